This is an optimization exercise on Yosys and OpenROAD, whose aim is small area, a short achievable clock period and few clock cycles per item, not a production implementation.
Function was checked by simulation only, so behaviour that the tests miss may differ from the original.
Runs are listed by start time; runs that overlapped did not see each other's results, and the first one shown may already differ from the original design.
Some runs may be left out. An edit can pass the tests and still lose a function that they never use.
Power figures rest on the tool's default switching activity, not on a simulated workload.

## flow/run.sh

```bash
#!/bin/bash
# synth_recipe.tcl (not shown) runs the flow's synth.tcl, then flattens the netlist and writes it again
# the make line also repeats each setting of config.mk as NAME=value (left out here)
make -C /OpenROAD-flow-scripts/flow DESIGN_CONFIG=/design/flow/config.mk WORK_HOME=/design/flow/orfs CLKGATE_MAP_FILE= SYNTH_SCRIPT=/design/flow/synth_recipe.tcl finish
```

## flow/config.mk

```make
export PLATFORM = sky130hd
export DESIGN_NAME = multi_queue_urgent_front_deque
export DESIGN_NICKNAME = multi_queue_urgent_front_deque
export VERILOG_FILES = /design/flow/design.v
export SDC_FILE = /design/flow/constraint.sdc
export NUM_CORES = 4
export LEC_CHECK = 0
export CAP_MARGIN = 20
export CORE_MARGIN = 2
export CORE_UTILIZATION = 40
export SLEW_MARGIN = 20
export SYNTH_MEMORY_MAX_BITS = 8192
```

## flow/constraint.sdc

```tcl
create_clock -name core_clock -period 5.0 [get_ports {clock}]
set_input_delay 1.0000 -clock core_clock [delete_from_list [all_inputs] [get_ports {clock}]]
set_output_delay 1.0000 -clock core_clock [all_outputs]
set_load 0.01 [all_outputs]
```

## flow/design.v

```verilog
`timescale 1ns / 1ps
package qdq_pkg;
   localparam int NUM_QUEUES  = 32;
   localparam int QUEUE_DEPTH = 8;
   localparam int TAG_BITS    = 16;
   localparam int QADDR_BITS = (NUM_QUEUES > 1) ? $clog2(NUM_QUEUES) : 1;
   localparam int CNT_BITS   = $clog2(QUEUE_DEPTH + 1);
   localparam int QIDX_W   = 5;
   localparam int TAG_W    = 16;
   localparam int COUNT_W  = 4;
   localparam logic OP_ADD  = 1'b0;
   localparam logic OP_TAKE = 1'b1;
   typedef enum logic [1:0] {
      STAT_ADDED = 2'd0,
      STAT_FULL  = 2'd1,
      STAT_TAKEN = 2'd2,
      STAT_EMPTY = 2'd3
   } status_type;
   typedef struct packed {
      logic [TAG_BITS-1:0] tag;
      logic                urgent;
   } entry_type;
   localparam int ENTRY_BITS = TAG_BITS + 1;
   localparam int ROW_BITS   = QUEUE_DEPTH * ENTRY_BITS;
   typedef logic [ROW_BITS-1:0] row_type;
   typedef struct packed {
      row_type              row;
      logic [CNT_BITS-1:0]  count;
      logic                 write;
      status_type           status;
      entry_type            head;
   } update_type;
endpackage
`timescale 1ns / 1ps
module qdq_row_mem (
   input  logic                          clock,
   input  logic                          rd_en,
   input  logic [qdq_pkg::QADDR_BITS-1:0] rd_addr,
   output qdq_pkg::row_type              rd_data,
   input  logic                          wr_en,
   input  logic [qdq_pkg::QADDR_BITS-1:0] wr_addr,
   input  qdq_pkg::row_type              wr_data
);
   qdq_pkg::row_type mem [qdq_pkg::NUM_QUEUES];
   qdq_pkg::row_type rd_data_ff;
   always_ff @(posedge clock) begin
      if (wr_en) begin
         mem[wr_addr] <= wr_data;
      end
      if (rd_en) begin
         rd_data_ff <= mem[rd_addr];
      end
   end
   assign rd_data = rd_data_ff;
endmodule
`timescale 1ns / 1ps
module qdq_count_mem (
   input  logic                          clock,
   input  logic                          reset,
   input  logic                          rd_en,
   input  logic [qdq_pkg::QADDR_BITS-1:0] rd_addr,
   output logic [qdq_pkg::CNT_BITS-1:0]   rd_data,
   input  logic                          wr_en,
   input  logic [qdq_pkg::QADDR_BITS-1:0] wr_addr,
   input  logic [qdq_pkg::CNT_BITS-1:0]   wr_data
);
   logic [qdq_pkg::CNT_BITS-1:0]   mem [qdq_pkg::NUM_QUEUES];
   logic [qdq_pkg::NUM_QUEUES-1:0] valid_ff;
   logic [qdq_pkg::CNT_BITS-1:0]   rd_data_ff;
   always_ff @(posedge clock) begin
      if (wr_en) begin
         mem[wr_addr] <= wr_data;
      end
      if (rd_en) begin
         rd_data_ff <= valid_ff[rd_addr] ? mem[rd_addr] : '0;
      end
   end
   always_ff @(posedge clock) begin
      if (reset) begin
         valid_ff <= '0;
      end else if (wr_en) begin
         valid_ff[wr_addr] <= 1'b1;
      end
   end
   assign rd_data = rd_data_ff;
endmodule
`timescale 1ns / 1ps
module qdq_shift (
   input  logic                        op,
   input  logic                        in_range,
   input  logic [qdq_pkg::TAG_BITS-1:0] tag,
   input  logic                        urgent,
   input  logic [qdq_pkg::CNT_BITS-1:0] count,
   input  qdq_pkg::row_type            row,
   output qdq_pkg::update_type         upd
);
   qdq_pkg::entry_type new_entry;
   logic               full;
   logic               empty;
   always_comb begin
      new_entry.tag    = tag;
      new_entry.urgent = urgent;
      full  = (count >= qdq_pkg::CNT_BITS'(qdq_pkg::QUEUE_DEPTH));
      empty = (count == '0);
      upd.row    = row;
      upd.count  = count;
      upd.write  = 1'b0;
      upd.status = qdq_pkg::STAT_EMPTY;
      upd.head   = '0;
      if (!in_range) begin
         upd.count  = '0;
         upd.status = (op == qdq_pkg::OP_ADD) ? qdq_pkg::STAT_FULL : qdq_pkg::STAT_EMPTY;
      end else if (op == qdq_pkg::OP_ADD) begin
         if (full) begin
            upd.status = qdq_pkg::STAT_FULL;
         end else begin
            upd.status = qdq_pkg::STAT_ADDED;
            upd.write  = 1'b1;
            upd.count  = count + 1'b1;
            if (urgent) begin
               upd.row[0 +: qdq_pkg::ENTRY_BITS] = new_entry;
               for (int k = 1; k < qdq_pkg::QUEUE_DEPTH; k++) begin
                  upd.row[k*qdq_pkg::ENTRY_BITS +: qdq_pkg::ENTRY_BITS] = row[(k-1)*qdq_pkg::ENTRY_BITS +: qdq_pkg::ENTRY_BITS];
               end
            end else begin
               for (int k = 0; k < qdq_pkg::QUEUE_DEPTH; k++) begin
                  if (qdq_pkg::CNT_BITS'(k) == count) begin
                     upd.row[k*qdq_pkg::ENTRY_BITS +: qdq_pkg::ENTRY_BITS] = new_entry;
                  end
               end
            end
         end
      end else begin
         if (empty) begin
            upd.status = qdq_pkg::STAT_EMPTY;
         end else begin
            upd.status = qdq_pkg::STAT_TAKEN;
            upd.write  = 1'b1;
            upd.count  = count - 1'b1;
            upd.head   = row[0 +: qdq_pkg::ENTRY_BITS];
            for (int k = 0; k + 1 < qdq_pkg::QUEUE_DEPTH; k++) begin
               upd.row[k*qdq_pkg::ENTRY_BITS +: qdq_pkg::ENTRY_BITS] = row[(k+1)*qdq_pkg::ENTRY_BITS +: qdq_pkg::ENTRY_BITS];
            end
         end
      end
   end
endmodule
`timescale 1ns / 1ps
module multi_queue_urgent_front_deque (
   input  logic        clock,
   input  logic        reset,
   input  logic        req_tvalid,
   output logic        req_tready,
   input  logic [23:0] req_tdata,   
   input  logic        req_tuser,   
   output logic        rsp_tvalid,
   input  logic        rsp_tready,
   output logic [23:0] rsp_tdata,   
   output logic [1:0]  rsp_tuser    
);
   typedef enum logic {
      S_IDLE,
      S_EXEC
   } state_type;
   state_type state_ff;
   logic                        op_ff;
   logic [qdq_pkg::QIDX_W-1:0]  qidx_ff;
   logic [qdq_pkg::TAG_W-1:0]   tag_ff;
   logic                        urg_ff;
   logic                        rsp_valid_ff;
   qdq_pkg::status_type         rsp_status_ff;
   logic [qdq_pkg::TAG_W-1:0]   rsp_tag_ff;
   logic                        rsp_urg_ff;
   logic [qdq_pkg::COUNT_W-1:0] rsp_cnt_ff;
   logic                        req_accept;
   logic                        in_range;
   logic [qdq_pkg::QADDR_BITS-1:0] rd_addr;
   logic [qdq_pkg::QADDR_BITS-1:0] wr_addr;
   qdq_pkg::row_type            row_rd;
   logic [qdq_pkg::CNT_BITS-1:0] cnt_rd;
   qdq_pkg::update_type         upd;
   logic                        do_write;
   assign req_tready = (state_ff == S_IDLE) && (!rsp_valid_ff || rsp_tready);
   assign req_accept = req_tvalid && req_tready;
   assign rd_addr  = qdq_pkg::QADDR_BITS'(req_tdata[4:0]);
   assign wr_addr  = qdq_pkg::QADDR_BITS'(qidx_ff);
   assign in_range = (32'(qidx_ff) < 32'(qdq_pkg::NUM_QUEUES));
   assign do_write = (state_ff == S_EXEC) && upd.write;
   qdq_row_mem u_row_mem (
      .clock   (clock),
      .rd_en   (req_accept),
      .rd_addr (rd_addr),
      .rd_data (row_rd),
      .wr_en   (do_write),
      .wr_addr (wr_addr),
      .wr_data (upd.row)
   );
   qdq_count_mem u_count_mem (
      .clock   (clock),
      .reset   (reset),
      .rd_en   (req_accept),
      .rd_addr (rd_addr),
      .rd_data (cnt_rd),
      .wr_en   (do_write),
      .wr_addr (wr_addr),
      .wr_data (upd.count)
   );
   qdq_shift u_shift (
      .op       (op_ff),
      .in_range (in_range),
      .tag      (qdq_pkg::TAG_BITS'(tag_ff)),
      .urgent   (urg_ff),
      .count    (cnt_rd),
      .row      (row_rd),
      .upd      (upd)
   );
   always_ff @(posedge clock) begin
      if (req_accept) begin
         op_ff   <= req_tuser;
         qidx_ff <= req_tdata[4:0];
         tag_ff  <= req_tdata[20:5];
         urg_ff  <= req_tdata[21];
      end
   end
   always_ff @(posedge clock) begin
      if (reset) begin
         state_ff     <= S_IDLE;
         rsp_valid_ff <= 1'b0;
      end else begin
         case (state_ff)
            S_IDLE: begin
               if (rsp_valid_ff && rsp_tready) begin
                  rsp_valid_ff <= 1'b0;
               end
               if (req_accept) begin
                  state_ff <= S_EXEC;
               end
            end
            S_EXEC: begin
               rsp_valid_ff  <= 1'b1;
               rsp_status_ff <= upd.status;
               rsp_tag_ff    <= qdq_pkg::TAG_W'(upd.head.tag);
               rsp_urg_ff    <= upd.head.urgent;
               rsp_cnt_ff    <= qdq_pkg::COUNT_W'(upd.count);
               state_ff      <= S_IDLE;
            end
            default: begin
               state_ff <= S_IDLE;
            end
         endcase
      end
   end
   assign rsp_tvalid = rsp_valid_ff;
   assign rsp_tdata  = {3'b000, rsp_cnt_ff, rsp_urg_ff, rsp_tag_ff};
   assign rsp_tuser  = rsp_status_ff;
endmodule
```

==> flow_summary.json, run 1 <==
{
  "dpl.cell_count": 13860,
  "grt_start_max_net_pins": 94,
  "detailedRoute.firstPassIterationCount": 6,
  "die-height_um": 677.8,
  "fp.dieArea_um2": 459400,
  "core.rowCount": 247,
  "insertion_delay_ns": 1.02,
  "dominant_combinational_cell_family_by_area_after_synthesis": "multiplexers",
  "cts_buffer_depth": 4,
  "vdd_drop_max_mv": 0.3718,
  "globalRouteOverflowTotal": 0,
  "grt_antenna_before_repair": 8,
  "clkTransAtPathRegs_ns": 0.06,
  "clock-skew-final_ns": 0.09733,
  "initial_core_util_pct": 40.13,
  "power.leakage_nw": 64.80,
  "routabilityCongestion": 0.7673,
  "setup_repair_after_global_routing_missed_its_margin": "no",
  "setup.worst_path.start_class": "register",
  "setup_viol_count_final": 0,
  "antenna_left": 0,
  "post-route-min-period_ns": 4.103,
  "seq_area_frac_synth_pct": 77.54,
  "reg2reg_depth": 9,
  "yosys_warnings": 4,
  "timing.fmax_mhz": 243.7,
  "place.detailed.hpwl_mm": 242.0,
  "fin_crit_sh_pct": 82.05,
  "cts_resized": 0,
  "synth_compound_gate_area_share_pct": 1.434,
  "run_status": "no timing/DRC/antenna violations",
  "yosys-top-cells-area": "edfxtp_1, mux4_2, nand2_1",
  "critPathMaxFanout": 40,
  "tritoncts": "built",
  "post_synth_num_cell_types": 44,
  "detail_route.wl_per_cell_um": 32.87,
  "floorplan.core_area_um2": 452400,
  "place.port_buffers": 51,
  "synth-edff-count": 4666,
  "yosys.area_share.adder_pct": 0.06202,
  "finish.utilization_pct": 45.90,
  "crit_type": "reg2reg",
  "timing.critical_path.to_type": "register",
  "post_cts.repair.setup_buffers": 0,
  "tritoncts.num_buffers": 468,
  "final_hold_viol_count": 0,
  "routed_wl_mm": 483.6,
  "dr.first_iter.drc_count": 11470,
  "detail_route.vias_per_cell": 5.919,
  "r2r-end": "u_row_mem.mem[29][121]$_DFFE_PP_",
  "clock_sink_count": 4700,
  "finish.cell_count_without_fillers": 14720,
  "timing_max_transition_violations_final": 0,
  "area_fraction_in_and_or_nand_and_nor_cells_after_synthesis_pct": 1.712,
  "boundaryPins": 57,
  "layout-drive-gt1-share_pct": 29.23,
  "via_count": 87100,
  "place_area_um2": 192600,
  "layout.cells.most_common": "edfxtp_1",
  "syn2layout_area_growth_pct": 14.37,
  "synth_mux_area_share_pct": 17.99,
  "stdcell_area_um2": 207700,
  "syn-instance-count": 7894,
  "num-fill-cells": 36980,
  "critPathCapture": "u_row_mem.mem[29][121]$_DFFE_PP_",
  "finish.net_count": 8393,
  "launch_point_of_the_critical_path": "u_count_mem.rd_data_ff[0]$_SDFFCE_PN0P_",
  "post_cts_hold_buffer_count": 0,
  "syn-mean-instance-area_um2": 23.00,
  "critical_path_arrival_ns": 4.67,
  "min-delay-path-class": "reg2reg",
  "worst_ep_required_time_ns": 5.57,
  "worst_r2r_startpoint": "u_count_mem.rd_data_ff[0]$_SDFFCE_PN0P_",
  "most-common-layout-cells": "edfxtp_1, mux4_2, clkbuf_16, nand2_1, buf_4",
  "clock_tree.htree_level_count": 5,
  "netlist_area_before_placement_um2": 181600,
  "die_x_um": 677.8,
  "grt.total_usage_pct": 20.65,
  "drc": 0,
  "hold_ws_ns": 0.4665,
  "postSynth.asyncResetShare_pct": 0,
  "power_per_unit_of_standard_cell_area_nw_per_um2": 403.9,
  "global_route_wire_length_before_repair_mm": 677.9,
  "synth-xor-area-share_pct": 0.02894,
  "clk_root_buffer_cell": "clkbuf_16",
  "synth.ff_latch_count": 4700,
  "number_of_global_route_vias_before_repair": 88250,
  "max-cap-violations": 0,
  "worst-r2r-setup-slack_ns": 0.90,
  "max-slew-margin-rel_pct": 21.98,
  "worst_slew_pin_slew_ns": 1.168,
  "synth_largest_type_area_fraction_pct": 77.16,
  "library_cell_occupying_the_most_area_in_the_post_synthesis_netlist": "edfxtp_1",
  "synth-main-ff-cell": "edfxtp_1"
}
==> how the worst min path moves through the flow <==
stage                                     startpoint  slack (ns)                                     to  cells past startpoint
2_1_floorplan                        op_ff$_DFFE_PP_        0.42             rsp_status_ff[1]$_DFFE_PP_                      0
3_3_place_gp   u_count_mem.valid_ff[22]$_SDFFE_PP0P_        0.44  u_count_mem.valid_ff[22]$_SDFFE_PP0P_                      2
3_5_place_dp   u_count_mem.valid_ff[31]$_SDFFE_PP0P_        0.45  u_count_mem.valid_ff[31]$_SDFFE_PP0P_                      2
4_1_cts                                 req_tdata[3]        0.41                   qidx_ff[3]$_DFFE_PP_                      1
5_1_grt                                 req_tdata[3]        0.46                   qidx_ff[3]$_DFFE_PP_                      1
6_report       u_count_mem.valid_ff[30]$_SDFFE_PP0P_        0.47  u_count_mem.valid_ff[30]$_SDFFE_PP0P_                      2
==> kinds of logic after synthesis <==
kind of cell | Yosys count
other cells | 1
mux | 1531
flops | 4700
compound gates | 434
buf+inv | 464
xor+xnor | 6
simple gates | 749
fa+ha+maj | 9
==> sequential cells by signal (all words and copies together) (netlist names) <==
signal / flops
state_ff: 1
u_row_mem.rd_data_ff: 136
rsp_cnt_ff: 4
op_ff: 1
u_row_mem.mem: 4352
tag_ff: 16
qidx_ff: 5
rsp_urg_ff: 1
rsp_status_ff: 2
u_count_mem.rd_data_ff: 4
u_count_mem.valid_ff: 32
rsp_valid_ff: 1
rsp_tag_ff: 16
urg_ff: 1
u_count_mem.mem: 128
==> synth_stat cells, types with 24 or more instances <==
master / n
edfxtp_1: 4666
mux4_2: 1386
nand2_1: 468
clkbuf_1: 240
nor2_1: 188
a21oi_1: 152
mux2i_1: 145
buf_2: 113
a22oi_1: 102
o21ai_0: 99
buf_4: 38
buf_1: 36
dfxtp_1: 34
buf_6: 28
nor2b_1: 24
==> through the flow <==
step / total power [mW] / setup WS, ns / setup TNS, ns
floorplan: 48.89 / -0.8166 / -3758.41
finish: 83.88 / 0.8973 / 0
detailed placement: 50.82 / 1.041 / 0
global route: 86.18 / 0.8650 / 0
CTS: 84.32 / 0.9887 / 0
global placement: 50.63 / 1.093 / 0
==> worst max-delay path, cell delays in order, from the launching register on <==
cell and delay [ns]:
edfxtp_1 0.51, inv_1 0.16, ha_1 0.28, or3b_2 0.23, nand2_1 0.09, nand2_1 0.39, nand3_1 0.14, buf_4 0.26
nor2_4 0.61, buf_4 0.88
==> report_power, final <==
part | switching (mW) | internal, mW
combinational | 3.32 | 1.78
clock | 14.7 | 19.1
sequential | 0.281 | 44.7
==> final cells by class <==
| cell class | count | area, µm² | share of cell area, % |
|---|---|---|---|
| Antenna cell | 4 | 10.01 | 0.004820 |
| Clock buffer | 596 | 12380 | 5.961 |
| Clock inverter | 254 | 2268 | 1.092 |
| Inverter | 8 | 42.54 | 0.02049 |
| Multi-Input combinational cell | 2732 | 39620 | 19.08 |
| Sequential cell | 4700 | 140800 | 67.80 |
| Tap cell | 5976 | 7477 | 3.601 |
| Timing Repair Buffer | 445 | 5074 | 2.443 |
==> layer usage <==
metal	vias up	track usage, %	share of wire [%]
met5	-	0	0
met2	3950	34.59	50
met4	0	5.299	2.7
met3	715	2.825	7.5
met1	47970	28.70	40
li1	34470	-	-
Testbench counts, summed over its fixed seeds: cycles 32,008, items 16,000.
==> inputs of run 2 (changes only) <==
==> flow/design.v (replaced) <==
`timescale 1ns / 1ps
package qdq_pkg;
   localparam int NUM_QUEUES  = 32;
   localparam int QUEUE_DEPTH = 8;
   localparam int TAG_BITS    = 16;
   localparam int QADDR_BITS = (NUM_QUEUES > 1) ? $clog2(NUM_QUEUES) : 1;
   localparam int CNT_BITS   = $clog2(QUEUE_DEPTH + 1);
   localparam int QIDX_W   = 5;
   localparam int TAG_W    = 16;
   localparam int COUNT_W  = 4;
   localparam logic OP_ADD  = 1'b0;
   localparam logic OP_TAKE = 1'b1;
   typedef enum logic [1:0] {
      STAT_ADDED = 2'd0,
      STAT_FULL  = 2'd1,
      STAT_TAKEN = 2'd2,
      STAT_EMPTY = 2'd3
   } status_type;
   typedef struct packed {
      logic [TAG_BITS-1:0] tag;
      logic                urgent;
   } entry_type;
   localparam int ENTRY_BITS = TAG_BITS + 1;
   localparam int ROW_BITS   = QUEUE_DEPTH * ENTRY_BITS;
   typedef logic [ROW_BITS-1:0] row_type;
   typedef struct packed {
      row_type              row;
      logic [CNT_BITS-1:0]  count;
      logic                 write;
      status_type           status;
      entry_type            head;
   } update_type;
endpackage
`timescale 1ns / 1ps
module qdq_row_mem (
   input  logic                                clock,
   input  logic [qdq_pkg::NUM_QUEUES-1:0]      qsel,
   input  logic [qdq_pkg::QUEUE_DEPTH-1:0]     slot_we,
   input  logic [qdq_pkg::ENTRY_BITS-1:0]      wr_data,
   input  logic [qdq_pkg::QUEUE_DEPTH-1:0]     slot_rd,
   output logic [qdq_pkg::ENTRY_BITS-1:0]      rd_data
);
   localparam int NQ = qdq_pkg::NUM_QUEUES;
   localparam int ND = qdq_pkg::QUEUE_DEPTH;
   localparam int EW = qdq_pkg::ENTRY_BITS;
   logic [NQ*ND*EW-1:0] mem;
   logic [ND*EW-1:0]    col;
   for (genvar q = 0; q < NQ; q++) begin : g_q
      for (genvar s = 0; s < ND; s++) begin : g_s
         always_ff @(posedge clock) begin
            if (qsel[q] && slot_we[s]) begin
               mem[(q*ND+s)*EW +: EW] <= wr_data;
            end
         end
      end
   end
   always_comb begin
      col = '0;
      for (int s = 0; s < ND; s++) begin
         for (int q = 0; q < NQ; q++) begin
            col[s*EW +: EW] = col[s*EW +: EW] | ({EW{qsel[q]}} & mem[(q*ND+s)*EW +: EW]);
         end
      end
      rd_data = '0;
      for (int s = 0; s < ND; s++) begin
         rd_data = rd_data | ({EW{slot_rd[s]}} & col[s*EW +: EW]);
      end
   end
endmodule
`timescale 1ns / 1ps
module qdq_count_mem (
   input  logic                          clock,
   input  logic                          reset,
   input  logic [4:0]                    rd_addr,
   output logic [3:0]                    rd_cnt,
   output logic [2:0]                    rd_head,
   input  logic [qdq_pkg::NUM_QUEUES-1:0] wr_sel,
   input  logic [3:0]                    wr_cnt,
   input  logic [2:0]                    wr_head
);
   localparam int NQ = qdq_pkg::NUM_QUEUES;
   logic [3:0] cnt_ff  [NQ];
   logic [2:0] head_ff [NQ];
   for (genvar q = 0; q < NQ; q++) begin : g_q
      always_ff @(posedge clock) begin
         if (reset || wr_sel[q]) begin
            cnt_ff[q]  <= reset ? 4'd0 : wr_cnt;
            head_ff[q] <= reset ? 3'd0 : wr_head;
         end
      end
   end
   assign rd_cnt  = cnt_ff[rd_addr];
   assign rd_head = head_ff[rd_addr];
endmodule
`timescale 1ns / 1ps
module qdq_shift #(
   parameter int W = 23
) (
   input  logic         clock,
   input  logic         reset,
   input  logic         in_valid,
   input  logic [W-1:0] in_data,
   input  logic         acc,
   input  logic         out_ready,
   output logic         out_valid,
   output logic [W-1:0] out_data,
   output logic         ready_ff
);
   logic [W-1:0] d0_ff, d1_ff, d2_ff;
   logic         v0_ff, v1_ff, v2_ff;    
   logic         pop;
   logic [1:0]   n_now, n_next;
   logic [2:0]   owed_next;
   assign pop       = v0_ff && out_ready;
   assign out_valid = v0_ff;
   assign out_data  = d0_ff;
   always_comb begin
      n_now     = 2'(v0_ff) + 2'(v1_ff) + 2'(v2_ff);
      n_next    = n_now - 2'(pop) + 2'(in_valid);
      owed_next = 3'(n_next) + 3'(acc);
   end
   always_ff @(posedge clock) begin
      if (reset) begin
         v0_ff    <= 1'b0;
         v1_ff    <= 1'b0;
         v2_ff    <= 1'b0;
         ready_ff <= 1'b1;
      end else begin
         v0_ff    <= (n_next >= 2'd1);
         v1_ff    <= (n_next >= 2'd2);
         v2_ff    <= (n_next >= 2'd3);
         ready_ff <= (owed_next < 3'd3);
      end
      if (pop || !v0_ff) d0_ff <= v1_ff ? d1_ff : in_data;
      if (pop)           d1_ff <= v2_ff ? d2_ff : in_data;
      else if (!v1_ff)   d1_ff <= in_data;
      if (pop || !v2_ff) d2_ff <= in_data;
   end
endmodule
`timescale 1ns / 1ps
module multi_queue_urgent_front_deque (
   input  logic        clock,
   input  logic        reset,
   input  logic        req_tvalid,
   output logic        req_tready,
   input  logic [23:0] req_tdata,   
   input  logic        req_tuser,   
   output logic        rsp_tvalid,
   input  logic        rsp_tready,
   output logic [23:0] rsp_tdata,   
   output logic [1:0]  rsp_tuser    
);
   localparam int NQ = qdq_pkg::NUM_QUEUES;
   localparam int ND = qdq_pkg::QUEUE_DEPTH;
   localparam int EW = qdq_pkg::ENTRY_BITS;
   localparam int RW = EW + qdq_pkg::COUNT_W + 2;    
   logic          ready_ff;
   logic          acc;
   logic          v1_ff;
   logic [4:0]    qidx_ff;
   logic [NQ-1:0] qsel_ff;      
   logic [EW-1:0] ent_ff;       
   logic [3:0]    cnt_new_ff;
   logic [2:0]    head_new_ff;
   logic [ND-1:0] slot_we_ff;
   logic [ND-1:0] slot_rd_ff;
   logic [1:0]    status_ff;
   logic [4:0]    qin;
   logic [3:0]    cnt_mem, cnt, cnt_new;
   logic [2:0]    head_mem, head, head_new;
   logic [ND-1:0] slot_we, slot_rd;
   logic [1:0]    status;
   logic          fwd;
   assign req_tready = ready_ff;
   assign acc        = req_tvalid && ready_ff;
   assign qin        = req_tdata[4:0];
   qdq_count_mem u_state (
      .clock    (clock),
      .reset    (reset),
      .rd_addr  (qin),
      .rd_cnt   (cnt_mem),
      .rd_head  (head_mem),
      .wr_sel   (qsel_ff),
      .wr_cnt   (cnt_new_ff),
      .wr_head  (head_new_ff)
   );
   assign fwd  = v1_ff && (qidx_ff == qin);
   assign cnt  = fwd ? cnt_new_ff  : cnt_mem;
   assign head = fwd ? head_new_ff : head_mem;
   qdq_shift_ctl u_ctl (
      .take     (req_tuser),
      .urgent   (req_tdata[21]),
      .cnt      (cnt),
      .head     (head),
      .cnt_new  (cnt_new),
      .head_new (head_new),
      .slot_we  (slot_we),
      .slot_rd  (slot_rd),
      .status   (status)
   );
   always_ff @(posedge clock) begin
      if (reset) begin
         v1_ff   <= 1'b0;
         qsel_ff <= '0;
      end else begin
         v1_ff   <= acc;
         qsel_ff <= acc ? (NQ'(1) << qin) : '0;
      end
      qidx_ff     <= qin;
      ent_ff      <= req_tdata[21:5];
      cnt_new_ff  <= cnt_new;
      head_new_ff <= head_new;
      slot_we_ff  <= slot_we;
      slot_rd_ff  <= slot_rd;
      status_ff   <= status;
   end
   logic [EW-1:0] rd_entry;
   qdq_row_mem u_store (
      .clock    (clock),
      .qsel     (qsel_ff),
      .slot_we  (slot_we_ff),
      .wr_data  (ent_ff),
      .slot_rd  (slot_rd_ff),
      .rd_data  (rd_entry)
   );
   qdq_shift #(.W(RW)) u_out (
      .clock    (clock),
      .reset    (reset),
      .in_valid (v1_ff),
      .in_data  ({status_ff, cnt_new_ff, rd_entry}),
      .acc      (acc),
      .out_ready(rsp_tready),
      .out_valid(rsp_tvalid),
      .out_data ({rsp_tuser, rsp_tdata[20:0]}),
      .ready_ff (ready_ff)
   );
   assign rsp_tdata[23:21] = 3'b000;
endmodule
module qdq_shift_ctl (
   input  logic       take,
   input  logic       urgent,
   input  logic [3:0] cnt,
   input  logic [2:0] head,
   output logic [3:0] cnt_new,
   output logic [2:0] head_new,
   output logic [7:0] slot_we,
   output logic [7:0] slot_rd,
   output logic [1:0] status
);
   logic       full, empty;
   logic       do_add, do_take;
   logic [2:0] head_m1, head_p1, tail, widx;
   always_comb begin
      full    = cnt[3];
      empty   = (cnt == 4'd0);
      do_add  = !take && !full;
      do_take = take && !empty;
      head_m1 = head - 3'd1;
      head_p1 = head + 3'd1;
      tail    = head + cnt[2:0];
      widx    = urgent ? head_m1 : tail;
      for (int s = 0; s < 8; s++) begin
         slot_we[s] = do_add && (widx == 3'(s));
         slot_rd[s] = do_take && (head == 3'(s));
      end
      if (do_add)       cnt_new = cnt + 4'd1;
      else if (do_take) cnt_new = cnt - 4'd1;
      else              cnt_new = cnt;
      if (do_add && urgent) head_new = head_m1;
      else if (do_take)     head_new = head_p1;
      else                  head_new = head;
      if (take) status = empty ? qdq_pkg::STAT_EMPTY : qdq_pkg::STAT_TAKEN;
      else      status = full  ? qdq_pkg::STAT_FULL  : qdq_pkg::STAT_ADDED;
   end
endmodule
--- a/flow/config.mk
+++ b/flow/config.mk
@@ -7,2 +7,3 @@
 export LEC_CHECK = 0
+export ABC_CLOCK_PERIOD_IN_PS = 2500
 export CAP_MARGIN = 20
@@ -10,2 +11,3 @@
 export CORE_UTILIZATION = 40
+export SETUP_SLACK_MARGIN = 2.3
 export SLEW_MARGIN = 20
==> flow_summary.json, run 2 <==
{
  "num-fill-cells": 34200,
  "place_area_um2": 182900,
  "clk_root_buffer_cell": "clkbuf_16",
  "finish.net_count": 10150,
  "syn-instance-count": 9074,
  "seq_area_frac_synth_pct": 82.55,
  "largest-register": "u_store.mem",
  "slowest_stage": "nand4_1",
  "clock-skew-final_ns": 0.04777,
  "detailedRoute.firstPassIterationCount": 8,
  "vdd_drop_max_mv": 0.3364,
  "check-failures": "antenna violations",
  "layout.cells.most_common": "edfxtp_1",
  "power_per_unit_of_standard_cell_area_nw_per_um2": 396.7,
  "worst_path_dominant_cell_family": "simple AND/OR/NAND/NOR gates",
  "place.detailed.hpwl_mm": 351.9,
  "post_synth_num_cell_types": 77,
  "grt_start_max_net_pins": 240,
  "via_count": 107900,
  "post-place-ws_ns": 0.08226,
  "worst-path-buf-inv": 2,
  "layout-drive-gt1-share_pct": 23.06,
  "core.rowCount": 239,
  "library_cell_occupying_the_most_area_in_the_post_synthesis_netlist": "edfxtp_1",
  "max-slew-margin-rel_pct": 9.068,
  "syn-mean-instance-area_um2": 18.82,
  "reg_top3": "u_store.mem (4352), u_state.cnt_ff (128), u_state.head_ff (96)",
  "post-synth-top-count-cell": "edfxtp_1",
  "timing_max_transition_violations_final": 0,
  "max-cap-violations": 0,
  "run_status": "complete, but fails checks",
  "insertion_delay_ns": 0.99,
  "min-delay-path-class": "in2reg",
  "routed_wl_mm": 667.4,
  "setup.worst_path.start_class": "register",
  "clock_sink_count": 4729,
  "synth-edff-count": 4622,
  "routabilityCongestion": 0.8909,
  "critical-path-max-stage-delay_ns": 0.61,
  "netlist_area_before_placement_um2": 170700,
  "dr.first_iter.drc_count": 21120,
  "synth.ff_latch_count": 4729,
  "finish.utilization_pct": 48.84,
  "postSynth.asyncResetShare_pct": 0,
  "detail_route.wl_per_cell_um": 41.26,
  "tritoncts.num_buffers": 451,
  "most-common-layout-cells": "edfxtp_1, a22oi_1, buf_4, clkbuf_16, a22o_1",
  "worst_ep_required_time_ns": 5.75,
  "synth-main-ff-cell": "edfxtp_1",
  "worst_slew_pin_slew_ns": 1.364,
  "die_x_um": 657.3,
  "finalWorstSetupSlack_ns": 1.347,
  "yosys_warnings": 7,
  "grt_antenna_before_repair": 37,
  "detail_route.vias_per_cell": 6.671,
  "fp.dieArea_um2": 432100,
  "power.leakage_nw": 67.44,
  "globalRouteOverflowTotal": 0,
  "syn2layout_area_growth_pct": 21.39,
  "largest_register_ff_count": 4352,
  "global_route_wire_length_before_repair_mm": 877.3,
  "stdcell_area_um2": 207200,
  "post-route-min-period_ns": 3.653,
  "initial_core_util_pct": 40.23,
  "timing.critical_path.to_type": "register",
  "totalPowerFinal_mw": 82.21,
  "setup_viol_count_final": 0,
  "setup_repair_after_global_routing_missed_its_margin": "yes",
  "fin_crit_sh_pct": 73.06,
  "clkTransAtPathRegs_ns": 0.06,
  "number_of_global_route_vias_before_repair": 101300,
  "clock_tree.htree_level_count": 5,
  "critical_path_arrival_ns": 4.40,
  "crit_type": "reg2reg",
  "synth_commonest_cells": "edfxtp_1, a22oi_1, clkbuf_1",
  "boundaryPins": 57,
  "grt.total_usage_pct": 29.52,
  "timing.fmax_mhz": 273.8,
  "die-height_um": 657.3,
  "worstPathCellList": "buf_6 > buf_16 > a22o_1 > a221oi_2 > nand3_2 > o41ai_4 > nand4_1 > or2_4 > mux2_4",
  "post_cts_hold_buffer_count": 0,
  "place.port_buffers": 51,
  "drc": 0,
  "cts_buffer_depth": 4,
  "hold_ws_ns": 0.1910,
  "critPathMaxFanout": 20,
  "yosys-top-cells-area": "edfxtp_1, a22oi_1, a22o_1",
  "final_hold_viol_count": 0,
  "floorplan.core_area_um2": 424300,
  "synth_largest_type_area_fraction_pct": 81.30,
  "tritoncts": "built",
  "antenna_left": 1
}
==> run 2: cell types whose count changed after synthesis, moves of 219 or more <==
cell / delta
nand3_1: +291
nand2_1: -436
and2_1: +266
nand4_1: +328
clkbuf_1: +219
a22o_1: +455
mux4_2: -1386
a221oi_1: +436
a22oi_1: +1178
==> run 2: metrics by stage <==
stage	instances	setup TNS, ns
2_1_floorplan	9076	0
3_3_place_gp	14850	-0.001057
3_5_place_dp	14860	0
4_1_cts	16020	0
5_1_grt	16160	0
6_report	16180	0
==> run 2: final timing paths <==
path                               start                   endpoint  slack [ns]  depth (start not counted)
setup reg to reg  qsel_ff[20]$_SDFF_PP0_  u_out.d0_ff[16]$_DFFE_PP_        1.35                          9
hold / removal              req_tdata[2]         qidx_ff[2]$_DFF_P_        0.19                          1
setup / recovery  qsel_ff[20]$_SDFF_PP0_  u_out.d0_ff[16]$_DFFE_PP_        1.35                          9
hold reg to reg     status_ff[1]$_DFF_P_  u_out.d2_ff[22]$_DFFE_PP_        0.45                          0
==> run 2: repair_timing <==
| item | in CTS | in global routing |
|---|---|---|
| gates resized for setup | 571 | 297 |
| cloned | 31 | 15 |
| setup buffers | 289 | 119 |
| pin swaps | 196 | 195 |
| setup endpoints to repair | 461 | 113 |
==> run 2: power by group <==
group	total [mW]	switching, mW	internal [mW]
logic	3.40	2.22	1.19
clock network	34.0	15.1	18.9
registers	44.9	0.573	44.3
==> run 2: area by class of cell <==
cell class                 count  area (µm²)  area share [%]
clock inverter               281        2421           1.168
tap                         5663        7086           3.419
sequential                  4729      141100           68.11
inverter                      21       97.59         0.04709
multi-input combinational   3708       30570           14.75
clock buffer                 560       12020           5.800
timing repair buffer        1190       13840           6.680
antenna                       24       60.06         0.02898
==> run 2: logic make-up (layout without fill, tap and decap cells) <==
| group | count (synthesis) | after routing | synth area share, % |
|---|---|---|---|
| flops | 4729 | 4729 | 82.55 |
| buf+inv | 639 | 2052 | 1.483 |
| fa+ha+maj | 17 | 17 | 0.1334 |
| mux | 62 | 62 | 0.3965 |
| xor+xnor | 10 | 10 | 0.05130 |
| simple gates | 1172 | 1172 | 3.962 |
| other cells | 1 | 27 | 0.002196 |
| compound gates | 2444 | 2444 | 11.42 |
==> run 2: layer usage <==
layer / global-route usage [%] / up-vias / wire [µm]
met5: 0 / - / 97
met4: 16.14 / 16 / 44320
li1: - / 40620 / -
met3: 7.988 / 1692 / 99060
met2: 44.20 / 9938 / 291900
met1: 39.23 / 55640 / 232000
Testbench counts for the RTL of run 2, summed over its fixed seeds: cycles 16,016, items 16,000.
==> inputs of run 3 (changes only) <==
--- a/flow/design.v
+++ b/flow/design.v
@@ -34,3 +34,5 @@
 `timescale 1ns / 1ps
-module qdq_row_mem (
+module qdq_row_mem #(
+   parameter int NG = 1
+) (
    input  logic                                clock,
@@ -38,5 +40,5 @@
    input  logic [qdq_pkg::QUEUE_DEPTH-1:0]     slot_we,
-   input  logic [qdq_pkg::ENTRY_BITS-1:0]      wr_data,
+   input  logic [NG*qdq_pkg::ENTRY_BITS-1:0]   wr_data,
    input  logic [qdq_pkg::QUEUE_DEPTH-1:0]     slot_rd,
-   output logic [qdq_pkg::ENTRY_BITS-1:0]      rd_data
+   output logic [2*qdq_pkg::ENTRY_BITS-1:0]    rd_part
 );
@@ -47,2 +49,3 @@
    logic [ND*EW-1:0]    col;
+   logic [2*EW-1:0]     part;
    for (genvar q = 0; q < NQ; q++) begin : g_q
@@ -51,3 +54,3 @@
             if (qsel[q] && slot_we[s]) begin
-               mem[(q*ND+s)*EW +: EW] <= wr_data;
+               mem[(q*ND+s)*EW +: EW] <= wr_data[(q/(NQ/NG))*EW +: EW];
             end
@@ -63,7 +66,10 @@
       end
-      rd_data = '0;
+      part = '0;
       for (int s = 0; s < ND; s++) begin
-         rd_data = rd_data | ({EW{slot_rd[s]}} & col[s*EW +: EW]);
+         part[(s/(ND/2))*EW +: EW] = part[(s/(ND/2))*EW +: EW] | ({EW{slot_rd[s]}} & col[s*EW +: EW]);
       end
    end
+   always_ff @(posedge clock) begin
+      rd_part <= part;
+   end
 endmodule
@@ -96,3 +102,4 @@
 module qdq_shift #(
-   parameter int W = 23
+   parameter int W = 23,
+   parameter int N = 4
 ) (
@@ -102,20 +109,29 @@
    input  logic [W-1:0] in_data,
-   input  logic         acc,
+   input  logic         in_req,
+   output logic         in_ready,
+   output logic         acc,
    input  logic         out_ready,
    output logic         out_valid,
-   output logic [W-1:0] out_data,
-   output logic         ready_ff
+   output logic [W-1:0] out_data
 );
-   logic [W-1:0] d0_ff, d1_ff, d2_ff;
-   logic         v0_ff, v1_ff, v2_ff;    
+   logic [W-1:0] d_ff [N];
+   logic [N-1:0] v_ff;                  
+   logic [N-1:0] owed_ff;               
+   logic [N-1:0] v_next, owed_next;
+   logic         empty_ff;              
+   logic         room_ff;               
+   logic         full_busy_ff;          
    logic         pop;
-   logic [1:0]   n_now, n_next;
-   logic [2:0]   owed_next;
-   assign pop       = v0_ff && out_ready;
-   assign out_valid = v0_ff;
-   assign out_data  = d0_ff;
+   assign pop       = !empty_ff && out_ready;
+   assign out_valid = v_ff[0];
+   assign out_data  = d_ff[0];
+   assign in_ready  = room_ff || (full_busy_ff && out_ready);
+   assign acc       = in_req && in_ready;
    always_comb begin
-      n_now     = 2'(v0_ff) + 2'(v1_ff) + 2'(v2_ff);
-      n_next    = n_now - 2'(pop) + 2'(in_valid);
-      owed_next = 3'(n_next) + 3'(acc);
+      if (pop && !in_valid)      v_next = v_ff >> 1;
+      else if (!pop && in_valid) v_next = {v_ff[N-2:0], 1'b1};
+      else                       v_next = v_ff;
+      if (pop && !acc)           owed_next = owed_ff >> 1;
+      else if (!pop && acc)      owed_next = {owed_ff[N-2:0], 1'b1};
+      else                       owed_next = owed_ff;
    end
@@ -123,16 +139,24 @@
       if (reset) begin
-         v0_ff    <= 1'b0;
-         v1_ff    <= 1'b0;
-         v2_ff    <= 1'b0;
-         ready_ff <= 1'b1;
+         v_ff         <= '0;
+         owed_ff      <= '0;
+         empty_ff     <= 1'b1;
+         room_ff      <= 1'b1;
+         full_busy_ff <= 1'b0;
       end else begin
-         v0_ff    <= (n_next >= 2'd1);
-         v1_ff    <= (n_next >= 2'd2);
-         v2_ff    <= (n_next >= 2'd3);
-         ready_ff <= (owed_next < 3'd3);
-      end
-      if (pop || !v0_ff) d0_ff <= v1_ff ? d1_ff : in_data;
-      if (pop)           d1_ff <= v2_ff ? d2_ff : in_data;
-      else if (!v1_ff)   d1_ff <= in_data;
-      if (pop || !v2_ff) d2_ff <= in_data;
+         v_ff         <= v_next;
+         owed_ff      <= owed_next;
+         empty_ff     <= !v_next[0];
+         room_ff      <= !owed_next[N-1];
+         full_busy_ff <= owed_next[N-1] && v_next[0];
+      end
+   end
+   for (genvar i = 0; i < N; i++) begin : g_e
+      always_ff @(posedge clock) begin
+         if (pop) begin
+            if (i + 1 < N && v_ff[(i + 1) % N]) d_ff[i] <= d_ff[(i + 1) % N];
+            else                                d_ff[i] <= in_data;
+         end else if (i == 0 ? empty_ff : !v_ff[i]) begin
+            d_ff[i] <= in_data;
+         end
+      end
    end
@@ -156,22 +180,30 @@
    localparam int RW = EW + qdq_pkg::COUNT_W + 2;    
-   logic          ready_ff;
+   localparam int NG = 4;                            
    logic          acc;
-   logic          v1_ff;
-   logic [4:0]    qidx_ff;
-   logic [NQ-1:0] qsel_ff;      
-   logic [EW-1:0] ent_ff;       
-   logic [3:0]    cnt_new_ff;
-   logic [2:0]    head_new_ff;
-   logic [ND-1:0] slot_we_ff;
-   logic [ND-1:0] slot_rd_ff;
-   logic [1:0]    status_ff;
    logic [4:0]    qin;
-   logic [3:0]    cnt_mem, cnt, cnt_new;
-   logic [2:0]    head_mem, head, head_new;
-   logic [ND-1:0] slot_we, slot_rd;
-   logic [1:0]    status;
-   logic          fwd;
-   assign req_tready = ready_ff;
-   assign acc        = req_tvalid && ready_ff;
-   assign qin        = req_tdata[4:0];
+   logic [3:0]    rd_cnt;
+   logic [2:0]    rd_head;
+   logic          va_ff;
+   logic [4:0]    qia_ff;
+   logic [NQ-1:0] qa_ff;        
+   logic          takea_ff;
+   logic          urga_ff;
+   logic [EW-1:0] enta_ff;      
+   logic [3:0]    cnta_ff;      
+   logic [2:0]    heada_ff;
+   logic          fwdb_a_ff;    
+   logic          fwdc_a_ff;    
+   logic          vb_ff;
+   logic [4:0]    qib_ff;
+   logic [NQ-1:0] qb_ff;
+   logic [NG*EW-1:0] entb_ff;   
+   logic [ND-1:0] slot_web_ff, slot_rdb_ff;
+   logic [3:0]    cntb_ff;      
+   logic [2:0]    headb_ff;     
+   logic [1:0]    statusb_ff;
+   logic          vc_ff;
+   logic [3:0]    cntc_ff;
+   logic [2:0]    headc_ff;
+   logic [1:0]    statusc_ff;
+   assign qin = req_tdata[4:0];
    qdq_count_mem u_state (
@@ -180,14 +212,44 @@
       .rd_addr  (qin),
-      .rd_cnt   (cnt_mem),
-      .rd_head  (head_mem),
-      .wr_sel   (qsel_ff),
-      .wr_cnt   (cnt_new_ff),
-      .wr_head  (head_new_ff)
+      .rd_cnt   (rd_cnt),
+      .rd_head  (rd_head),
+      .wr_sel   (qb_ff),
+      .wr_cnt   (cntb_ff),
+      .wr_head  (headb_ff)
    );
-   assign fwd  = v1_ff && (qidx_ff == qin);
-   assign cnt  = fwd ? cnt_new_ff  : cnt_mem;
-   assign head = fwd ? head_new_ff : head_mem;
+   always_ff @(posedge clock) begin
+      if (reset) begin
+         va_ff <= 1'b0;
+         qa_ff <= '0;
+      end else begin
+         va_ff <= acc;
+         qa_ff <= acc ? (NQ'(1) << qin) : '0;
+      end
+      qia_ff    <= qin;
+      takea_ff  <= req_tuser;
+      urga_ff   <= req_tdata[21];
+      enta_ff   <= req_tdata[21:5];
+      cnta_ff   <= rd_cnt;
+      heada_ff  <= rd_head;
+      fwdb_a_ff <= va_ff && (qia_ff == qin);
+      fwdc_a_ff <= vb_ff && (qib_ff == qin);
+   end
+   logic [3:0]    cnt, cnt_new;
+   logic [2:0]    head, head_new;
+   logic [ND-1:0] slot_we, slot_rd;
+   logic [1:0]    status;
+   always_comb begin
+      if (fwdb_a_ff) begin
+         cnt  = cntb_ff;
+         head = headb_ff;
+      end else if (fwdc_a_ff) begin
+         cnt  = cntc_ff;
+         head = headc_ff;
+      end else begin
+         cnt  = cnta_ff;
+         head = heada_ff;
+      end
+   end
    qdq_shift_ctl u_ctl (
-      .take     (req_tuser),
-      .urgent   (req_tdata[21]),
+      .take     (takea_ff),
+      .urgent   (urga_ff),
       .cnt      (cnt),
@@ -202,30 +264,43 @@
       if (reset) begin
-         v1_ff   <= 1'b0;
-         qsel_ff <= '0;
+         vb_ff <= 1'b0;
+         qb_ff <= '0;
       end else begin
-         v1_ff   <= acc;
-         qsel_ff <= acc ? (NQ'(1) << qin) : '0;
+         vb_ff <= va_ff;
+         qb_ff <= qa_ff;
+      end
+      qib_ff      <= qia_ff;
+      slot_web_ff <= slot_we;
+      slot_rdb_ff <= slot_rd;
+      cntb_ff     <= cnt_new;
+      headb_ff    <= head_new;
+      statusb_ff  <= status;
+   end
+   for (genvar g = 0; g < NG; g++) begin : g_wd
+      always_ff @(posedge clock) begin
+         if (|qa_ff[g*(NQ/NG) +: NQ/NG]) entb_ff[g*EW +: EW] <= enta_ff;
       end
-      qidx_ff     <= qin;
-      ent_ff      <= req_tdata[21:5];
-      cnt_new_ff  <= cnt_new;
-      head_new_ff <= head_new;
-      slot_we_ff  <= slot_we;
-      slot_rd_ff  <= slot_rd;
-      status_ff   <= status;
    end
-   logic [EW-1:0] rd_entry;
-   qdq_row_mem u_store (
+   logic [2*EW-1:0] rd_part;
+   qdq_row_mem #(.NG(NG)) u_store (
       .clock    (clock),
-      .qsel     (qsel_ff),
-      .slot_we  (slot_we_ff),
-      .wr_data  (ent_ff),
-      .slot_rd  (slot_rd_ff),
-      .rd_data  (rd_entry)
+      .qsel     (qb_ff),
+      .slot_we  (slot_web_ff),
+      .wr_data  (entb_ff),
+      .slot_rd  (slot_rdb_ff),
+      .rd_part  (rd_part)
    );
-   qdq_shift #(.W(RW)) u_out (
+   always_ff @(posedge clock) begin
+      if (reset) vc_ff <= 1'b0;
+      else       vc_ff <= vb_ff;
+      cntc_ff    <= cntb_ff;
+      headc_ff   <= headb_ff;
+      statusc_ff <= statusb_ff;
+   end
+   qdq_shift #(.W(RW), .N(4)) u_out (
       .clock    (clock),
       .reset    (reset),
-      .in_valid (v1_ff),
-      .in_data  ({status_ff, cnt_new_ff, rd_entry}),
+      .in_valid (vc_ff),
+      .in_data  ({statusc_ff, cntc_ff, rd_part[EW +: EW] | rd_part[0 +: EW]}),
+      .in_req   (req_tvalid),
+      .in_ready (req_tready),
       .acc      (acc),
@@ -233,4 +308,3 @@
       .out_valid(rsp_tvalid),
-      .out_data ({rsp_tuser, rsp_tdata[20:0]}),
-      .ready_ff (ready_ff)
+      .out_data ({rsp_tuser, rsp_tdata[20:0]})
    );
--- a/flow/config.mk
+++ b/flow/config.mk
@@ -7,7 +7,8 @@
 export LEC_CHECK = 0
-export ABC_CLOCK_PERIOD_IN_PS = 2500
 export CAP_MARGIN = 20
 export CORE_MARGIN = 2
-export CORE_UTILIZATION = 40
-export SETUP_SLACK_MARGIN = 2.3
+export CORE_UTILIZATION = 60
+export CTS_CLUSTER_DIAMETER = 100
+export CTS_CLUSTER_SIZE = 25
+export SETUP_SLACK_MARGIN = 2.7
 export SLEW_MARGIN = 20
==> flow_summary.json, run 3 <==
{
  "synth-edff-count": 4667,
  "timing_max_transition_violations_final": 0,
  "drc": 0,
  "tritoncts": "built",
  "run_status": "no timing/DRC/antenna violations",
  "clock_sink_count": 4919,
  "power_per_unit_of_standard_cell_area_nw_per_um2": 341.8,
  "post-synth-top-count-cell": "edfxtp_1",
  "floorplan.core_area_um2": 291300,
  "cts_buffer_depth": 4,
  "power.leakage_nw": 63.95,
  "critical_path_arrival_ns": 3.65,
  "timing.critical_path.to_type": "register",
  "synth.ff_latch_count": 4919,
  "largest_register_ff_count": 4352,
  "max-cap-violations": 0,
  "clkTransAtPathRegs_ns": 0.10,
  "detail_route.wl_per_cell_um": 52.92,
  "place.detailed.hpwl_mm": 390.9,
  "crit_type": "reg2reg",
  "vdd_drop_max_mv": 0.3205,
  "synth_commonest_cells": "edfxtp_1, a22oi_1, nand4_1",
  "synth_largest_type_area_fraction_pct": 79.72,
  "synth-xor-area-share_pct": 0.06975,
  "global_route_wire_length_before_repair_mm": 966.4,
  "area_fraction_in_and_or_nand_and_nor_cells_after_synthesis_pct": 4.356,
  "fin_crit_sh_pct": 58.00,
  "min-delay-path-class": "in2reg",
  "detailedRoute.firstPassIterationCount": 12,
  "layout-drive-gt1-share_pct": 19.18,
  "dominant_combinational_cell_family_by_area_after_synthesis": "compound AO/OA/AOI/OAI gates",
  "largest-register": "u_store.mem",
  "most-common-layout-cells": "edfxtp_1, a22oi_1, buf_4, nand4_1, clkbuf_16",
  "core.rowCount": 198,
  "seq_area_frac_synth_pct": 82.59,
  "via_count": 118000,
  "routed_wl_mm": 762.8,
  "routabilityCongestion": 0.9202,
  "die_x_um": 545.3,
  "grt_start_max_net_pins": 65,
  "syn-mean-instance-area_um2": 18.39,
  "hold_ws_ns": 0.3065,
  "antenna_left": 0,
  "setup_viol_count_final": 0,
  "post-route-min-period_ns": 2.900,
  "clock_tree.htree_level_count": 4,
  "library_cell_occupying_the_most_area_in_the_post_synthesis_netlist": "edfxtp_1",
  "timing.fmax_mhz": 344.8,
  "dr.first_iter.drc_count": 30670,
  "finish.net_count": 10380,
  "worst_slew_pin_slew_ns": 1.245,
  "critPathMaxFanout": 12,
  "synth_mux_area_share_pct": 0.4512,
  "grt_antenna_before_repair": 95,
  "detail_route.vias_per_cell": 8.182,
  "grt.total_usage_pct": 49.04,
  "yosys-top-cells-area": "edfxtp_1, a22oi_1, dfxtp_1",
  "globalRouteOverflowTotal": 0,
  "fp.dieArea_um2": 297300,
  "num-fill-cells": 18730,
  "worst_ep_required_time_ns": 5.75,
  "syn-instance-count": 9562,
  "post_cts_hold_buffer_count": 0,
  "final_hold_viol_count": 0,
  "reg_top3": "u_store.mem (4352), u_state.cnt_ff (128), u_state.head_ff (96)",
  "netlist_area_before_placement_um2": 175800,
  "post_synth_num_cell_types": 68,
  "synth_compound_gate_area_share_pct": 10.99,
  "fin_setup_tns_ns": 0,
  "setup_repair_after_global_routing_missed_its_margin": "yes",
  "boundaryPins": 57,
  "synth-main-ff-cell": "edfxtp_1",
  "place.port_buffers": 51,
  "clock-skew-final_ns": 0.05508,
  "die-height_um": 545.3,
  "max-slew-margin-rel_pct": 16.72,
  "postSynth.asyncResetShare_pct": 0,
  "clk_root_buffer_cell": "clkbuf_16",
  "layout.cells.most_common": "edfxtp_1",
  "initial_core_util_pct": 60.34,
  "number_of_global_route_vias_before_repair": 105300,
  "yosys_warnings": 8,
  "insertion_delay_ns": 1.01,
  "syn2layout_area_growth_pct": 14.82,
  "setup.worst_path.start_class": "register",
  "tritoncts.num_buffers": 218,
  "yosys.area_share.adder_pct": 0.1110
}
-- run 3: changes by cell type in the layout (fill, tap and decap cells not counted), sizes merged, moves of 38 or more --
cell / before / now
dfxtp: 107 / 252
a22oi: 1280 / 2189
a221oi: 453 / 3
a21oi: 15 / 59
nand4: 328 / 582
nand2: 32 / 77
clkinv: 219 / 1
clkbuf: 575 / 379
a22o: 455 / 7
nor2: 66 / 116
nor2b: 10 / 56
nand3: 298 / 12
nand2b: 5 / 43
edfxtp: 4622 / 4667
-- run 3: final timing paths --
| path | start | end | slack [ns] | cells past startpoint |
|---|---|---|---|---|
| worst max register to register | qb_ff[26]$_SDFF_PP0_ | u_store.rd_part[0]$_DFF_P_ | 2.10 | 5 |
| worst min-delay path | req_tdata[2] | qia_ff[2]$_DFF_P_ | 0.31 | 1 |
| worst min register to register | statusb_ff[0]$_DFF_P_ | statusc_ff[0]$_DFF_P_ | 0.33 | 0 |
| worst max-delay path | qb_ff[26]$_SDFF_PP0_ | u_store.rd_part[0]$_DFF_P_ | 2.10 | 5 |
-- run 3: metrics by stage --
stage	total power [mW]	cells	setup WS (ns)	cell area (µm²)	util, %
final	68.99	14420	2.100	201900	69.29
after global routing	69.97	14370	2.304	201700	69.25
after CTS	68.40	14130	2.385	197200	67.67
after detailed placement	48.48	13480	1.339	184500	63.31
after global placement	48.44	13470	1.353	184300	63.27
after floorplan	47.27	9564	2.406	175900	-
-- run 3: cells by family after synthesis --
| group | Yosys count |
|---|---|
| flops | 4919 |
| compound gates | 2580 |
| simple gates | 1302 |
| buf+inv | 656 |
| mux | 75 |
| fa+ha+maj | 15 |
| xor+xnor | 14 |
| other cells | 1 |
-- run 3: cell type report --
type | count | area [µm²] | share of cell area, %
tap | 3900 | 4880 | 2.417
multi-input combinational | 3990 | 31040 | 15.38
sequential | 4919 | 145300 | 72.00
clock buffer | 343 | 6116 | 3.030
clock inverter | 2 | 17.52 | 0.008678
timing repair buffer | 1187 | 14250 | 7.058
antenna | 54 | 135.1 | 0.06694
inverter | 21 | 78.83 | 0.03905
-- run 3: power breakdown --
group          total [mW]  switching (mW)  internal (mW)
clock                21.1            12.6           8.45
sequential           45.7           0.373           45.3
combinational        2.24            1.65          0.594
total                69.0            14.7           54.3
-- run 3: per-layer routing --
metal | GRT usage (%) | up-vias | share of wire [%] | wire length [µm]
met5 | 0.08013 | - | 0.13 | 1007
met4 | 30.83 | 52 | 8.4 | 64070
met1 | 65.20 | 58780 | 32 | 241200
met3 | 21.34 | 2992 | 20 | 149900
li1 | - | 41410 | - | -
met2 | 66.41 | 14720 | 40 | 306600
-- run 3: what timing repair did --
action | in CTS | in global routing
setup buffers | 279 | 192
endpoints found under the setup margin | 3213 | 404
pin swaps | 136 | 217
resized for setup | 651 | 370
cloned | 25 | 39
endpoints found under the hold margin | 0 | 0
-- run 3: worst max-delay path: stages, from the launching register on --
cell and delay, ns:
dfxtp_4 0.43, buf_8 0.20, a22oi_2 0.18, nand4_1 0.26, o41ai_4 1.08, nand4_1 0.47
Testbench counts for the RTL of run 3, summed over its fixed seeds: cycles 16,032, items 16,000.
==> inputs of run 4 (changes only) <==
--- a/flow/config.mk
+++ b/flow/config.mk
@@ -13,3 +13,3 @@
 export SETUP_SLACK_MARGIN = 2.7
-export SLEW_MARGIN = 20
+export SLEW_MARGIN = 45
 export SYNTH_MEMORY_MAX_BITS = 8192
==> flow_summary.json, run 4 <==
{
  "detailedRoute.firstPassIterationCount": 9,
  "worst_ep_required_time_ns": 5.67,
  "clkTransAtPathRegs_ns": 0.11,
  "layout.cells.most_common": "edfxtp_1",
  "drc": 0,
  "die-height_um": 545.3,
  "library_cell_occupying_the_most_area_in_the_post_synthesis_netlist": "edfxtp_1",
  "setup_viol_count_final": 0,
  "synth-main-ff-cell": "edfxtp_1",
  "clock_tree.htree_level_count": 4,
  "syn-mean-instance-area_um2": 18.39,
  "grt.total_usage_pct": 49.21,
  "cpMostUsedCell": "nand4_1",
  "critical_path_arrival_ns": 3.45,
  "post_cts_hold_buffer_count": 0,
  "fin_setup_tns_ns": 0,
  "postSynth.asyncResetShare_pct": 0,
  "power.leakage_nw": 64.28,
  "finish.net_count": 10400,
  "setup_repair_after_global_routing_missed_its_margin": "yes",
  "grt_antenna_before_repair": 83,
  "cts_buffer_depth": 4,
  "critPathMaxFanout": 57,
  "initial_core_util_pct": 60.34,
  "yosys-top-cells-area": "edfxtp_1, a22oi_1, dfxtp_1",
  "fin_crit_sh_pct": 55.49,
  "routed_wl_mm": 754.3,
  "max-slew-margin-rel_pct": 39.31,
  "syn-instance-count": 9562,
  "slowest_stage": "o41ai_4",
  "hold_ws_ns": 0.2729,
  "worst_slew_pin_slew_ns": 0.9104,
  "largest_register_ff_count": 4352,
  "boundaryPins": 57,
  "post-route-min-period_ns": 2.775,
  "run_status": "no timing/DRC/antenna violations",
  "clock_sink_count": 4919,
  "clock-skew-final_ns": 0.04392,
  "vdd_drop_max_mv": 0.3521,
  "yosys_warnings": 8,
  "tritoncts.num_buffers": 218,
  "fp.dieArea_um2": 297300,
  "max-cap-violations": 0,
  "synth.ff_latch_count": 4919,
  "place.port_buffers": 51,
  "worst-path-buf-inv": 2,
  "crit_type": "reg2reg",
  "final_hold_viol_count": 0,
  "power_per_unit_of_standard_cell_area_nw_per_um2": 340.7,
  "via_count": 117500,
  "floorplan.core_area_um2": 291300,
  "timing.fmax_mhz": 360.4,
  "reg_top3": "u_store.mem (4352), u_state.cnt_ff (128), u_state.head_ff (96)",
  "globalRouteOverflowTotal": 0,
  "die_x_um": 545.3,
  "core.rowCount": 198,
  "worstPathCellList": "buf_12 > a22oi_2 > nand4_1 > o41ai_4 > buf_4 > nand4_1",
  "post-place-ws_ns": 1.378,
  "number_of_global_route_vias_before_repair": 106200,
  "most-common-layout-cells": "edfxtp_1, a22oi_1, buf_4, nand4_1, clkbuf_16",
  "setup.worst_path.start_class": "register",
  "antenna_left": 0,
  "seq_area_frac_synth_pct": 82.59,
  "tritoncts": "built",
  "synth_largest_type_area_fraction_pct": 79.72,
  "syn2layout_area_growth_pct": 15.17,
  "synth-edff-count": 4667,
  "place_area_um2": 185500,
  "grt_start_max_net_pins": 65,
  "min-delay-path-class": "in2reg",
  "stdcell_area_um2": 202500,
  "finalWorstSetupSlack_ns": 2.225,
  "largest-register": "u_store.mem",
  "synth_commonest_cells": "edfxtp_1, a22oi_1, nand4_1",
  "routabilityCongestion": 0.9202,
  "insertion_delay_ns": 1.00,
  "worst_path_dominant_cell_family": "compound AO/OA/AOI/OAI gates",
  "post-synth-top-count-cell": "edfxtp_1",
  "netlist_area_before_placement_um2": 175800,
  "dr.first_iter.drc_count": 30080,
  "detail_route.vias_per_cell": 8.130,
  "clk_root_buffer_cell": "clkbuf_16",
  "post_synth_num_cell_types": 68,
  "critical-path-max-stage-delay_ns": 0.47,
  "timing.critical_path.to_type": "register",
  "layout-drive-gt1-share_pct": 19.36,
  "detail_route.wl_per_cell_um": 52.21,
  "global_route_wire_length_before_repair_mm": 969.7,
  "timing_max_transition_violations_final": 0,
  "place.detailed.hpwl_mm": 396.7
}
[run 4: cell counts after synthesis]
No cell type changed its count.
[run 4: kinds of logic after synthesis]
family,after synthesis,synth area share (%)
muxes,75,0.4512
AOI/OAI and AO/OA,2580,10.99
and+or+nand+nor,1302,4.356
DFF,4919,82.59
adders and majority gates,15,0.1110
buffers and inverters,656,1.433
xor gates and xnor gates,14,0.06975
other,1,0.002133
[run 4: area by class of cell]
type                    count  area (µm²)
fillers                 18630       88870
flip-flops and latches   4919      145300
well taps                3900        4880
repair buffers           1208       14800
clock buffers             343        6116
multi-input cells        3989       31070
inverters                  21       78.83
diodes                     65       162.7
clock inverters             2       17.52
[run 4: final timing paths]
| path | from | to | slack, ns | cells past startpoint |
|---|---|---|---|---|
| max reg2reg | qb_ff[19]$_SDFF_PP0_ | u_store.rd_part[3]$_DFF_P_ | 2.23 | 6 |
| min | req_tdata[2] | qia_ff[2]$_DFF_P_ | 0.27 | 1 |
| min reg2reg | statusb_ff[1]$_DFF_P_ | statusc_ff[1]$_DFF_P_ | 0.33 | 0 |
| max | qb_ff[19]$_SDFF_PP0_ | u_store.rd_part[3]$_DFF_P_ | 2.23 | 6 |
[run 4: metal layers]
layer	GRT usage [%]	up-vias	wire length, µm
li1	-	41490	-
met5	1.699	-	343
met4	29.61	28	60320
met2	67.02	14320	305500
met3	21.32	2826	147400
met1	65.53	58790	240800
[run 4: report_power, final]
group          leakage [nW]  total [mW]  internal [mW]  switching, mW
registers              44.4        45.6           45.3          0.364
logic                  17.0        2.24          0.600           1.64
clock network          2.94        21.1           8.46           12.6
[run 4: through the flow]
| stage | total power [mW] | util [%] | instances |
|---|---|---|---|
| global placement | 48.44 | 63.27 | 13470 |
| global route | 69.94 | 69.45 | 14400 |
| detailed placement | 48.51 | 63.68 | 13520 |
| finish | 68.97 | 69.49 | 14450 |
| floorplan | 47.27 | - | 9564 |
| CTS | 68.42 | 68.54 | 14260 |
[run 4: timing repair]
item	CTS	global route
endpoints found under the setup margin	2104	198
setup buffers	337	101
pin swaps	203	171
resized for setup	750	231
gates cloned	55	19
==> inputs of run 5 (changes only) <==
--- a/flow/design.v
+++ b/flow/design.v
@@ -42,3 +42,3 @@
    input  logic [qdq_pkg::QUEUE_DEPTH-1:0]     slot_rd,
-   output logic [2*qdq_pkg::ENTRY_BITS-1:0]    rd_part
+   output logic [4*qdq_pkg::ENTRY_BITS-1:0]    rd_part
 );
@@ -49,3 +49,3 @@
    logic [ND*EW-1:0]    col;
-   logic [2*EW-1:0]     part;
+   logic [4*EW-1:0]     part;
    for (genvar q = 0; q < NQ; q++) begin : g_q
@@ -68,3 +68,3 @@
       for (int s = 0; s < ND; s++) begin
-         part[(s/(ND/2))*EW +: EW] = part[(s/(ND/2))*EW +: EW] | ({EW{slot_rd[s]}} & col[s*EW +: EW]);
+         part[(s/(ND/4))*EW +: EW] = part[(s/(ND/4))*EW +: EW] | ({EW{slot_rd[s]}} & col[s*EW +: EW]);
       end
@@ -121,4 +121,3 @@
    logic         empty_ff;              
-   logic         room_ff;               
-   logic         full_busy_ff;          
+   logic         ready_ff;              
    logic         pop;
@@ -127,3 +126,3 @@
    assign out_data  = d_ff[0];
-   assign in_ready  = room_ff || (full_busy_ff && out_ready);
+   assign in_ready  = ready_ff;
    assign acc       = in_req && in_ready;
@@ -142,4 +141,3 @@
          empty_ff     <= 1'b1;
-         room_ff      <= 1'b1;
-         full_busy_ff <= 1'b0;
+         ready_ff     <= 1'b1;
       end else begin
@@ -148,4 +146,3 @@
          empty_ff     <= !v_next[0];
-         room_ff      <= !owed_next[N-1];
-         full_busy_ff <= owed_next[N-1] && v_next[0];
+         ready_ff     <= !owed_next[N-1];
       end
@@ -282,3 +279,3 @@
    end
-   logic [2*EW-1:0] rd_part;
+   logic [4*EW-1:0] rd_part;
    qdq_row_mem #(.NG(NG)) u_store (
@@ -298,3 +295,3 @@
    end
-   qdq_shift #(.W(RW), .N(4)) u_out (
+   qdq_shift #(.W(RW), .N(5)) u_out (
       .clock    (clock),
@@ -302,3 +299,3 @@
       .in_valid (vc_ff),
-      .in_data  ({statusc_ff, cntc_ff, rd_part[EW +: EW] | rd_part[0 +: EW]}),
+      .in_data  ({statusc_ff, cntc_ff, rd_part[3*EW +: EW] | rd_part[2*EW +: EW] | rd_part[EW +: EW] | rd_part[0 +: EW]}),
       .in_req   (req_tvalid),
==> flow_summary.json, run 5 <==
{
  "worstPathCellList": "buf_2",
  "boundaryPins": 57,
  "layout-drive-gt1-share_pct": 17.55,
  "post_synth_num_cell_types": 67,
  "worst-path-buf-inv": 1,
  "use_met3_pct": 17.67,
  "fp.dieArea_um2": 300800,
  "antenna_left": 0,
  "critical-path-max-stage-delay_ns": 0.56,
  "die-height_um": 548.4,
  "launch_point_of_the_critical_path": "u_out.d_ff[0][11]$_DFFE_PP_",
  "power.leakage_nw": 64.19,
  "synth.ff_latch_count": 4977,
  "setup_viol_count_final": 0,
  "largest_register_ff_count": 4352,
  "yosys_warnings": 8,
  "area_fraction_in_and_or_nand_and_nor_cells_after_synthesis_pct": 4.352,
  "timing.fmax_mhz": 362.9,
  "clk_root_buffer_cell": "clkbuf_16",
  "die_x_um": 548.4,
  "syn-mean-instance-area_um2": 18.35,
  "layout.cells.most_common": "edfxtp_1",
  "final_hold_viol_count": 0,
  "clock_sink_count": 4977,
  "place.port_buffers": 51,
  "setup_repair_after_global_routing_missed_its_margin": "yes",
  "detail_route.vias_per_cell": 8.062,
  "routabilityCongestion": 0.9367,
  "post_cts_hold_buffer_count": 0,
  "synth_largest_type_area_fraction_pct": 78.80,
  "synth_compound_gate_area_share_pct": 11.07,
  "drc": 0,
  "clock-skew-final_ns": 0.05219,
  "synth-edff-count": 4667,
  "fin_setup_tns_ns": 0,
  "insertion_delay_ns": 1.00,
  "via_count": 116000,
  "critPathMaxFanout": 1,
  "worst_path_dominant_cell_family": "flip-flops",
  "min-delay-path-class": "in2reg",
  "dr.first_iter.drc_count": 29100,
  "postSynth.asyncResetShare_pct": 0,
  "global_route_wire_length_before_repair_mm": 956.6,
  "worst_r2r_startpoint": "qb_ff[14]$_SDFF_PP0_",
  "dominant_combinational_cell_family_by_area_after_synthesis": "compound AO/OA/AOI/OAI gates",
  "clkTransAtPathRegs_ns": 0.10,
  "synth_mux_area_share_pct": 0.5882,
  "syn-instance-count": 9691,
  "synth_commonest_cells": "edfxtp_1, a22oi_1, nand4_1",
  "synth-xor-area-share_pct": 0.07317,
  "yosys-top-cells-area": "edfxtp_1, a22oi_1, dfxtp_1",
  "crit_type": "reg2out",
  "reg_top3": "u_store.mem (4352), u_state.cnt_ff (128), u_out.d_ff (115)",
  "yosys.area_share.adder_pct": 0.1098,
  "seq_area_frac_synth_pct": 82.29,
  "num-fill-cells": 19230,
  "globalRouteOverflowTotal": 0,
  "power_per_unit_of_standard_cell_area_nw_per_um2": 347.8,
  "post-synth-top-count-cell": "edfxtp_1",
  "detail_route.wl_per_cell_um": 51.83,
  "grt.busiest_layer": "met2",
  "number_of_global_route_vias_before_repair": 106400,
  "largest-register": "u_store.mem",
  "cts_buffer_depth": 4,
  "globalRouteMet2Util_pct": 68.02,
  "tritoncts": "built",
  "slowest_stage": "edfxtp_1",
  "timing_max_transition_violations_final": 0,
  "timing.critical_path.to_type": "output pin",
  "place.detailed.hpwl_mm": 410.6,
  "clock_tree.htree_level_count": 4,
  "post-route-min-period_ns": 2.755,
  "max-cap-violations": 0,
  "synth-main-ff-cell": "edfxtp_1",
  "initial_core_util_pct": 60.43,
  "holdCritStartpoint": "req_tdata[0]",
  "finish.net_count": 10350,
  "routed_wl_mm": 745.8,
  "groute.layer.met1.usage_pct": 63.28,
  "setup.worst_path.start_class": "register",
  "detailedRoute.firstPassIterationCount": 8,
  "critical_path_arrival_ns": 1.76,
  "most-common-layout-cells": "edfxtp_1, a22oi_1, buf_4, nand4_1, a22o_1",
  "tritoncts.num_buffers": 221,
  "fin_crit_sh_pct": 55.11,
  "worst_ep_required_time_ns": 4.00,
  "grt.total_usage_pct": 48.10,
  "core.rowCount": 199,
  "syn2layout_area_growth_pct": 12.74,
  "netlist_area_before_placement_um2": 177800,
  "grt_antenna_before_repair": 79,
  "vdd_drop_max_mv": 0.4039,
  "worst_slew_pin_slew_ns": 0.9537,
  "floorplan.core_area_um2": 294300,
  "hold_ws_ns": 0.2995,
  "run_status": "no timing/DRC/antenna violations",
  "max-slew-margin-rel_pct": 36.42,
  "library_cell_occupying_the_most_area_in_the_post_synthesis_netlist": "edfxtp_1",
  "grt_start_max_net_pins": 74
}
## run 5: final cells by class
cell class	instances	area, µm²	area share, %
Clock inverter	1	30.03	0.01498
Multi-Input combinational cell	4054	31370	15.64
Inverter	17	63.81	0.03183
Antenna cell	33	82.58	0.04119
Tap cell	3919	4903	2.446
Clock buffer	352	6192	3.088
Sequential cell	4977	146500	73.07
Timing Repair Buffer	1036	11360	5.664
## run 5: report_power, final
| group | internal (mW) | total, mW | switching (mW) |
|---|---|---|---|
| logic | 0.573 | 2.20 | 1.63 |
| registers | 45.8 | 46.2 | 0.418 |
| clock network | 8.55 | 21.3 | 12.8 |
| total | 54.9 | 69.7 | 14.8 |
## run 5: logic make-up (layout without fill, tap and decap cells)
group,Yosys count,count (layout)
AND/OR/NAND/NOR,1370,1371
other,1,36
XOR/XNOR,14,14
buffers and inverters,663,1406
flip-flops,4977,4977
multiplexers,95,95
adder cells (fa/ha/maj),15,15
AO/OA/AOI/OAI,2556,2556
## run 5: layer usage
metal	wire (µm)	share of wire [%]	up-vias
li1	-	-	41470
met1	235800	32	58260
met2	312200	42	13540
met3	136700	18	2720
met4	60670	8.1	18
met5	490	0.066	-
## run 5: stage by stage
step / setup WS (ns) / total power, mW / instance area (µm²) / instances / util, %
floorplan: 2.419 / 47.81 / 177900 / 9693 / -
global placement: 0.8673 / 49.01 / 186400 / 13650 / 63.35
detailed placement: 1.069 / 49.07 / 187300 / 13690 / 63.66
CTS: 2.244 / 69.17 / 197300 / 14230 / 67.03
global route: 2.237 / 70.75 / 200400 / 14360 / 68.10
finish: 2.245 / 69.73 / 200500 / 14390 / 68.12
## run 5: repair_timing
item | in CTS | in global routing
pin swaps | 69 | 163
gates resized for setup | 427 | 298
cloned | 13 | 20
setup endpoints to repair | 2387 | 300
setup buffers | 176 | 100
## run 5: final timing paths
path / end / depth (start not counted) / slack, ns
worst max-delay path: rsp_tdata[11] / 1 / 2.24
worst min-delay path: qia_ff[0]$_DFF_P_ / 1 / 0.30
worst max register to register: u_store.rd_part[27]$_DFF_P_ / 7 / 2.40
worst min register to register: statusc_ff[0]$_DFF_P_ / 0 / 0.34
Testbench counts for the RTL of run 5, summed over its fixed seeds: cycles 16,032, items 16,000.
==> inputs of run 6 (changes only) <==
--- a/flow/design.v
+++ b/flow/design.v
@@ -39,2 +39,3 @@
    input  logic [qdq_pkg::NUM_QUEUES-1:0]      qsel,
+   input  logic [qdq_pkg::NUM_QUEUES-1:0]      wsel,
    input  logic [qdq_pkg::QUEUE_DEPTH-1:0]     slot_we,
@@ -53,3 +54,3 @@
          always_ff @(posedge clock) begin
-            if (qsel[q] && slot_we[s]) begin
+            if (wsel[q] && slot_we[s]) begin
                mem[(q*ND+s)*EW +: EW] <= wr_data[(q/(NQ/NG))*EW +: EW];
@@ -195,2 +196,3 @@
    logic [NQ-1:0] qb_ff;
+   logic [NQ-1:0] qbw_ff;       
    logic [NG*EW-1:0] entb_ff;   
@@ -261,7 +263,9 @@
       if (reset) begin
-         vb_ff <= 1'b0;
-         qb_ff <= '0;
+         vb_ff  <= 1'b0;
+         qb_ff  <= '0;
+         qbw_ff <= '0;
       end else begin
-         vb_ff <= va_ff;
-         qb_ff <= qa_ff;
+         vb_ff  <= va_ff;
+         qb_ff  <= qa_ff;
+         qbw_ff <= (|slot_we) ? qa_ff : '0;
       end
@@ -283,2 +287,3 @@
       .qsel     (qb_ff),
+      .wsel     (qbw_ff),
       .slot_we  (slot_web_ff),
==> flow_summary.json, run 6 <==
{
  "run_status": "no timing/DRC/antenna violations",
  "worst_ep_required_time_ns": 5.92,
  "floorplan.core_area_um2": 296500,
  "combPwrFrac_pct": 3.1,
  "reg_top3": "u_store.mem (4352), u_state.cnt_ff (128), u_out.d_ff (115)",
  "place.port_buffers": 51,
  "num-fill-cells": 19640,
  "clkTransAtPathRegs_ns": 0.10,
  "grt_start_max_net_pins": 65,
  "yosys.area_share.adder_pct": 0.1093,
  "power.leakage_nw": 63.86,
  "syn2layout_area_growth_pct": 11.99,
  "area_fraction_in_and_or_nand_and_nor_cells_after_synthesis_pct": 4.433,
  "power_per_unit_of_standard_cell_area_nw_per_um2": 350.0,
  "vdd_drop_max_mv": 0.4037,
  "most-common-layout-cells": "edfxtp_1, a22oi_1, buf_4, nand4_1, dfxtp_1",
  "yosys-top-cells-area": "edfxtp_1, a22oi_1, dfxtp_1",
  "setup.worst_path.start_class": "register",
  "tritoncts": "built",
  "layout-drive-gt1-share_pct": 14.89,
  "yosys_warnings": 8,
  "setup_viol_count_final": 0,
  "crit_type": "reg2reg",
  "postSynth.asyncResetShare_pct": 0,
  "via_count": 118300,
  "p_clk_share_pct": 30.6,
  "routabilityCongestion": 0.9566,
  "synth_commonest_cells": "edfxtp_1, a22oi_1, clkbuf_1",
  "post-route-min-period_ns": 2.635,
  "syn-instance-count": 9728,
  "total_switching_power_mw": 14.80,
  "worst_path_dominant_cell_family": "compound AO/OA/AOI/OAI gates",
  "clock_sink_count": 5009,
  "netlist_area_before_placement_um2": 178600,
  "post_cts_hold_buffer_count": 0,
  "detailedRoute.firstPassIterationCount": 18,
  "power.share.switching_pct": 21.13,
  "fin_setup_tns_ns": 0,
  "largest-register": "u_store.mem",
  "dominant_combinational_cell_family_by_area_after_synthesis": "compound AO/OA/AOI/OAI gates",
  "min-delay-path-class": "in2reg",
  "slowest_stage": "dfxtp_4",
  "multiInputGateArea_um2": 30950,
  "critPathMaxFanout": 6,
  "timing.critical_path.to_type": "register",
  "global_route_wire_length_before_repair_mm": 975.2,
  "finalWorstSetupSlack_ns": 2.365,
  "critical_path_arrival_ns": 3.55,
  "insertion_delay_ns": 1.02,
  "die_x_um": 549.6,
  "largest_register_ff_count": 4352,
  "p_int_mw": 55.21,
  "syn-mean-instance-area_um2": 18.36,
  "timing.fmax_mhz": 379.5,
  "die-height_um": 549.6,
  "drc": 0,
  "layout.cells.most_common": "edfxtp_1",
  "synth_compound_gate_area_share_pct": 11.05,
  "post-place-ws_ns": 1.077,
  "worstPathCellList": "mux2i_1 > nor2_1 > a21oi_2 > inv_2 > fa_2 > or2_4 > o211ai_1 > xnor2_4 > buf_12 > nor3_2",
  "synth_largest_type_area_fraction_pct": 78.47,
  "cts_buffer_depth": 4,
  "p_seq_share_pct": 66.3,
  "initial_core_util_pct": 60.23,
  "hold_ws_ns": 0.3048,
  "finish.net_count": 10360,
  "clk_root_buffer_cell": "clkbuf_16",
  "clock-skew-final_ns": 0.07124,
  "regArea_um2": 147200,
  "worst-path-buf-inv": 2,
  "place.detailed.hpwl_mm": 415.4,
  "seq_area_frac_synth_pct": 82.31,
  "routed_wl_mm": 757.5,
  "library_cell_occupying_the_most_area_in_the_post_synthesis_netlist": "edfxtp_1",
  "synth-main-ff-cell": "edfxtp_1",
  "synth.ff_latch_count": 5009,
  "detail_route.vias_per_cell": 8.129,
  "core.rowCount": 200,
  "worst_slew_pin_slew_ns": 0.9508,
  "finish.utilization_pct": 67.45,
  "timing_max_transition_violations_final": 0,
  "dr.first_iter.drc_count": 29670,
  "grt_antenna_before_repair": 116,
  "synth-edff-count": 4667,
  "grt.total_usage_pct": 49.16,
  "antenna_left": 0,
  "max-slew-margin-rel_pct": 36.61,
  "detail_route.wl_per_cell_um": 52.05,
  "setup_repair_after_global_routing_missed_its_margin": "yes",
  "final_hold_viol_count": 0,
  "fp.dieArea_um2": 302000,
  "globalRouteOverflowTotal": 0,
  "number_of_global_route_vias_before_repair": 106600,
  "max-cap-violations": 0,
  "boundaryPins": 57,
  "clock_tree.htree_level_count": 4,
  "synth_mux_area_share_pct": 0.6123,
  "fin_crit_sh_pct": 52.70,
  "post_synth_num_cell_types": 72,
  "synth-xor-area-share_pct": 0.07356,
  "critical-path-max-stage-delay_ns": 0.41,
  "post-synth-top-count-cell": "edfxtp_1",
  "tritoncts.num_buffers": 222
}
run 6: changes by cell type after synthesis, moves of 10 or more:
cell,before,now
and2_1,262,292
a22oi_1,1655,1714
a221oi_1,268,244
nand3_1,198,142
buf_1,149,107
buf_6,5,16
a22o_1,274,247
a32oi_1,2,15
clkbuf_1,371,462
buf_2,116,23
mux2_2,16,26
dfxtp_1,310,342
run 6: repair_timing:
| item | 4_1_cts | 5_1_grt |
|---|---|---|
| gates cloned | 13 | 11 |
| resized for setup | 288 | 200 |
| endpoints found under the hold margin | 0 | 0 |
| setup endpoints to repair | 130 | 121 |
| setup buffers | 134 | 70 |
| pin swaps | 44 | 111 |
run 6: worst paths after layout:
check / startpoint / endpoint / slack, ns / cells after the start
setup / recovery: fwdc_a_ff$_DFF_P_ / slot_web_ff[7]$_DFF_P_ / 2.36 / 10
hold / removal: req_tdata[1] / qia_ff[1]$_DFF_P_ / 0.30 / 1
setup reg to reg: fwdc_a_ff$_DFF_P_ / slot_web_ff[7]$_DFF_P_ / 2.36 / 10
hold reg to reg: statusb_ff[1]$_DFF_P_ / statusc_ff[1]$_DFF_P_ / 0.34 / 0
run 6: layout make-up:
class                      count  area share [%]
antenna                      131          0.1639
multi-input combinational   4094           15.48
clock inverter                 4         0.02127
tap                         3939           2.464
timing repair buffer         976           5.135
inverter                      14         0.02627
sequential                  5009           73.57
clock buffer                 386           3.139
run 6: cells by family (layout without fill, tap and decap cells):
logic type / Yosys count / after routing
compound gates: 2571 / 2571
xor+xnor: 15 / 15
fa+ha+maj: 15 / 15
buf+inv: 627 / 1380
flops: 5009 / 5009
mux: 105 / 105
other cells: 1 / 134
simple gates: 1385 / 1385
run 6: worst reg2reg max path: stages, from the launching register on:
cell and delay (ns):
dfxtp_4 0.41, mux2i_1 0.20, nor2_1 0.07, a21oi_2 0.17, inv_2 0.08, fa_2 0.39, or2_4 0.23, o211ai_1 0.41
xnor2_4 0.26, buf_12 0.23, nor3_2 0.17
run 6: metal layers:
layer / routed length (µm) / GRT usage, %
met3: 144100 / 21.07
met5: 337 / 0.06331
met2: 318500 / 69.16
met1: 237100 / 63.78
met4: 57450 / 29.33
run 6: power by group through the flow:
stage / Combinational (mW) / Clock (mW) / Sequential (mW)
final: 2.17 / 21.5 / 46.4
after global routing: 2.18 / 22.5 / 46.4
after CTS: 1.99 / 21.2 / 46.4
after detailed placement: 1.93 / 0 / 47.3
after global placement: 1.85 / 0 / 47.3
after floorplan: 0.807 / 0 / 47.3
run 6: metrics by stage:
stage | instance area, µm² | total power [mW] | instances
after floorplan | 178800 | 48.08 | 9730
after global placement | 187400 | 49.16 | 13770
after detailed placement | 188400 | 49.26 | 13800
after CTS | 197500 | 69.53 | 14340
after global routing | 199800 | 71.14 | 14460
final | 200000 | 70.01 | 14550
Testbench counts for the RTL of run 6, summed over its fixed seeds: cycles 16,032, items 16,000.
==> inputs of run 7 (changes only) <==
--- a/flow/config.mk
+++ b/flow/config.mk
@@ -7,3 +7,3 @@
 export LEC_CHECK = 0
-export CAP_MARGIN = 20
+export CAP_MARGIN = 40
 export CORE_MARGIN = 2
@@ -12,4 +12,4 @@
 export CTS_CLUSTER_SIZE = 25
-export SETUP_SLACK_MARGIN = 2.7
-export SLEW_MARGIN = 45
+export SETUP_SLACK_MARGIN = 2.9
+export SLEW_MARGIN = 60
 export SYNTH_MEMORY_MAX_BITS = 8192
==> flow_summary.json, run 7 <==
{
  "run_status": "complete, but fails checks",
  "check-failures": "antenna violations",
  "yosys-top-cells-area": "edfxtp_1, a22oi_1, dfxtp_1",
  "synth-main-ff-cell": "edfxtp_1",
  "timing.fmax_mhz": 385.3,
  "clk_root_buffer_cell": "clkbuf_16",
  "synth_commonest_cells": "edfxtp_1, a22oi_1, clkbuf_1",
  "routed_wl_mm": 781.0,
  "clock-skew-final_ns": 0.05677,
  "power.leakage_nw": 67.58,
  "largest-register": "u_store.mem",
  "place.port_buffers": 51,
  "setup_viol_count_final": 0,
  "post_synth_num_cell_types": 72,
  "worst_ep_required_time_ns": 4.00,
  "grt_start_max_net_pins": 57,
  "grt.total_usage_pct": 50.58,
  "syn-instance-count": 9728,
  "worst_slew_pin_slew_ns": 0.7466,
  "place.detailed.hpwl_mm": 430.9,
  "max-slew-margin-rel_pct": 50.16,
  "detail_route.wl_per_cell_um": 52.50,
  "post-synth-top-count-cell": "edfxtp_1",
  "slowest_stage": "edfxtp_1",
  "cts_buffer_depth": 4,
  "dpl.cell_count": 13910,
  "grt_antenna_before_repair": 100,
  "setup_repair_after_global_routing_missed_its_margin": "yes",
  "totalPowerFinal_mw": 70.25,
  "yosys.area_share.adder_pct": 0.1093,
  "postSynth.asyncResetShare_pct": 0,
  "number_of_global_route_vias_before_repair": 108800,
  "die_x_um": 549.6,
  "via_count": 120800,
  "netlist_area_before_placement_um2": 178600,
  "antenna_left": 2,
  "fp.dieArea_um2": 302000,
  "timing_max_transition_violations_final": 0,
  "dominant_combinational_cell_family_by_area_after_synthesis": "compound AO/OA/AOI/OAI gates",
  "initial_core_util_pct": 60.23,
  "floorplan.core_area_um2": 296500,
  "detail_route.vias_per_cell": 8.120,
  "synth_largest_type_area_fraction_pct": 78.47,
  "routabilityCongestion": 0.9816,
  "worstPathCellList": "buf_2",
  "largest_register_ff_count": 4352,
  "num-fill-cells": 18580,
  "multiInputGateArea_um2": 33100,
  "critPathMaxFanout": 1,
  "setup.worst_path.start_class": "register",
  "clkTransAtPathRegs_ns": 0.10,
  "critical-path-max-stage-delay_ns": 0.45,
  "power_per_unit_of_standard_cell_area_nw_per_um2": 337.1,
  "tritoncts.num_buffers": 222,
  "global_route_wire_length_before_repair_mm": 1001,
  "tritoncts": "built",
  "library_cell_occupying_the_most_area_in_the_post_synthesis_netlist": "edfxtp_1",
  "layout.cells.most_common": "edfxtp_1",
  "area_fraction_in_and_or_nand_and_nor_cells_after_synthesis_pct": 4.433,
  "worst-path-buf-inv": 1,
  "detailedRoute.firstPassIterationCount": 7,
  "synth-xor-area-share_pct": 0.07356,
  "globalRouteOverflowTotal": 0,
  "finish.cell_count_without_fillers": 14880,
  "yosys_warnings": 8,
  "timing.critical_path.to_type": "output pin",
  "post-route-min-period_ns": 2.596,
  "fin_crit_sh_pct": 51.91,
  "fin_setup_tns_ns": 0,
  "final_hold_viol_count": 0,
  "synth-edff-count": 4667,
  "dr.first_iter.drc_count": 29810,
  "max-cap-violations": 0,
  "most-common-layout-cells": "edfxtp_1, a22oi_1, buf_4, nand4_1, dfxtp_1",
  "synth.ff_latch_count": 5009,
  "boundaryPins": 57,
  "drc": 0,
  "layout-drive-gt1-share_pct": 20.75,
  "insertion_delay_ns": 1.02,
  "core.rowCount": 200,
  "seq_area_frac_synth_pct": 82.31,
  "worst_path_dominant_cell_family": "flip-flops",
  "reg_top3": "u_store.mem (4352), u_state.cnt_ff (128), u_out.d_ff (115)",
  "synth_compound_gate_area_share_pct": 11.05,
  "critical_path_arrival_ns": 1.60,
  "crit_type": "reg2out",
  "regArea_um2": 147200,
  "clock_sink_count": 5009,
  "finish.net_count": 10700,
  "syn2layout_area_growth_pct": 16.69,
  "clock_tree.htree_level_count": 4,
  "min-delay-path-class": "in2reg",
  "vdd_drop_max_mv": 0.3271,
  "die-height_um": 549.6,
  "synth_mux_area_share_pct": 0.6123,
  "syn-mean-instance-area_um2": 18.36,
  "finish.utilization_pct": 70.28
}
==> run 7: cell types whose count changed in the layout (fill, tap and decap cells not counted), moves of 40 or more <==
cell      previous run  this run
a221oi_2            31       118
buf_6               74       172
a22oi_2             26       158
a22oi_1           1688      1556
buf_16              42       130
buf_12             108       180
buf_8               14        54
a221oi_1           212       120
==> run 7: final timing paths <==
check | from | end | slack, ns | cells past startpoint
worst min register to register | statusb_ff[0]$_DFF_P_ | statusc_ff[0]$_DFF_P_ | 0.34 | 0
worst max-delay path | u_out.d_ff[0][10]$_DFFE_PP_ | rsp_tdata[10] | 2.40 | 1
worst min-delay path | req_tdata[4] | qia_ff[4]$_DFF_P_ | 0.27 | 1
worst max register to register | fwdc_a_ff$_DFF_P_ | slot_web_ff[1]$_DFF_P_ | 2.42 | 8
==> run 7: area by class of cell <==
type	count	area share [%]
clock inverter	4	0.01981
tap	3939	2.365
antenna	121	0.1453
multi-input combinational	4097	15.88
clock buffer	385	3.031
inverter	14	0.02522
sequential	5009	70.62
timing repair buffer	1308	7.906
==> run 7: per-stage QoR <==
step / worst slack (ns) / hold WS, ns / cell area [µm²]
2_1_floorplan: 2.513 / 0.3096 / 178800
3_3_place_gp: 1.246 / 0.3117 / 187600
3_5_place_dp: 1.336 / 0.3179 / 190600
4_1_cts: 2.372 / 0.2471 / 204700
5_1_grt: 2.367 / 0.2454 / 208200
6_report: 2.404 / 0.2722 / 208400
==> run 7: what timing repair did <==
action / 4_1_cts / 5_1_grt
gates resized for setup: 838 / 344
hold buffers: 0 / 0
gates cloned: 61 / 15
setup buffers: 261 / 99
pin swaps: 279 / 248
endpoints found under the setup margin: 129 / 167
==> run 7: cells by family (layout without fill, tap and decap cells) <==
family,Yosys count,count (layout)
flops,5009,5009
compound gates,2571,2572
simple gates,1385,1387
buf+inv,627,1711
mux,105,105
fa+ha+maj,15,15
xor+xnor,15,15
other cells,1,124
==> run 7: report_power, final <==
part / leakage [nW] / internal (mW) / switching (mW)
clock network: 3.02 / 8.66 / 12.9
logic: 19.5 / 0.713 / 1.64
registers: 45.1 / 46.0 / 0.370
total: 67.6 / 55.4 / 14.9
==> run 7: layer usage <==
metal	wire length, µm	GRT usage (%)	up-vias	share of wire (%)
met1	242200	64.87	60120	31
li1	-	-	42400	-
met2	321000	70.07	14920	41
met4	68110	33.50	26	8.7
met5	440	0.2058	-	0.056
met3	149300	22.13	3329	19
==> run 7: worst register-to-register path, delay by kind of cell (launching register included) <==
kind	cells	cell delay [ns]
compound gates	2	0.39
xor+xnor	1	0.28
simple gates	2	0.62
fa+ha+maj	2	0.56
mux	1	0.24
flops	1	0.43
==> inputs of run 8 (changes only) <==
--- a/flow/config.mk
+++ b/flow/config.mk
@@ -7,9 +7,9 @@
 export LEC_CHECK = 0
-export CAP_MARGIN = 40
+export CAP_MARGIN = 20
 export CORE_MARGIN = 2
-export CORE_UTILIZATION = 60
+export CORE_UTILIZATION = 65
 export CTS_CLUSTER_DIAMETER = 100
 export CTS_CLUSTER_SIZE = 25
-export SETUP_SLACK_MARGIN = 2.9
-export SLEW_MARGIN = 60
+export SETUP_SLACK_MARGIN = 2.8
+export SLEW_MARGIN = 45
 export SYNTH_MEMORY_MAX_BITS = 8192
==> flow_summary.json, run 8 <==
{
  "synth-edff-count": 4667,
  "drc": 0,
  "antenna_left": 0,
  "tritoncts.num_buffers": 222,
  "timing_max_transition_violations_final": 0,
  "syn-mean-instance-area_um2": 18.36,
  "netlist_area_before_placement_um2": 178600,
  "worst_r2r_startpoint": "fwdc_a_ff$_DFF_P_",
  "tritoncts": "built",
  "regArea_um2": 147200,
  "vdd_drop_max_mv": 0.3946,
  "dpl.cell_count": 13390,
  "synth_commonest_cells": "edfxtp_1, a22oi_1, clkbuf_1",
  "run_status": "no timing/DRC/antenna violations",
  "final_hold_viol_count": 0,
  "critPathCapture": "slot_web_ff[1]$_DFF_P_",
  "grt.total_usage_pct": 50.82,
  "clkTransAtPathRegs_ns": 0.11,
  "post_cts_hold_buffer_count": 0,
  "power.leakage_nw": 64.74,
  "multiInputGateArea_um2": 31370,
  "most-common-layout-cells": "edfxtp_1, a22oi_1, buf_4, nand4_1, dfxtp_1",
  "crit_type": "reg2reg",
  "grt_antenna_before_repair": 88,
  "syn2layout_area_growth_pct": 12.94,
  "clk_root_buffer_cell": "clkbuf_16",
  "holdCritStartpoint": "req_tdata[1]",
  "grt_start_max_net_pins": 65,
  "layout.cells.most_common": "edfxtp_1",
  "largest_register_ff_count": 4352,
  "floorplan.core_area_um2": 273400,
  "setup_repair_after_global_routing_missed_its_margin": "yes",
  "timing.critical_path.to_type": "register",
  "reg2reg_depth": 8,
  "detailedRoute.firstPassIterationCount": 13,
  "place.port_buffers": 51,
  "globalRouteOverflowTotal": 0,
  "clock-skew-final_ns": 0.05066,
  "initial_core_util_pct": 65.33,
  "hold_ws_ns": 0.2888,
  "die_x_um": 528.2,
  "seq_area_frac_synth_pct": 82.31,
  "worst_ep_required_time_ns": 5.91,
  "syn-instance-count": 9728,
  "synth-main-ff-cell": "edfxtp_1",
  "critical_path_arrival_ns": 3.48,
  "detail_route.wl_per_cell_um": 51.49,
  "worst_slew_pin_slew_ns": 0.9402,
  "fin_crit_sh_pct": 51.42,
  "launch_point_of_the_critical_path": "fwdc_a_ff$_DFF_P_",
  "setup_viol_count_final": 0,
  "clock_tree.htree_level_count": 4,
  "power_per_unit_of_standard_cell_area_nw_per_um2": 346.5,
  "dr.first_iter.drc_count": 30690,
  "worst-r2r-setup-slack_ns": 2.43,
  "num-fill-cells": 16180,
  "routed_wl_mm": 733.2,
  "finish.cell_count_without_fillers": 14240,
  "finish.net_count": 10420,
  "die-height_um": 528.2,
  "insertion_delay_ns": 1.01,
  "place.detailed.hpwl_mm": 385.3,
  "fin_setup_tns_ns": 0,
  "largest-register": "u_store.mem",
  "post-route-min-period_ns": 2.571,
  "fp.dieArea_um2": 279000,
  "yosys_warnings": 8,
  "core.rowCount": 192,
  "clock_sink_count": 5009,
  "max-slew-margin-rel_pct": 37.23,
  "cts_buffer_depth": 4,
  "reg_top3": "u_store.mem (4352), u_state.cnt_ff (128), u_out.d_ff (115)",
  "r2r-end": "slot_web_ff[1]$_DFF_P_",
  "synth_largest_type_area_fraction_pct": 78.47,
  "critPathMaxFanout": 8,
  "setup.worst_path.start_class": "register",
  "timing.fmax_mhz": 389.0,
  "routabilityCongestion": 0.9459,
  "detail_route.vias_per_cell": 8.298,
  "global_route_wire_length_before_repair_mm": 936.3,
  "library_cell_occupying_the_most_area_in_the_post_synthesis_netlist": "edfxtp_1",
  "max-cap-violations": 0,
  "postSynth.asyncResetShare_pct": 0,
  "layout-drive-gt1-share_pct": 16.04,
  "number_of_global_route_vias_before_repair": 107000,
  "yosys-top-cells-area": "edfxtp_1, a22oi_1, dfxtp_1",
  "via_count": 118200,
  "post-synth-top-count-cell": "edfxtp_1",
  "post_synth_num_cell_types": 72,
  "boundaryPins": 57,
  "min-delay-path-class": "in2reg",
  "synth.ff_latch_count": 5009
}
==> run 8: cell count changes in the layout (fill, tap and decap cells not counted), sizes merged, moves of 2 or more <==
cell | previous run | this run
buf | 1248 | 965
bufbuf | 20 | 7
clkbuf | 403 | 425
diode | 121 | 110
inv | 16 | 18
==> run 8: power by group <==
group          leakage (nW)  switching (mW)  internal, mW
Combinational          16.6            1.52         0.609
Clock                  3.03            12.7          8.65
Sequential             45.1           0.385          46.0
==> run 8: logic make-up after synthesis <==
group	Yosys count	synth area share, %
flip-flops	5009	82.31
AO/OA/AOI/OAI	2571	11.05
AND/OR/NAND/NOR	1385	4.433
buffers and inverters	627	1.412
multiplexers	105	0.6123
adder cells (fa/ha/maj)	15	0.1093
XOR/XNOR	15	0.07356
other	1	0.002100
==> run 8: how the worst min path moves through the flow <==
| stage | endpoint | slack, ns | depth (start not counted) |
|---|---|---|---|
| final | qia_ff[1]$_DFF_P_ | 0.29 | 1 |
| after global routing | qia_ff[1]$_DFF_P_ | 0.29 | 1 |
| after CTS | qia_ff[1]$_DFF_P_ | 0.27 | 1 |
| after detailed placement | statusc_ff[0]$_DFF_P_ | 0.31 | 0 |
| after global placement | statusc_ff[1]$_DFF_P_ | 0.31 | 0 |
| after floorplan | statusc_ff[0]$_DFF_P_ | 0.31 | 0 |
==> run 8: layout make-up <==
type,count,area share (%)
clock buffer,388,3.126
multi-input combinational,4095,15.55
antenna,110,0.1365
inverter,14,0.02729
tap,3589,2.226
timing repair buffer,1029,5.941
sequential,5009,72.96
clock inverter,5,0.02916
==> run 8: worst max-delay path, cell delays in order (launching register included) <==
cell and delay, ns:
dfxtp_4 0.43, mux2i_1 0.22, o21a_1 0.18, inv_1 0.13, fa_2 0.36, or2_4 0.23, o211ai_1 0.37, xnor2_4 0.25
nor3b_4 0.33
==> run 8: through the flow <==
step / cell area (µm²) / setup WS [ns] / utilization [%] / total power [mW]
after global placement: 186700 / 0.9878 / 68.29 / 49.10
final: 201700 / 2.429 / 73.78 / 69.89
after global routing: 201500 / 2.353 / 73.70 / 70.99
after floorplan: 178800 / 2.513 / - / 48.09
after detailed placement: 187800 / 1.152 / 68.69 / 49.19
after CTS: 197600 / 2.424 / 72.27 / 69.30
==> run 8: timing repair <==
item	4_1_cts	5_1_grt
setup endpoints to repair	207	139
setup buffers	142	142
gates cloned	16	27
gates resized for setup	349	261
pin swaps	57	145
==> run 8: layer usage <==
layer  wire, µm  track usage (%)
met1     220600            65.15
met2     301000            70.82
met3     146600            22.18
met4      64240            33.26
met5        638           0.7965
==> inputs of run 9 (changes only) <==
--- a/flow/design.v
+++ b/flow/design.v
@@ -191,2 +191,3 @@
    logic [2:0]    heada_ff;
+   logic [2:0]    taila_ff;     
    logic          fwdb_a_ff;    
@@ -201,2 +202,3 @@
    logic [2:0]    headb_ff;     
+   logic [2:0]    tailb_ff;     
    logic [1:0]    statusb_ff;
@@ -205,2 +207,3 @@
    logic [2:0]    headc_ff;
+   logic [2:0]    tailc_ff;
    logic [1:0]    statusc_ff;
@@ -231,2 +234,3 @@
       heada_ff  <= rd_head;
+      taila_ff  <= rd_head + rd_cnt[2:0];
       fwdb_a_ff <= va_ff && (qia_ff == qin);
@@ -236,2 +240,3 @@
    logic [2:0]    head, head_new;
+   logic [2:0]    tail, tail_new;
    logic [ND-1:0] slot_we, slot_rd;
@@ -242,2 +247,3 @@
          head = headb_ff;
+         tail = tailb_ff;
       end else if (fwdc_a_ff) begin
@@ -245,2 +251,3 @@
          head = headc_ff;
+         tail = tailc_ff;
       end else begin
@@ -248,2 +255,3 @@
          head = heada_ff;
+         tail = taila_ff;
       end
@@ -255,4 +263,6 @@
       .head     (head),
+      .tail     (tail),
       .cnt_new  (cnt_new),
       .head_new (head_new),
+      .tail_new (tail_new),
       .slot_we  (slot_we),
@@ -276,2 +286,3 @@
       headb_ff    <= head_new;
+      tailb_ff    <= tail_new;
       statusb_ff  <= status;
@@ -298,2 +309,3 @@
       headc_ff   <= headb_ff;
+      tailc_ff   <= tailb_ff;
       statusc_ff <= statusb_ff;
@@ -319,4 +331,6 @@
    input  logic [2:0] head,
+   input  logic [2:0] tail,
    output logic [3:0] cnt_new,
    output logic [2:0] head_new,
+   output logic [2:0] tail_new,
    output logic [7:0] slot_we,
@@ -327,3 +341,3 @@
    logic       do_add, do_take;
-   logic [2:0] head_m1, head_p1, tail, widx;
+   logic [2:0] head_m1, head_p1, widx;
    always_comb begin
@@ -335,3 +349,2 @@
       head_p1 = head + 3'd1;
-      tail    = head + cnt[2:0];
       widx    = urgent ? head_m1 : tail;
@@ -344,2 +357,4 @@
       else              cnt_new = cnt;
+      if (do_add && !urgent) tail_new = tail + 3'd1;
+      else                   tail_new = tail;
       if (do_add && urgent) head_new = head_m1;
--- a/flow/config.mk
+++ b/flow/config.mk
@@ -9,6 +9,6 @@
 export CORE_MARGIN = 2
-export CORE_UTILIZATION = 65
+export CORE_UTILIZATION = 60
 export CTS_CLUSTER_DIAMETER = 100
 export CTS_CLUSTER_SIZE = 25
-export SETUP_SLACK_MARGIN = 2.8
+export SETUP_SLACK_MARGIN = 2.7
 export SLEW_MARGIN = 45
==> flow_summary.json, run 9 <==
{
  "fp.dieArea_um2": 301400,
  "globalRouteOverflowTotal": 0,
  "fin_setup_tns_ns": 0,
  "antenna_left": 1,
  "synth_largest_type_area_fraction_pct": 78.65,
  "grt_antenna_before_repair": 107,
  "finish.utilization_pct": 67.94,
  "drc": 0,
  "clk_root_buffer_cell": "clkbuf_16",
  "reg2reg_depth": 3,
  "r2r-end": "u_store.mem[3334]$_DFFE_PP_",
  "critical-path-max-stage-delay_ns": 0.46,
  "via_count": 119300,
  "clock-skew-final_ns": 0.04883,
  "check-failures": "antenna violations",
  "routed_wl_mm": 779.3,
  "insertion_delay_ns": 1.01,
  "setup_repair_after_global_routing_missed_its_margin": "yes",
  "core.rowCount": 200,
  "tritoncts": "built",
  "place_area_um2": 188400,
  "library_cell_occupying_the_most_area_in_the_post_synthesis_netlist": "edfxtp_1",
  "synth-main-ff-cell": "edfxtp_1",
  "final_hold_viol_count": 0,
  "path_depth": 1,
  "layout.cells.most_common": "edfxtp_1",
  "syn-instance-count": 9729,
  "netlist_area_before_placement_um2": 178200,
  "finalWorstSetupSlack_ns": 2.381,
  "setup.worst_path.start_class": "register",
  "initial_core_util_pct": 60.14,
  "syn-mean-instance-area_um2": 18.32,
  "min-delay-path-class": "in2reg",
  "worst_ep_required_time_ns": 4.00,
  "detail_route.wl_per_cell_um": 53.26,
  "power.leakage_nw": 64.50,
  "holdCritStartpoint": "req_tdata[1]",
  "post_cts_hold_buffer_count": 0,
  "hold_path_end": "qia_ff[1]$_DFF_P_",
  "slowest_stage": "edfxtp_1",
  "worst_path_dominant_cell_family": "flip-flops",
  "timing_max_transition_violations_final": 0,
  "floorplan.core_area_um2": 296300,
  "hold_path_depth": 1,
  "post_synth_num_cell_types": 67,
  "post-route-min-period_ns": 2.619,
  "syn2layout_area_growth_pct": 12.96,
  "dr.first_iter.drc_count": 31030,
  "worstPathCellList": "buf_2",
  "synth-edff-count": 4667,
  "number_of_global_route_vias_before_repair": 106400,
  "clkTransAtPathRegs_ns": 0.10,
  "worst-r2r-setup-slack_ns": 2.42,
  "reg_top3": "u_store.mem (4352), u_state.cnt_ff (128), u_out.d_ff (115)",
  "cts_buffer_depth": 4,
  "critical_path_arrival_ns": 1.62,
  "run_status": "complete, but fails checks",
  "boundaryPins": 57,
  "worst-path-buf-inv": 1,
  "clock_tree.htree_level_count": 4,
  "die_x_um": 549.0,
  "power_per_unit_of_standard_cell_area_nw_per_um2": 349.1,
  "die-height_um": 549.0,
  "timing.fmax_mhz": 381.8,
  "largest_register_ff_count": 4352,
  "fin_crit_sh_pct": 52.38,
  "finish.net_count": 10470,
  "worst_r2r_startpoint": "qbw_ff[24]$_SDFF_PP0_",
  "most-common-layout-cells": "edfxtp_1, a22oi_1, buf_4, nand4_1, dfxtp_1",
  "grt_start_max_net_pins": 65,
  "worst_slew_pin_slew_ns": 1.057,
  "critPathMaxFanout": 1,
  "synth.ff_latch_count": 5018,
  "clock_sink_count": 5018,
  "setup_viol_count_final": 0,
  "stdcell_area_um2": 201300,
  "largest-register": "u_store.mem",
  "post-synth-top-count-cell": "edfxtp_1",
  "yosys-top-cells-area": "edfxtp_1, a22oi_1, dfxtp_1",
  "yosys_warnings": 8,
  "global_route_wire_length_before_repair_mm": 983.0,
  "crit_type": "reg2out",
  "place.port_buffers": 51,
  "postSynth.asyncResetShare_pct": 0,
  "seq_area_frac_synth_pct": 82.59,
  "synth_commonest_cells": "edfxtp_1, a22oi_1, clkbuf_1",
  "detailedRoute.firstPassIterationCount": 14,
  "tritoncts.num_buffers": 222,
  "max-cap-violations": 0,
  "layout-drive-gt1-share_pct": 15.86,
  "place.detailed.hpwl_mm": 422.7,
  "routabilityCongestion": 0.9707,
  "finish.cell_count_without_fillers": 14630,
  "grt.total_usage_pct": 49.77,
  "dpl.cell_count": 13830,
  "detail_route.vias_per_cell": 8.154,
  "timing.critical_path.to_type": "output pin",
  "vdd_drop_max_mv": 0.3449,
  "post-place-ws_ns": 0.3658,
  "max-slew-margin-rel_pct": 29.42
}
run 9: cell types whose count changed in the layout (fill, tap and decap cells not counted), sizes merged, moves of 14 or more:
cell    previous run  this run
a221oi           244       144
a22o             247       144
a22oi           1714      1973
a32oi             15         1
and3              30        11
buf              965      1016
clkbuf           425       378
diode            110       134
mux2              31        14
nor2             119       150
nor3              15        43
nor3b             17         3
o21ai             93        68
o41ai            118       135
run 9: worst max-delay path by stage:
stage | from | slack (ns) | to
after CTS | u_out.d_ff[0][4]$_DFFE_PP_ | 2.37 | rsp_tdata[4]
final | u_out.d_ff[0][4]$_DFFE_PP_ | 2.38 | rsp_tdata[4]
after floorplan | req_tdata[3] | 1.77 | taila_ff[2]$_DFF_P_
after detailed placement | req_tdata[3] | 0.37 | taila_ff[2]$_DFF_P_
after global routing | u_out.d_ff[0][5]$_DFFE_PP_ | 2.37 | rsp_tdata[5]
after global placement | req_tdata[3] | 0.41 | taila_ff[2]$_DFF_P_
run 9: cell type report:
| cell class | instances | area [µm²] |
|---|---|---|
| Antenna cell | 134 | 335.3 |
| Clock buffer | 350 | 6142 |
| Timing Repair Buffer | 1071 | 11480 |
| Tap cell | 3939 | 4928 |
| Inverter | 21 | 78.83 |
| Fill cell | 19430 | 95000 |
| Clock inverter | 6 | 81.33 |
| Sequential cell | 5018 | 147300 |
| Multi-Input combinational cell | 4092 | 30910 |
run 9: cell families after synthesis:
family	Yosys count	share of synthesized area (%)
AND/OR/NAND/NOR	1385	4.339
multiplexers	86	0.4929
other	1	0.002105
XOR/XNOR	18	0.09269
AO/OA/AOI/OAI	2584	11.02
flip-flops	5018	82.59
buffers and inverters	621	1.339
adder cells (fa/ha/maj)	16	0.1166
run 9: repair_timing:
action                                  in CTS  in global routing
endpoints found under the setup margin     169                129
gates cloned                                17                 29
setup buffers                              154                105
resized for setup                          371                234
pin swaps                                   59                124
run 9: stage by stage:
| stage | hold slack [ns] | power [mW] |
|---|---|---|
| floorplan | 0.3096 | 48.21 |
| global placement | 0.3103 | 49.47 |
| detailed placement | 0.3136 | 49.58 |
| CTS | 0.1951 | 69.70 |
| global route | 0.2025 | 71.31 |
| finish | 0.2007 | 70.26 |
run 9: where the power goes:
part,switching (mW),internal (mW)
Clock,12.8,8.51
Sequential,0.497,46.2
Combinational,1.65,0.625
Total,15.0,55.3
run 9: routing by layer:
metal | part of all wire, % | routed length (µm) | vias to the layer above | global-route usage [%]
met5 | 0.11 | 867 | - | 0.04748
met1 | 32 | 245800 | 59850 | 65.77
li1 | - | - | 41790 | -
met4 | 8.0 | 62420 | 36 | 30.65
met3 | 19 | 150400 | 2985 | 20.75
met2 | 41 | 319800 | 14630 | 68.80
Testbench counts for the RTL of run 9, summed over its fixed seeds: cycles 16,032, items 16,000.

==> port drivers added, routing unchanged <==
In the flow no input, the clock included, has a driving cell. The finished layouts below were timed again as built, in two steps.
Step 1: set_driving_cell puts a clkbuf_16 on clock and a buf_2 on each other input, an assumption about the parent block.
Step 2 moves the port delays by t, midway between the first and last clock arrival at a register: inputs arrive t later, outputs are due t later. That takes back most of the time a late clock gives input paths.
Three values: ideal, step 1, step 2; two values: the first two.
run	shift t [ns]	slack for setup (ns)	slew at the worst register clock pin (ns)	worst slew at a driven data input, ns
run 1	1.075	0.897 / 0.897 / 0.897	0.07 / 0.07	0.08
run 2	1.085	1.347 / 1.347 / 0.695	0.07 / 0.07	0.20
run 3	1.098	2.100 / 2.100 / 1.651	0.11 / 0.11	0.06
run 4	1.092	2.225 / 2.225 / 1.662	0.11 / 0.11	0.06
run 5	1.091	2.245 / 2.128 / 1.803	0.11 / 0.11	0.09
run 6	1.092	2.365 / 2.365 / 1.746	0.11 / 0.11	0.05
run 7	1.101	2.404 / 2.295 / 1.891	0.11 / 0.11	0.08
run 8	1.104	2.429 / 2.328 / 1.837	0.11 / 0.11	0.07
run 9	1.101	2.381 / 2.269 / 1.450	0.11 / 0.11	0.15
For run 9, which loses most, drivers alone change the setup slack by -0.112 ns; drivers and shift together by -0.931 ns.
